Source: an optimization exercise on an open RTL-to-GDS flow (aim: a short achievable clock period and few clock cycles). Production flows keep margins and buffers that such runs may drop. Function was checked by simulation only, so behaviour that the tests miss may differ from the original. Runs are listed by start time; runs that overlapped did not see each other's results, and the first one shown may already differ from the original design. Not every run is shown, and edits may drop behaviour that the tests do not exercise. Power figures rest on the tool's default switching activity, not on a simulated workload.

`design/flow/run.sh`:
```
#!/bin/bash
# synth_recipe.tcl (not shown) runs the flow's synth.tcl, then flattens the netlist and writes it again
# the make line also repeats each setting of config.mk as NAME=value (left out here)
make -C /OpenROAD-flow-scripts/flow DESIGN_CONFIG=/design/flow/config.mk WORK_HOME=/design/flow/orfs CLKGATE_MAP_FILE= SYNTH_SCRIPT=/design/flow/synth_recipe.tcl finish
```
`design/flow/design.v`:
```
package rv_isa_pkg;
    localparam int unsigned NUM_REGS = 32;   
    typedef enum logic [6:0] {
        OPC_LOAD   = 7'b0000011,
        OPC_OP_IMM = 7'b0010011,
        OPC_AUIPC  = 7'b0010111,
        OPC_STORE  = 7'b0100011,
        OPC_OP     = 7'b0110011,
        OPC_LUI    = 7'b0110111,
        OPC_BRANCH = 7'b1100011,
        OPC_JALR   = 7'b1100111,
        OPC_JAL    = 7'b1101111,
        OPC_SYSTEM = 7'b1110011
    } opcode_e;
    typedef logic [2:0] funct3_t;
    localparam funct3_t F3_SR = 3'b101;   
    typedef enum logic [3:0] {
        ALU_ADD  = 4'b0000,
        ALU_SLL  = 4'b0001,
        ALU_SLT  = 4'b0010,
        ALU_SLTU = 4'b0011,
        ALU_XOR  = 4'b0100,
        ALU_SRL  = 4'b0101,
        ALU_OR   = 4'b0110,
        ALU_AND  = 4'b0111,
        ALU_SUB  = 4'b1000,
        ALU_SRA  = 4'b1101
    } alu_op_e;
    typedef enum logic [2:0] {
        BR_EQ  = 3'b000,
        BR_NE  = 3'b001,
        BR_LT  = 3'b100,
        BR_GE  = 3'b101,
        BR_LTU = 3'b110,
        BR_GEU = 3'b111
    } branch_cond_e;
endpackage
package rv_pipe_pkg;
    typedef logic [32-1:0] word_t;
    typedef logic [5-1:0] reg_addr_t;
    typedef enum logic {
        FWD_REG = 1'b0,   
        FWD_WB  = 1'b1    
    } fwd_sel_e;
endpackage
module rv_fetch
#(
    parameter logic [32-1:0] RESET_ADDR = 32'h8000_0000
) (
    input  logic  clk,
    input  logic  rst_n,
    input  logic  stall_i,
    input  logic  redirect_i,
    input  rv_pipe_pkg::word_t target_i,
    input  logic  flush_i,
    input  rv_pipe_pkg::word_t instr_data_i,
    output rv_pipe_pkg::word_t instr_addr_o,
    output rv_pipe_pkg::word_t if_instr_o,
    output rv_pipe_pkg::word_t if_pc_o
);
    rv_pipe_pkg::word_t pc;
    rv_pipe_pkg::word_t pc_next;
    assign pc_next      = redirect_i ? target_i : pc + 32'd4;
    assign instr_addr_o = pc;   
    always_ff @(posedge clk or negedge rst_n) begin
        if (!rst_n) begin
            pc         <= RESET_ADDR;
            if_instr_o <= 32'h0000_0013;
        end else if (!stall_i) begin
            pc <= pc_next;
            if (flush_i) begin
                if_instr_o <= 32'h0000_0013;   
            end else begin
                if_instr_o <= instr_data_i;
            end
        end
    end
    always_ff @(posedge clk) begin
        if (!stall_i) begin
            if_pc_o <= pc;
        end
    end
endmodule
module rv_decode
(
    input  logic      clk,
    input  logic      rst_n,
    input  logic      stall_i,
    input  logic      flush_i,
    input  rv_pipe_pkg::word_t     if_instr_i,
    input  rv_pipe_pkg::word_t     if_pc_i,
    input  rv_pipe_pkg::word_t     rs1_data_i,
    input  rv_pipe_pkg::word_t     rs2_data_i,
    output rv_pipe_pkg::reg_addr_t rs1_addr_o,
    output rv_pipe_pkg::reg_addr_t rs2_addr_o,
    output rv_pipe_pkg::word_t     ex_pc_o,
    output rv_isa_pkg::alu_op_e   ex_op_o,
    output rv_isa_pkg::funct3_t   ex_funct3_o,
    output rv_pipe_pkg::reg_addr_t ex_rd_o,
    output logic      ex_reg_we_o,
    output logic      ex_branch_o,
    output rv_pipe_pkg::word_t     ex_opa_o,
    output rv_pipe_pkg::word_t     ex_opb_o,
    output rv_pipe_pkg::word_t     ex_rs2_val_o,
    output rv_pipe_pkg::reg_addr_t ex_rs1_idx_o,
    output rv_pipe_pkg::reg_addr_t ex_rs2_idx_o,
    output logic      ex_opb_is_reg_o,
    output rv_pipe_pkg::word_t     ex_imm_o,
    output logic      ex_valid_op_o
);
    rv_isa_pkg::opcode_e   opcode;
    rv_isa_pkg::funct3_t   funct3;
    rv_pipe_pkg::reg_addr_t rd;
    logic      funct7_b5;
    rv_pipe_pkg::word_t     imm_i, imm_b, imm_u, imm;
    logic      is_op, is_op_imm, is_lui, is_branch;
    logic      use_imm;
    rv_isa_pkg::alu_op_e   alu_op;
    assign opcode     = rv_isa_pkg::opcode_e'(if_instr_i[6:0]);
    assign rd         = if_instr_i[11:7];
    assign funct3     = if_instr_i[14:12];
    assign rs1_addr_o = if_instr_i[19:15];
    assign rs2_addr_o = if_instr_i[24:20];
    assign funct7_b5  = if_instr_i[30];
    assign imm_i = {{20{if_instr_i[31]}}, if_instr_i[31:20]};
    assign imm_b = {{20{if_instr_i[31]}}, if_instr_i[7], if_instr_i[30:25],
                    if_instr_i[11:8], 1'b0};
    assign imm_u = {if_instr_i[31:12], 12'b0};
    assign is_op     = (opcode == rv_isa_pkg::OPC_OP);
    assign is_op_imm = (opcode == rv_isa_pkg::OPC_OP_IMM);
    assign is_lui    = (opcode == rv_isa_pkg::OPC_LUI);
    assign is_branch = (opcode == rv_isa_pkg::OPC_BRANCH);
    assign use_imm   = is_op_imm || is_lui;
    assign imm = is_op_imm ? imm_i :
                 is_branch ? imm_b :
                 is_lui    ? imm_u : '0;
    always_comb begin
        case (opcode)
            rv_isa_pkg::OPC_OP:     alu_op = rv_isa_pkg::alu_op_e'({funct7_b5, funct3});
            rv_isa_pkg::OPC_OP_IMM: alu_op = rv_isa_pkg::alu_op_e'({(funct3 == rv_isa_pkg::F3_SR) & funct7_b5, funct3});
            default:    alu_op = rv_isa_pkg::ALU_ADD;   
        endcase
    end
    always_ff @(posedge clk or negedge rst_n) begin
        if (!rst_n) begin
            ex_reg_we_o   <= 1'b0;
            ex_branch_o   <= 1'b0;
            ex_valid_op_o <= 1'b1;
        end else if (!stall_i) begin
            if (flush_i) begin
                ex_reg_we_o   <= 1'b0;
                ex_branch_o   <= 1'b0;
                ex_valid_op_o <= 1'b1;
            end else begin
                ex_reg_we_o   <= is_op || use_imm;
                ex_branch_o   <= is_branch;
                ex_valid_op_o <= is_op || use_imm || is_branch;
            end
        end
    end
    always_ff @(posedge clk) begin
        if (!stall_i) begin
            ex_pc_o         <= if_pc_i;
            ex_op_o         <= alu_op;
            ex_funct3_o     <= funct3;
            ex_rd_o         <= rd;
            ex_opa_o        <= is_lui ? '0 : rs1_data_i;
            ex_opb_o        <= use_imm ? imm : rs2_data_i;
            ex_rs2_val_o    <= rs2_data_i;
            ex_rs1_idx_o    <= is_lui ? '0 : rs1_addr_o;   
            ex_rs2_idx_o    <= rs2_addr_o;
            ex_opb_is_reg_o <= !use_imm;
            ex_imm_o        <= imm;
        end
    end
endmodule
module rv_regfile_wb
(
    input  logic      clk,
    input  logic      rst_n,
    input  logic      stall_i,
    input  rv_pipe_pkg::reg_addr_t rs1_addr_i,
    input  rv_pipe_pkg::reg_addr_t rs2_addr_i,
    output rv_pipe_pkg::word_t     rs1_data_o,
    output rv_pipe_pkg::word_t     rs2_data_o,
    input  logic      wb_we_i,
    input  rv_pipe_pkg::reg_addr_t wb_rd_i,
    input  rv_pipe_pkg::word_t     wb_data_i,
    output logic      wb_valid_o,
    output rv_pipe_pkg::reg_addr_t wb_rd_o,
    output rv_pipe_pkg::word_t     wb_data_o
);
    rv_pipe_pkg::word_t regs [1:rv_isa_pkg::NUM_REGS-1];   
    logic  wr_en;
    assign wr_en = wb_we_i && (wb_rd_i != '0) && !stall_i;
    assign rs1_data_o = (rs1_addr_i == '0) ? '0 :
                        (wr_en && rs1_addr_i == wb_rd_i) ? wb_data_i : regs[rs1_addr_i];
    assign rs2_data_o = (rs2_addr_i == '0) ? '0 :
                        (wr_en && rs2_addr_i == wb_rd_i) ? wb_data_i : regs[rs2_addr_i];
    always_ff @(posedge clk) begin
        if (wr_en) begin
            regs[wb_rd_i] <= wb_data_i;
        end
    end
    assign wb_valid_o = wr_en;
    assign wb_rd_o    = wb_rd_i;
    assign wb_data_o  = wb_data_i;
endmodule
module rv_execute
(
    input  logic      clk,
    input  logic      rst_n,
    input  logic      stall_i,
    input  rv_pipe_pkg::word_t     ex_pc_i,
    input  rv_isa_pkg::alu_op_e   ex_op_i,
    input  rv_isa_pkg::funct3_t   ex_funct3_i,
    input  rv_pipe_pkg::reg_addr_t ex_rd_i,
    input  logic      ex_reg_we_i,
    input  logic      ex_branch_i,
    input  rv_pipe_pkg::word_t     ex_opa_i,
    input  rv_pipe_pkg::word_t     ex_opb_i,
    input  rv_pipe_pkg::word_t     ex_rs2_val_i,
    input  rv_pipe_pkg::reg_addr_t ex_rs1_idx_i,
    input  rv_pipe_pkg::reg_addr_t ex_rs2_idx_i,
    input  logic      ex_opb_is_reg_i,
    input  rv_pipe_pkg::word_t     ex_imm_i,
    input  logic      ex_valid_op_i,
    output rv_pipe_pkg::word_t     target_o,
    output logic      redirect_o,
    output logic      flush_o,
    output logic      wb_we_o,
    output rv_pipe_pkg::reg_addr_t wb_rd_o,
    output rv_pipe_pkg::word_t     wb_data_o,
    output logic      error_o
);
    rv_pipe_pkg::fwd_sel_e fwd_a, fwd_b;
    rv_pipe_pkg::word_t    rs1_val, rs2_val;
    rv_pipe_pkg::word_t    alu_b;
    rv_pipe_pkg::word_t    alu_res;
    logic     taken;
    assign fwd_a = (wb_we_o && wb_rd_o != '0 && wb_rd_o == ex_rs1_idx_i) ? rv_pipe_pkg::FWD_WB : rv_pipe_pkg::FWD_REG;
    assign fwd_b = (wb_we_o && wb_rd_o != '0 && wb_rd_o == ex_rs2_idx_i) ? rv_pipe_pkg::FWD_WB : rv_pipe_pkg::FWD_REG;
    assign rs1_val = (fwd_a == rv_pipe_pkg::FWD_WB) ? wb_data_o : ex_opa_i;
    assign rs2_val = (fwd_b == rv_pipe_pkg::FWD_WB) ? wb_data_o : ex_rs2_val_i;
    assign alu_b   = ex_opb_is_reg_i ? rs2_val : ex_opb_i;
    always_comb begin
        case (ex_op_i)
            rv_isa_pkg::ALU_SUB:  alu_res = rs1_val - alu_b;
            rv_isa_pkg::ALU_SLL:  alu_res = rs1_val << alu_b[4:0];
            rv_isa_pkg::ALU_SLT:  alu_res = {31'b0, $signed(rs1_val) < $signed(alu_b)};
            rv_isa_pkg::ALU_SLTU: alu_res = {31'b0, rs1_val < alu_b};
            rv_isa_pkg::ALU_XOR:  alu_res = rs1_val ^ alu_b;
            rv_isa_pkg::ALU_SRL:  alu_res = rs1_val >> alu_b[4:0];
            rv_isa_pkg::ALU_SRA:  alu_res = $signed(rs1_val) >>> alu_b[4:0];
            rv_isa_pkg::ALU_OR:   alu_res = rs1_val | alu_b;
            rv_isa_pkg::ALU_AND:  alu_res = rs1_val & alu_b;
            default:  alu_res = rs1_val + alu_b;   
        endcase
    end
    always_comb begin
        case (ex_funct3_i)
            rv_isa_pkg::BR_EQ:   taken = (rs1_val == rs2_val);
            rv_isa_pkg::BR_NE:   taken = (rs1_val != rs2_val);
            rv_isa_pkg::BR_LT:   taken = ($signed(rs1_val) < $signed(rs2_val));
            rv_isa_pkg::BR_GE:   taken = ($signed(rs1_val) >= $signed(rs2_val));
            rv_isa_pkg::BR_LTU:  taken = (rs1_val < rs2_val);
            rv_isa_pkg::BR_GEU:  taken = (rs1_val >= rs2_val);
            default: taken = 1'b0;
        endcase
    end
    assign target_o   = ex_pc_i + ex_imm_i;
    assign redirect_o = ex_branch_i && taken;
    assign flush_o    = redirect_o;   
    always_ff @(posedge clk or negedge rst_n) begin
        if (!rst_n) begin
            wb_we_o <= 1'b0;
            error_o <= 1'b0;
        end else if (!stall_i) begin
            wb_we_o <= ex_reg_we_i;
            if (!ex_valid_op_i) begin
                error_o <= 1'b1;   
            end
        end
    end
    always_ff @(posedge clk) begin
        if (!stall_i) begin
            wb_rd_o   <= ex_rd_i;
            wb_data_o <= alu_res;
        end
    end
endmodule
module rv_core_top
#(
    parameter logic [32-1:0] RESET_ADDR = 32'h8000_0000
) (
    input  logic      clk,
    input  logic      rst_n,
    input  logic      instr_ready_i,
    input  rv_pipe_pkg::word_t     instr_data_i,
    output rv_pipe_pkg::word_t     instr_addr_o,
    output logic      wb_valid_o,
    output rv_pipe_pkg::reg_addr_t wb_rd_o,
    output rv_pipe_pkg::word_t     wb_data_o,
    output logic      error_o
);
    logic      stall;
    logic      redirect, flush;
    rv_pipe_pkg::word_t     target;
    rv_pipe_pkg::word_t     if_instr, if_pc;
    rv_pipe_pkg::reg_addr_t rs1_addr, rs2_addr;
    rv_pipe_pkg::word_t     rs1_data, rs2_data;
    rv_pipe_pkg::word_t     ex_pc, ex_opa, ex_opb, ex_rs2_val, ex_imm;
    rv_isa_pkg::alu_op_e   ex_op;
    rv_isa_pkg::funct3_t   ex_funct3;
    rv_pipe_pkg::reg_addr_t ex_rd, ex_rs1_idx, ex_rs2_idx;
    logic      ex_reg_we, ex_branch, ex_opb_is_reg, ex_valid_op;
    logic      wb_we;
    rv_pipe_pkg::reg_addr_t wb_rd;
    rv_pipe_pkg::word_t     wb_data;
    assign stall = !instr_ready_i;   
    rv_fetch #(.RESET_ADDR(RESET_ADDR)) u_fetch (
        .clk(clk), .rst_n(rst_n), .stall_i(stall),
        .redirect_i(redirect), .target_i(target), .flush_i(flush),
        .instr_data_i(instr_data_i), .instr_addr_o(instr_addr_o),
        .if_instr_o(if_instr), .if_pc_o(if_pc)
    );
    rv_decode u_decode (
        .clk(clk), .rst_n(rst_n), .stall_i(stall), .flush_i(flush),
        .if_instr_i(if_instr), .if_pc_i(if_pc),
        .rs1_data_i(rs1_data), .rs2_data_i(rs2_data),
        .rs1_addr_o(rs1_addr), .rs2_addr_o(rs2_addr),
        .ex_pc_o(ex_pc), .ex_op_o(ex_op), .ex_funct3_o(ex_funct3), .ex_rd_o(ex_rd),
        .ex_reg_we_o(ex_reg_we), .ex_branch_o(ex_branch),
        .ex_opa_o(ex_opa), .ex_opb_o(ex_opb), .ex_rs2_val_o(ex_rs2_val),
        .ex_rs1_idx_o(ex_rs1_idx), .ex_rs2_idx_o(ex_rs2_idx),
        .ex_opb_is_reg_o(ex_opb_is_reg), .ex_imm_o(ex_imm), .ex_valid_op_o(ex_valid_op)
    );
    rv_regfile_wb u_regfile (
        .clk(clk), .rst_n(rst_n), .stall_i(stall),
        .rs1_addr_i(rs1_addr), .rs2_addr_i(rs2_addr),
        .rs1_data_o(rs1_data), .rs2_data_o(rs2_data),
        .wb_we_i(wb_we), .wb_rd_i(wb_rd), .wb_data_i(wb_data),
        .wb_valid_o(wb_valid_o), .wb_rd_o(wb_rd_o), .wb_data_o(wb_data_o)
    );
    rv_execute u_execute (
        .clk(clk), .rst_n(rst_n), .stall_i(stall),
        .ex_pc_i(ex_pc), .ex_op_i(ex_op), .ex_funct3_i(ex_funct3), .ex_rd_i(ex_rd),
        .ex_reg_we_i(ex_reg_we), .ex_branch_i(ex_branch),
        .ex_opa_i(ex_opa), .ex_opb_i(ex_opb), .ex_rs2_val_i(ex_rs2_val),
        .ex_rs1_idx_i(ex_rs1_idx), .ex_rs2_idx_i(ex_rs2_idx),
        .ex_opb_is_reg_i(ex_opb_is_reg), .ex_imm_i(ex_imm), .ex_valid_op_i(ex_valid_op),
        .target_o(target), .redirect_o(redirect), .flush_o(flush),
        .wb_we_o(wb_we), .wb_rd_o(wb_rd), .wb_data_o(wb_data), .error_o(error_o)
    );
endmodule
```
`design/flow/constraint.sdc`:
```
create_clock -name core_clock -period 6.5 [get_ports {clk}]
set_input_delay 1.3000 -clock core_clock [delete_from_list [all_inputs] [get_ports {clk}]]
set_output_delay 1.3000 -clock core_clock [all_outputs]
set_load 0.01 [all_outputs]
```
`design/flow/config.mk`:
```
export PLATFORM = sky130hd
export DESIGN_NAME = rv_core_top
export DESIGN_NICKNAME = rv_core_top
export VERILOG_FILES = /design/flow/design.v
export SDC_FILE = /design/flow/constraint.sdc
export NUM_CORES = 4
export LEC_CHECK = 0
export CAP_MARGIN = 20
export CORE_MARGIN = 2
export CORE_UTILIZATION = 40
export SLEW_MARGIN = 20
```
==> flow_summary.yaml, run 1 <==
status:
  status: "finished clean"
critical_path:
  worstPathRequired_ps: 7020
  ff2ff_path_depth: 19
  critPathLaunchType: "flip-flop"
  crit_start: "u_execute.wb_rd_o[3]"
  critical-path-max-stage-delay_ps: 610
  crit_end: "u_execute.wb_data_o[29]"
  crit_type: "reg2reg"
  reg2reg_slack_ps: 380
  critical_path_arrival_ps: 6640
  rr_startpoint: "u_execute.wb_rd_o[3]"
  crit_path_end_kind: "flip-flop"
  crit_path_cell_trace: "or3_1 -> o2111a_1 -> nand2_2 -> buf_12 -> mux2i_1 -> inv_1 -> ha_1 -> buf_4 -> a211oi_1 -> nor4_1 -> a211oi_1 -> o21ai_0 -> a2111oi_0 -> buf_4 -> o31a_1 -> o21ai_0 -> a31o_2 -> mux2i_1 -> nand4_1"
  critPathSlowestCell: "edfxtp_1"
  critPathMaxFanout: 46
  r2r-end: "u_execute.wb_data_o[29]"
cts:
  cts_sinks: 1313
  cts.hold.buffers_added: 0
  clkTransAtPathRegs_ps: 70
  cts_buffers: 145
  post_cts_resized: 0
  cts_tree: "built"
  clockBufferDepth: 3
  clk_latency_ps: 810
  cts_setup_buffers: 0
  cts_max_level: 4
  ctsRootBufferMaster: "clkbuf_16"
floorplan:
  die_area_mm2: 0.183
  die_h_um: 428
  coreArea_mm2: 0.178
  floorplan.initialDensity_pct: 40.2
  io_pins: 106
  rows: 155
  fp.dieW_um: 428
sta:
  slew_violations: 0
  period_needed_ps: 6120
  setup_viol: 0
  relSlewSlack_pct: 19.9
  tightestPinTransition_ps: 1200
  hold_slack_ps: 305
  final_hold_viol_count: 0
  clock.fmax_ghz: 0.164
  min_period_over_period_pct: 94.1
  finClkSkew_ps: 33.3
  tns_ps: 0
  rsz0062_at_grt: "false"
global_route:
  grt_antenna_before_repair: 7
  grt_use_total_pct: 28.2
  grt_pass1_vias: 48754
  overflow: 0
  grt_pass1_wl_mm: 369
  grt_max_degree: 164
synthesis:
  syn_area_mm2: 0.0718
  yosysTopAreaCell: "edfxtp_1"
  synth-seq-cells: 1313
  synthArstFlopShare_pct: 5.26
  synth.top_cell.area_share_pct: 52.1
  synth_area_leaders: "edfxtp_1, mux4_2, mux2i_1"
  synth.distinct_cells: 87
  synth-seq-area-share_pct: 54.5
  yosysWarnings: 4
  synth_flop_cell: "edfxtp_1"
  syn_area_per_cell_um2: 13.9
  netlist_top_cells_count: "edfxtp_1, mux4_2, nor2_1"
  yosys.cell_count.top_type: "edfxtp_1"
  synth_cells: 5171
  synth_edf_count: 1244
pwr:
  total_power_uw: 24700
  vdd_drop_max_uv: 234
  p_per_area_mw_per_mm2: 304
  leakagePower_uw: 0.0279
cells_and_area:
  area_delta_synth_final_pct: 13.4
  nNetsFinal: 5462
  layout-drive-gt1-share_pct: 20.5
  fillers: 15744
  stdcell_count: 7738
routing:
  via_count: 50513
  ant_nets: 0
  dr.pass1.iters: 6
  vias_per_cell: 6.53
  drt-initial-drc-count: 7289
  drc: 0
  finalWirelength_mm: 261
  wl_per_cell_um: 33.7
placed_design:
  placed_cells: 7471
  portBuffers: 105
  dp_hpwl_mm: 169
  gp_congestion: 1.03
run:
  maxCapViolCount: 0
worst_hold_path:
  hp-class: "in2async"
-- power by group --
part           switching, uW  internal (uW)  leakage [uW]
registers                381           9960        0.0122
logic                   3820           2170        0.0134
clock network           3600           4760       0.00230
total                   7810          16900        0.0279
-- layout by cell type, fill, tap and decap left out, types with 74 or more instances in the layout --
master / count
buf_4: 202
clkdlybuf4s50_1: 103
edfxtp_1: 1244
mux4_2: 511
nor2_1: 392
a21o_1: 74
mux2i_1: 316
ha_1: 161
a21oi_1: 328
nand2_1: 243
o21ai_0: 153
inv_1: 131
o22ai_1: 76
clkbuf_16: 148
a211oi_1: 138
-- critical path: cells and delay by family, from the launching register on --
| family | cells | cell delay (ps) |
|---|---|---|
| AND/OR/NAND/NOR | 4 | 900 |
| buffers and inverters | 4 | 800 |
| AO/OA/AOI/OAI | 8 | 2530 |
| adder cells (fa/ha/maj) | 1 | 330 |
| multiplexers | 2 | 640 |
| flip-flops | 1 | 610 |
-- sequential cells by signal, indices dropped and copies added, names as in the netlist, 3 cells and up --
name / count
u_regfile.regs: 992
u_decode.ex_imm_o: 32
u_decode.ex_opa_o: 32
u_decode.ex_opb_o: 32
u_decode.ex_pc_o: 32
u_decode.ex_rs2_val_o: 32
u_execute.wb_data_o: 32
u_fetch.if_instr_o: 32
u_fetch.if_pc_o: 32
u_fetch.pc: 32
u_decode.ex_rd_o: 5
u_decode.ex_rs1_idx_o: 5
u_decode.ex_rs2_idx_o: 5
u_execute.wb_rd_o: 5
u_decode.ex_op_o: 4
u_decode.ex_funct3_o: 3
-- logic make-up after synthesis --
kind of cell             count (synthesis)  synth area share (%)
flip-flops                            1313                  54.5
AO/OA/AOI/OAI                         1210                  11.3
AND/OR/NAND/NOR                       1013                  6.37
multiplexers                           880                  21.3
buffers and inverters                  524                  2.84
adder cells (fa/ha/maj)                164                  2.89
XOR/XNOR                                67                 0.818
-- metrics by stage --
stage / setup WS [ps] / util, % / area (um^2)
2_1_floorplan: 556 / - / 71800
3_3_place_gp: 496 / 42.9 / 76600
3_5_place_dp: 458 / 42.9 / 76600
4_1_cts: 413 / 45.6 / 81400
5_1_grt: 39.0 / 45.6 / 81400
6_report: 385 / 45.6 / 81400
-- final cells by class --
type / count / area [um^2] / share of cell area, %
flip-flops and latches: 1313 / 39100 / 48.1
multi-input cells: 3334 / 31000 / 38.1
clock buffers: 180 / 3850 / 4.74
repair buffers: 331 / 3060 / 3.76
well taps: 2355 / 2950 / 3.62
clock inverters: 85 / 896 / 1.10
inverters: 138 / 520 / 0.640
diodes: 2 / 5.00 / 0.00615
-- worst min path at each step --
| stage | slack (ps) | start | endpoint |
|---|---|---|---|
| final | 310 | rst_n | u_fetch.pc[21] |
| after global routing | 280 | rst_n | u_fetch.pc[23] |
| after CTS | 260 | rst_n | u_fetch.pc[21] |
| after detailed placement | 400 | u_fetch.if_pc_o[26] | u_decode.ex_pc_o[26] |
| after global placement | 400 | u_fetch.if_pc_o[4] | u_decode.ex_pc_o[4] |
| after floorplan | 400 | u_fetch.if_pc_o[0] | u_decode.ex_pc_o[0] |
-- layer usage --
| layer | up-vias | track usage (%) | wire length (um) |
|---|---|---|---|
| met3 | 515 | 5.40 | 24500 |
| li1 | 21018 | - | - |
| met4 | 4 | 11.5 | 11900 |
| met2 | 2788 | 43.3 | 118000 |
| met1 | 26188 | 39.6 | 106000 |
| met5 | - | 0 | 21 |
Testbench counts, summed over its fixed seeds: cycles 25,945.
==> run 2: changes to the inputs <==
==> design/flow/design.v (replaced) <==
package rv_isa_pkg;
    localparam int unsigned NUM_REGS = 32;   
    typedef enum logic [6:0] {
        OPC_LOAD   = 7'b0000011,
        OPC_OP_IMM = 7'b0010011,
        OPC_AUIPC  = 7'b0010111,
        OPC_STORE  = 7'b0100011,
        OPC_OP     = 7'b0110011,
        OPC_LUI    = 7'b0110111,
        OPC_BRANCH = 7'b1100011,
        OPC_JALR   = 7'b1100111,
        OPC_JAL    = 7'b1101111,
        OPC_SYSTEM = 7'b1110011
    } opcode_e;
    typedef logic [2:0] funct3_t;
    localparam funct3_t F3_SR = 3'b101;   
    typedef enum logic [3:0] {
        ALU_ADD  = 4'b0000,
        ALU_SLL  = 4'b0001,
        ALU_SLT  = 4'b0010,
        ALU_SLTU = 4'b0011,
        ALU_XOR  = 4'b0100,
        ALU_SRL  = 4'b0101,
        ALU_OR   = 4'b0110,
        ALU_AND  = 4'b0111,
        ALU_SUB  = 4'b1000,
        ALU_SRA  = 4'b1101
    } alu_op_e;
    typedef enum logic [2:0] {
        BR_EQ  = 3'b000,
        BR_NE  = 3'b001,
        BR_LT  = 3'b100,
        BR_GE  = 3'b101,
        BR_LTU = 3'b110,
        BR_GEU = 3'b111
    } branch_cond_e;
endpackage
package rv_pipe_pkg;
    typedef logic [32-1:0] word_t;
    typedef logic [5-1:0] reg_addr_t;
    typedef enum logic {
        FWD_REG = 1'b0,   
        FWD_WB  = 1'b1    
    } fwd_sel_e;
endpackage
module rv_fetch
#(
    parameter logic [32-1:0] RESET_ADDR = 32'h8000_0000
) (
    input  logic        clk,
    input  logic        rst_n,
    input  logic        instr_ready_i,
    input  logic [31:0] instr_data_i,
    input  logic        redirect_i,      
    input  logic [31:2] target_i,        
    output logic [31:0] instr_addr_o,
    output logic        fd_valid_o,
    output logic [31:0] fd_instr_o,
    output logic [31:2] fd_pc_o,
    output logic        fd_pred_o
);
    logic [31:2] pc;
    logic [31:2] pc_inc;
    logic [31:13] pc_hi_dec;
    logic        is_br, pred;
    logic [11:0] lo_sum;
    logic [31:2] pred_target;
    logic [31:2] pc_next;
    assign instr_addr_o = {pc, 2'b00};
    assign pc_inc    = pc + 30'd1;
    assign pc_hi_dec = pc[31:13] - 19'd1;
    assign is_br = (instr_data_i[6:0] == 7'b1100011);
    assign pred  = instr_ready_i && is_br && instr_data_i[31] &&
                   (instr_data_i[14:13] != 2'b01);
    assign lo_sum      = {1'b0, pc[12:2]} + {1'b0, instr_data_i[31], instr_data_i[7],
                                             instr_data_i[30:25], instr_data_i[11:9]};
    assign pred_target = {lo_sum[11] ? pc[31:13] : pc_hi_dec, lo_sum[10:0]};
    always_comb begin
        if (redirect_i)         pc_next = target_i;
        else if (!instr_ready_i) pc_next = pc;
        else if (pred)          pc_next = pred_target;
        else                    pc_next = pc_inc;
    end
    always_ff @(posedge clk or negedge rst_n) begin
        if (!rst_n) begin
            pc         <= RESET_ADDR[31:2];
            fd_valid_o <= 1'b0;
        end else begin
            pc         <= pc_next;
            fd_valid_o <= instr_ready_i && !redirect_i;
        end
    end
    always_ff @(posedge clk) begin
        fd_instr_o <= instr_data_i;
        fd_pc_o    <= pc;
        fd_pred_o  <= pred;
    end
endmodule
module rv_decode
(
    input  logic        clk,
    input  logic        rst_n,
    input  logic        flush_i,
    input  logic        fd_valid_i,
    input  logic [31:0] fd_instr_i,
    input  logic [31:2] fd_pc_i,
    input  logic        fd_pred_i,
    output logic [4:0]  rs1_addr_o,
    output logic [4:0]  rs2_addr_o,
    input  logic [31:0] rs1_data_i,
    input  logic [31:0] rs2_data_i,
    input  logic        ex_wr_i,
    input  logic [4:0]  ex_rd_i,
    output logic        de_valid_o,
    output logic        de_wr_o,         
    output logic [4:0]  de_rd_o,
    output logic        de_unsup_o,
    output logic        de_branch_o,
    output logic        de_pred_o,
    output logic [31:2] de_alt_o,        
    output logic [5:0]  de_bsel_o,       
    output logic        de_sub_o,
    output logic [6:0]  de_rsel_o,       
    output logic        de_and_o,
    output logic        de_sra_o,
    output logic        de_fwda_o,
    output logic        de_fwdb_o,
    output logic [31:0] de_a_o,
    output logic [31:0] de_b_o
);
    logic [6:0]  opcode;
    logic [2:0]  f3;
    logic [4:0]  rd, rs1, rs2;
    logic        b30;
    logic        is_op, is_opimm, is_lui, is_br, use_rs2;
    logic [31:0] imm_i, imm_u;
    logic [31:2] imm_b;
    logic [3:0]  op;
    assign opcode = fd_instr_i[6:0];
    assign rd     = fd_instr_i[11:7];
    assign f3     = fd_instr_i[14:12];
    assign rs2    = fd_instr_i[24:20];
    assign b30    = fd_instr_i[30];
    assign is_op    = (opcode == 7'b0110011);
    assign is_opimm = (opcode == 7'b0010011);
    assign is_lui   = (opcode == 7'b0110111);
    assign is_br    = (opcode == 7'b1100011);
    assign use_rs2  = is_op || is_br;
    assign rs1 = is_lui ? 5'd0 : fd_instr_i[19:15];
    assign rs1_addr_o = rs1;
    assign rs2_addr_o = rs2;
    assign imm_i = {{20{fd_instr_i[31]}}, fd_instr_i[31:20]};
    assign imm_u = {fd_instr_i[31:12], 12'b0};
    assign imm_b = {{19{fd_instr_i[31]}}, fd_instr_i[31], fd_instr_i[7],
                    fd_instr_i[30:25], fd_instr_i[11:9]};
    always_comb begin
        if (is_op)         op = {b30, f3};
        else if (is_opimm) op = {(f3 == 3'b101) && b30, f3};
        else               op = 4'b0000;
        if (op[3] && op[2:0] != 3'b000 && op[2:0] != 3'b101) op = 4'b0000;
    end
    always_ff @(posedge clk or negedge rst_n) begin
        if (!rst_n) begin
            de_valid_o <= 1'b0;
        end else begin
            de_valid_o <= fd_valid_i && !flush_i;
        end
    end
    always_ff @(posedge clk) begin
        de_wr_o     <= (is_op || is_opimm || is_lui) && (rd != 5'd0);
        de_rd_o     <= rd;
        de_unsup_o  <= !(is_op || is_opimm || is_lui || is_br);
        de_branch_o <= is_br;
        de_pred_o   <= fd_pred_i;
        de_alt_o    <= fd_pc_i + (fd_pred_i ? 30'd1 : imm_b);
        de_bsel_o   <= {f3 == 3'b111, f3 == 3'b110, f3 == 3'b101,
                        f3 == 3'b100, f3 == 3'b001, f3 == 3'b000};
        de_sub_o    <= (op == 4'b1000);
        de_rsel_o   <= {op[2:0] == 3'b110, op[2:0] == 3'b100, op[2:0] == 3'b011,
                        op[2:0] == 3'b010, op[2:0] == 3'b101, op[2:0] == 3'b001,
                        op[2:0] == 3'b000};
        de_and_o    <= (op[2:0] == 3'b111);
        de_sra_o    <= op[3];
        de_fwda_o   <= ex_wr_i && (ex_rd_i == rs1);
        de_fwdb_o   <= use_rs2 && ex_wr_i && (ex_rd_i == rs2);
        de_a_o      <= rs1_data_i;
        de_b_o      <= use_rs2 ? rs2_data_i : (is_lui ? imm_u : imm_i);
    end
endmodule
module rv_regfile_wb
(
    input  logic        clk,
    input  logic [4:0]  rs1_addr_i,
    input  logic [4:0]  rs2_addr_i,
    output logic [31:0] rs1_data_o,
    output logic [31:0] rs2_data_o,
    input  logic        wb_valid_i,
    input  logic [4:0]  wb_rd_i,
    input  logic [31:0] wb_data_i
);
    logic [31:0] regs [1:31];
    always_ff @(posedge clk) begin
        if (wb_valid_i) begin
            regs[wb_rd_i] <= wb_data_i;
        end
    end
    assign rs1_data_o = (rs1_addr_i == 5'd0) ? 32'd0 :
                        (wb_valid_i && wb_rd_i == rs1_addr_i) ? wb_data_i : regs[rs1_addr_i];
    assign rs2_data_o = (rs2_addr_i == 5'd0) ? 32'd0 :
                        (wb_valid_i && wb_rd_i == rs2_addr_i) ? wb_data_i : regs[rs2_addr_i];
endmodule
module rv_execute
(
    input  logic        clk,
    input  logic        rst_n,
    input  logic        de_valid_i,
    input  logic        de_wr_i,
    input  logic [4:0]  de_rd_i,
    input  logic        de_unsup_i,
    input  logic        de_branch_i,
    input  logic        de_pred_i,
    input  logic [31:2] de_alt_i,
    input  logic [5:0]  de_bsel_i,
    input  logic        de_sub_i,
    input  logic [6:0]  de_rsel_i,
    input  logic        de_and_i,
    input  logic        de_sra_i,
    input  logic        de_fwda_i,
    input  logic        de_fwdb_i,
    input  logic [31:0] de_a_i,
    input  logic [31:0] de_b_i,
    output logic        redirect_o,
    output logic [31:2] target_o,
    output logic        wb_valid_o,
    output logic [4:0]  wb_rd_o,
    output logic [31:0] wb_data_o,
    output logic        error_o
);
    logic [31:0] fwd_data;    
    logic [31:0] a, b, sum, sll, sr, res;
    logic        lt, ltu, eq, taken;
    assign a = de_fwda_i ? fwd_data : de_a_i;
    assign b = de_fwdb_i ? fwd_data : de_b_i;
    assign sum = de_sub_i ? a - b : a + b;
    assign sll = a << b[4:0];
    assign sr  = 32'($signed({de_sra_i & a[31], a}) >>> b[4:0]);
    assign lt  = $signed(a) < $signed(b);
    assign ltu = a < b;
    assign eq  = (a == b);
    assign res = ({32{de_rsel_i[0]}} & sum) |
                 ({32{de_rsel_i[1]}} & sll) |
                 ({32{de_rsel_i[2]}} & sr) |
                 {31'd0, de_rsel_i[3] & lt} |
                 {31'd0, de_rsel_i[4] & ltu} |
                 ({32{de_rsel_i[5]}} & (a ^ b)) |
                 ({32{de_rsel_i[6]}} & (a | b)) |
                 ({32{de_and_i}} & (a & b));
    assign taken = (de_bsel_i[0] & eq) | (de_bsel_i[1] & !eq) |
                   (de_bsel_i[2] & lt) | (de_bsel_i[3] & !lt) |
                   (de_bsel_i[4] & ltu) | (de_bsel_i[5] & !ltu);
    assign redirect_o = de_valid_i && de_branch_i && (taken != de_pred_i);
    assign target_o   = de_alt_i;
    always_ff @(posedge clk or negedge rst_n) begin
        if (!rst_n) begin
            wb_valid_o <= 1'b0;
            error_o    <= 1'b0;
        end else begin
            wb_valid_o <= de_valid_i && de_wr_i;
            if (de_valid_i && de_unsup_i) error_o <= 1'b1;   
        end
    end
    always_ff @(posedge clk) begin
        fwd_data <= res;
        wb_rd_o  <= de_rd_i;
        if (de_valid_i && de_wr_i) wb_data_o <= res;
    end
endmodule
module rv_core_top
#(
    parameter logic [32-1:0] RESET_ADDR = 32'h8000_0000
) (
    input  logic      clk,
    input  logic      rst_n,
    input  logic      instr_ready_i,
    input  rv_pipe_pkg::word_t     instr_data_i,
    output rv_pipe_pkg::word_t     instr_addr_o,
    output logic      wb_valid_o,
    output rv_pipe_pkg::reg_addr_t wb_rd_o,
    output rv_pipe_pkg::word_t     wb_data_o,
    output logic      error_o
);
    logic        redirect;
    logic [31:2] target;
    logic        fd_valid, fd_pred;
    logic [31:0] fd_instr;
    logic [31:2] fd_pc;
    logic [4:0]  rs1_addr, rs2_addr;
    logic [31:0] rs1_data, rs2_data;
    logic        de_valid, de_wr, de_unsup, de_branch, de_pred, de_sub, de_and, de_sra;
    logic        de_fwda, de_fwdb;
    logic [4:0]  de_rd;
    logic [31:2] de_alt;
    logic [5:0]  de_bsel;
    logic [6:0]  de_rsel;
    logic [31:0] de_a, de_b;
    rv_fetch #(.RESET_ADDR(RESET_ADDR)) u_fetch (
        .clk(clk), .rst_n(rst_n), .instr_ready_i(instr_ready_i), .instr_data_i(instr_data_i),
        .redirect_i(redirect), .target_i(target), .instr_addr_o(instr_addr_o),
        .fd_valid_o(fd_valid), .fd_instr_o(fd_instr), .fd_pc_o(fd_pc), .fd_pred_o(fd_pred)
    );
    rv_decode u_decode (
        .clk(clk), .rst_n(rst_n), .flush_i(redirect),
        .fd_valid_i(fd_valid), .fd_instr_i(fd_instr), .fd_pc_i(fd_pc), .fd_pred_i(fd_pred),
        .rs1_addr_o(rs1_addr), .rs2_addr_o(rs2_addr),
        .rs1_data_i(rs1_data), .rs2_data_i(rs2_data),
        .ex_wr_i(de_valid && de_wr), .ex_rd_i(de_rd),
        .de_valid_o(de_valid), .de_wr_o(de_wr), .de_rd_o(de_rd), .de_unsup_o(de_unsup),
        .de_branch_o(de_branch), .de_pred_o(de_pred), .de_alt_o(de_alt),
        .de_bsel_o(de_bsel), .de_sub_o(de_sub), .de_rsel_o(de_rsel), .de_and_o(de_and),
        .de_sra_o(de_sra), .de_fwda_o(de_fwda), .de_fwdb_o(de_fwdb),
        .de_a_o(de_a), .de_b_o(de_b)
    );
    rv_regfile_wb u_regfile (
        .clk(clk), .rs1_addr_i(rs1_addr), .rs2_addr_i(rs2_addr),
        .rs1_data_o(rs1_data), .rs2_data_o(rs2_data),
        .wb_valid_i(wb_valid_o), .wb_rd_i(wb_rd_o), .wb_data_i(wb_data_o)
    );
    rv_execute u_execute (
        .clk(clk), .rst_n(rst_n),
        .de_valid_i(de_valid), .de_wr_i(de_wr), .de_rd_i(de_rd), .de_unsup_i(de_unsup),
        .de_branch_i(de_branch), .de_pred_i(de_pred), .de_alt_i(de_alt),
        .de_bsel_i(de_bsel), .de_sub_i(de_sub), .de_rsel_i(de_rsel), .de_and_i(de_and),
        .de_sra_i(de_sra), .de_fwda_i(de_fwda), .de_fwdb_i(de_fwdb),
        .de_a_i(de_a), .de_b_i(de_b),
        .redirect_o(redirect), .target_o(target),
        .wb_valid_o(wb_valid_o), .wb_rd_o(wb_rd_o), .wb_data_o(wb_data_o), .error_o(error_o)
    );
endmodule
==> run 2 against run 1 <==
Core utilization fell by 0.12 points. Cell count rose by 4.2%. Global-route usage barely moved. Sequential power fell by 9%. Count of clock-buffer cells in the layout rose by 3. First-iteration DRC count fell by 5.9%. Clock power fell by 4.2%. Critical path type unchanged. Largest power group unchanged. Highest routed layer unchanged.
==> flow_summary.yaml, run 2 <==
status:
  status: "finished clean"
worst_hold_path:
  hold-path-endpoint: "u_decode.de_rd_o[1]"
  holdCritStartpoint: "u_fetch.fd_instr_o[8]"
  min_path_cells: 0
  hp-class: "reg2reg"
floorplan:
  floorplan.initialDensity_pct: 40.3
  io_pins: 106
  coreArea_mm2: 0.165
  die_area_mm2: 0.170
  die_h_um: 412
  rows: 149
  fp.dieW_um: 412
synthesis:
  syn_area_mm2: 0.0666
  yosysWarnings: 4
  synth.area.mux_share_pct: 14.2
  synth_flop_cell: "edfxtp_1"
  synth_fa_ha_area_share_pct: 2.75
  synth.distinct_cells: 94
  synth_cells: 5789
  netlist_top_cells_count: "edfxtp_1, a21oi_1, nand2_1"
  synth_compound_area_share_pct: 15.6
  yosys.area_share.xor_xnor_pct: 1.29
  synthSimpleGateAreaFrac_pct: 8.51
  synth_comb_area_leader: "compound AO/OA/AOI/OAI gates"
  synth-seq-cells: 1279
  synthArstFlopShare_pct: 2.66
  synth_edf_count: 1024
  yosysTopAreaCell: "edfxtp_1"
  syn_area_per_cell_um2: 11.5
  synth-seq-area-share_pct: 54.1
  synth.top_cell.area_share_pct: 46.2
  yosys.cell_count.top_type: "edfxtp_1"
  synth_area_leaders: "edfxtp_1, dfxtp_1, mux2i_1"
critical_path:
  critPathLaunchType: "flip-flop"
  crit_type: "reg2reg"
  r2r-end: "u_execute.wb_data_o[30]"
  crit_path_end_kind: "flip-flop"
  ff2ff_path_depth: 14
  reg2reg_slack_ps: 1330
  worstPathRequired_ps: 7020
  critPathMaxFanout: 14
  critical_path_arrival_ps: 5690
  rr_startpoint: "u_decode.de_fwda_o"
sta:
  tightestPinTransition_ps: 1100
  relSlewSlack_pct: 26.2
  slew_violations: 0
  min_period_over_period_pct: 79.6
  final_hold_viol_count: 0
  setup_viol: 0
  tns_ps: 0
  period_needed_ps: 5170
  clock.fmax_ghz: 0.193
  finClkSkew_ps: 34.3
  rsz0062_at_grt: "false"
cts:
  clk_latency_ps: 810
  clkTransAtPathRegs_ps: 60
  clockBufferDepth: 3
  cts_max_level: 4
  post_cts_resized: 0
  cts_sinks: 1279
  cts_tree: "built"
  ctsRootBufferMaster: "clkbuf_16"
  cts.hold.buffers_added: 0
  cts_setup_buffers: 0
  cts_buffers: 144
global_route:
  grt_max_degree: 132
  grt_pass1_vias: 49581
  grt_antenna_before_repair: 14
  overflow: 0
  grt_pass1_wl_mm: 350
  grt_use_total_pct: 28.2
pwr:
  vdd_drop_max_uv: 284
  p_per_area_mw_per_mm2: 275
  leakagePower_uw: 0.0264
routing:
  drc: 0
  finalWirelength_mm: 245
  dr.pass1.iters: 9
  wl_per_cell_um: 30.4
  via_count: 51438
  ant_nets: 0
  drt-initial-drc-count: 6857
  vias_per_cell: 6.38
cells_and_area:
  final_common_cell: "edfxtp_1"
  nNetsFinal: 5935
  layout-drive-gt1-share_pct: 14.0
  layout_common_cells: "edfxtp_1, a21oi_1, nand2_1, mux2i_1, o21ai_0"
  largest_reg_flops: 992
  stdcell_count: 8063
  area_delta_synth_final_pct: 12.8
  max_flop_register: "u_regfile.regs"
run:
  maxCapViolCount: 0
placed_design:
  portBuffers: 103
  dp_hpwl_mm: 155
  gp_congestion: 0.960
  placed_cells: 7798
[run 2: cell count changes after synthesis, sizes merged, moves of 88 or more]
cell	previous run	this run
mux2	53	164
edfxtp	1244	1024
a21oi	328	572
nand2	245	529
nor2	426	321
dfxtp	0	221
mux4	511	154
o21ai	157	358
a31oi	33	121
[run 2: worst max path at each step]
stage / from / slack (ps) / depth (start not counted) / end
floorplan: u_decode.de_fwdb_o / 1660 / 14 / u_fetch.pc[12]
global placement: u_fetch.fd_instr_o[3] / 1170 / 9 / u_decode.de_a_o[1]
detailed placement: u_decode.de_fwda_o / 1380 / 11 / u_fetch.pc[13]
CTS: u_decode.de_fwda_o / 1370 / 11 / u_fetch.pc[14]
global route: u_decode.de_fwda_o / 1130 / 14 / u_execute.wb_data_o[30]
finish: u_decode.de_fwda_o / 1330 / 14 / u_execute.wb_data_o[30]
[run 2: logic make-up after synthesis]
family | count (synthesis)
flip-flops | 1279
buffers and inverters | 612
AO/OA/AOI/OAI | 1670
other | 1
multiplexers | 718
XOR/XNOR | 98
adder cells (fa/ha/maj) | 144
AND/OR/NAND/NOR | 1267
[run 2: metal layers]
layer	wire length, um	up-vias	GRT usage, %	part of all wire, %
met5	69	-	0	0.028
met4	11200	10	12.5	4.6
met3	25300	562	5.79	10
met2	109000	3031	43.1	45
met1	98900	25699	38.7	40
li1	-	22136	-	-
[run 2: power breakdown]
| group | internal (uW) | switching [uW] |
|---|---|---|
| logic | 1250 | 2050 |
| registers | 9060 | 313 |
| clock network | 4500 | 3500 |
[run 2: worst max-delay path, cell delays in order (launching register included)]
cell and delay (ps):
dfxtp_2 720, mux2_2 460, ha_1 270, fa_1 450, a21oi_1 180, o21bai_1 130, a2111oi_0 790, o41ai_1 300
nand4_1 210, a31oi_1 200, a31o_2 330, a221oi_1 350, mux2i_1 120, a211oi_1 210, o21ai_0 190
[run 2: final cells by class]
| cell class | count | area (um^2) |
|---|---|---|
| fill | 15106 | 90000 |
| inverter | 157 | 592 |
| antenna | 3 | 7.51 |
| timing repair buffer | 275 | 2550 |
| tap | 2189 | 2740 |
| multi-input combinational | 3899 | 28600 |
| sequential | 1279 | 36100 |
| clock inverter | 78 | 688 |
| clock buffer | 183 | 3950 |
[run 2: through the flow]
stage / util, % / setup slack, ps / cell area (um^2) / power [uW] / hold slack [ps]
3_3_place_gp: 42.7 / 1170 / 70500 / 12800 / 334
5_1_grt: 45.5 / 1130 / 75100 / 21400 / 383
3_5_place_dp: 42.7 / 1380 / 70500 / 12800 / 344
2_1_floorplan: - / 1660 / 66600 / 11600 / 323
6_report: 45.5 / 1330 / 75100 / 20700 / 373
4_1_cts: 45.5 / 1370 / 75100 / 20700 / 370
Testbench counts for the RTL of run 2, summed over its fixed seeds: cycles 22,121.
==> run 3: changes to the inputs <==
==> design/flow/design.v (replaced) <==
package rv_isa_pkg;
    localparam int unsigned NUM_REGS = 32;   
    typedef enum logic [6:0] {
        OPC_LOAD   = 7'b0000011,
        OPC_OP_IMM = 7'b0010011,
        OPC_AUIPC  = 7'b0010111,
        OPC_STORE  = 7'b0100011,
        OPC_OP     = 7'b0110011,
        OPC_LUI    = 7'b0110111,
        OPC_BRANCH = 7'b1100011,
        OPC_JALR   = 7'b1100111,
        OPC_JAL    = 7'b1101111,
        OPC_SYSTEM = 7'b1110011
    } opcode_e;
    typedef logic [2:0] funct3_t;
    localparam funct3_t F3_SR = 3'b101;   
    typedef enum logic [3:0] {
        ALU_ADD  = 4'b0000,
        ALU_SLL  = 4'b0001,
        ALU_SLT  = 4'b0010,
        ALU_SLTU = 4'b0011,
        ALU_XOR  = 4'b0100,
        ALU_SRL  = 4'b0101,
        ALU_OR   = 4'b0110,
        ALU_AND  = 4'b0111,
        ALU_SUB  = 4'b1000,
        ALU_SRA  = 4'b1101
    } alu_op_e;
    typedef enum logic [2:0] {
        BR_EQ  = 3'b000,
        BR_NE  = 3'b001,
        BR_LT  = 3'b100,
        BR_GE  = 3'b101,
        BR_LTU = 3'b110,
        BR_GEU = 3'b111
    } branch_cond_e;
endpackage
package rv_pipe_pkg;
    typedef logic [32-1:0] word_t;
    typedef logic [5-1:0] reg_addr_t;
    typedef enum logic {
        FWD_REG = 1'b0,   
        FWD_WB  = 1'b1    
    } fwd_sel_e;
endpackage
module rv_fetch
#(
    parameter logic [32-1:0] RESET_ADDR = 32'h8000_0000
) (
    input  logic        clk,
    input  logic        rst_n,
    input  logic        instr_ready_i,
    input  logic [31:0] instr_data_i,
    input  logic        redirect_i,      
    input  logic [31:2] target_i,        
    output logic [31:0] instr_addr_o,
    output logic [31:2] pc_o,
    output logic        pred_o           
);
    logic [31:2]  pc;
    logic [31:2]  pc_inc;
    logic [31:13] pc_hi_dec;
    logic [11:0]  lo_sum;
    logic [31:2]  pred_target;
    logic [31:2]  pc_next;
    assign instr_addr_o = {pc, 2'b00};
    assign pc_o         = pc;
    assign pc_inc    = pc + 30'd1;
    assign pc_hi_dec = pc[31:13] - 19'd1;
    assign pred_o = instr_ready_i && (instr_data_i[6:0] == 7'b1100011) && instr_data_i[31] &&
                    (instr_data_i[14:13] != 2'b01);
    assign lo_sum      = {1'b0, pc[12:2]} + {1'b0, instr_data_i[31], instr_data_i[7],
                                             instr_data_i[30:25], instr_data_i[11:9]};
    assign pred_target = {lo_sum[11] ? pc[31:13] : pc_hi_dec, lo_sum[10:0]};
    always_comb begin
        if (redirect_i)          pc_next = target_i;
        else if (!instr_ready_i) pc_next = pc;
        else if (pred_o)         pc_next = pred_target;
        else                     pc_next = pc_inc;
    end
    always_ff @(posedge clk or negedge rst_n) begin
        if (!rst_n) pc <= RESET_ADDR[31:2];
        else        pc <= pc_next;
    end
endmodule
module rv_decode
(
    input  logic        clk,
    input  logic        rst_n,
    input  logic        instr_ready_i,
    input  logic [31:0] instr_i,
    input  logic [31:2] pc_i,
    input  logic        pred_i,
    input  logic        flush_i,
    output logic [4:0]  rs1_addr_o,
    output logic [4:0]  rs2_addr_o,
    input  logic [31:0] rs1_data_i,
    input  logic [31:0] rs2_data_i,
    input  logic        x_wr_i,
    input  logic [4:0]  x_rd_i,
    input  logic        w_wr_i,
    input  logic [4:0]  w_rd_i,
    output logic        x_valid_o,
    output logic        x_wr_o,          
    output logic [4:0]  x_rd_o,
    output logic        x_unsup_o,
    output logic        x_branch_o,
    output logic        x_pred_o,
    output logic [31:2] x_alt_o,         
    output logic [5:0]  x_bsel_o,        
    output logic        x_sub_o,
    output logic [6:0]  x_rsel_o,        
    output logic        x_and_o,
    output logic        x_sra_o,
    output logic [2:0]  x_asel_o,        
    output logic [2:0]  x_bsel_src_o,
    output logic [31:0] x_a_o,
    output logic [31:0] x_b_o
);
    logic [6:0]  opcode;
    logic [2:0]  f3;
    logic [4:0]  rd, rs1, rs2;
    logic        b30;
    logic        is_op, is_opimm, is_lui, is_br, use_rs1, use_rs2;
    logic [31:0] imm_i, imm_u;
    logic [31:2] imm_b;
    logic [3:0]  op;
    logic        a1, a2, b1, b2;
    assign opcode = instr_i[6:0];
    assign rd     = instr_i[11:7];
    assign f3     = instr_i[14:12];
    assign rs1    = instr_i[19:15];
    assign rs2    = instr_i[24:20];
    assign b30    = instr_i[30];
    assign rs1_addr_o = rs1;
    assign rs2_addr_o = rs2;
    assign is_op    = (opcode == 7'b0110011);
    assign is_opimm = (opcode == 7'b0010011);
    assign is_lui   = (opcode == 7'b0110111);
    assign is_br    = (opcode == 7'b1100011);
    assign use_rs1  = !is_lui;
    assign use_rs2  = is_op || is_br;
    assign imm_i = {{20{instr_i[31]}}, instr_i[31:20]};
    assign imm_u = {instr_i[31:12], 12'b0};
    assign imm_b = {{19{instr_i[31]}}, instr_i[31], instr_i[7], instr_i[30:25], instr_i[11:9]};
    always_comb begin
        if (is_op)         op = {b30, f3};
        else if (is_opimm) op = {(f3 == 3'b101) && b30, f3};
        else               op = 4'b0000;
        if (op[3] && op[2:0] != 3'b000 && op[2:0] != 3'b101) op = 4'b0000;
    end
    assign a1 = x_wr_i && (x_rd_i == rs1);
    assign a2 = w_wr_i && (w_rd_i == rs1);
    assign b1 = x_wr_i && (x_rd_i == rs2);
    assign b2 = w_wr_i && (w_rd_i == rs2);
    always_ff @(posedge clk or negedge rst_n) begin
        if (!rst_n) x_valid_o <= 1'b0;
        else        x_valid_o <= instr_ready_i && !flush_i;
    end
    always_ff @(posedge clk) begin
        x_wr_o       <= (is_op || is_opimm || is_lui) && (rd != 5'd0);
        x_rd_o       <= rd;
        x_unsup_o    <= !(is_op || is_opimm || is_lui || is_br);
        x_branch_o   <= is_br;
        x_pred_o     <= pred_i;
        x_alt_o      <= pc_i + (pred_i ? 30'd1 : imm_b);
        x_bsel_o     <= {f3 == 3'b111, f3 == 3'b110, f3 == 3'b101,
                         f3 == 3'b100, f3 == 3'b001, f3 == 3'b000};
        x_sub_o      <= (op == 4'b1000);
        x_rsel_o     <= {op[2:0] == 3'b110, op[2:0] == 3'b100, op[2:0] == 3'b011,
                         op[2:0] == 3'b010, op[2:0] == 3'b101, op[2:0] == 3'b001,
                         op[2:0] == 3'b000};
        x_and_o      <= (op[2:0] == 3'b111);
        x_sra_o      <= op[3];
        x_asel_o     <= {use_rs1 && !a1 && a2, use_rs1 && a1, use_rs1 && !a1 && !a2};
        x_bsel_src_o <= {use_rs2 && !b1 && b2, use_rs2 && b1, !(use_rs2 && (b1 || b2))};
        x_a_o        <= rs1_data_i;
        x_b_o        <= use_rs2 ? rs2_data_i : (is_lui ? imm_u : imm_i);
    end
endmodule
module rv_regfile_wb
(
    input  logic        clk,
    input  logic [4:0]  rs1_addr_i,
    input  logic [4:0]  rs2_addr_i,
    output logic [31:0] rs1_data_o,
    output logic [31:0] rs2_data_o,
    input  logic        we_i,
    input  logic [4:0]  wd_addr_i,
    input  logic [31:0] wd_data_i
);
    logic [31:0] regs [0:31];
    assign regs[0] = 32'd0;
    for (genvar r = 1; r < 32; r++) begin : g_reg
        always_ff @(posedge clk) begin
            if (we_i && wd_addr_i == 5'(r)) regs[r] <= wd_data_i;
        end
    end
    assign rs1_data_o = regs[rs1_addr_i];
    assign rs2_data_o = regs[rs2_addr_i];
endmodule
module rv_execute
(
    input  logic        clk,
    input  logic        rst_n,
    input  logic        x_valid_i,
    input  logic        x_wr_i,
    input  logic [4:0]  x_rd_i,
    input  logic        x_unsup_i,
    input  logic        x_branch_i,
    input  logic        x_pred_i,
    input  logic [31:2] x_alt_i,
    input  logic [5:0]  x_bsel_i,
    input  logic        x_sub_i,
    input  logic [6:0]  x_rsel_i,
    input  logic        x_and_i,
    input  logic        x_sra_i,
    input  logic [2:0]  x_asel_i,
    input  logic [2:0]  x_bsel_src_i,
    input  logic [31:0] x_a_i,
    input  logic [31:0] x_b_i,
    output logic        redirect_o,
    output logic [31:2] target_o,
    output logic        wb_valid_o,
    output logic [4:0]  wb_rd_o,
    output logic [31:0] wb_data_o,
    output logic        error_o
);
    logic [31:0] r1, r2;      
    logic [31:0] a, b, sum, sll, sr, res;
    logic        lt, ltu, eq, taken;
    assign a = ({32{x_asel_i[0]}} & x_a_i) | ({32{x_asel_i[1]}} & r1) | ({32{x_asel_i[2]}} & r2);
    assign b = ({32{x_bsel_src_i[0]}} & x_b_i) | ({32{x_bsel_src_i[1]}} & r1) |
               ({32{x_bsel_src_i[2]}} & r2);
    assign sum = x_sub_i ? a - b : a + b;
    assign sll = a << b[4:0];
    assign sr  = 32'($signed({x_sra_i & a[31], a}) >>> b[4:0]);
    assign lt  = $signed(a) < $signed(b);
    assign ltu = a < b;
    assign eq  = (a == b);
    assign res = ({32{x_rsel_i[0]}} & sum) |
                 ({32{x_rsel_i[1]}} & sll) |
                 ({32{x_rsel_i[2]}} & sr) |
                 {31'd0, x_rsel_i[3] & lt} |
                 {31'd0, x_rsel_i[4] & ltu} |
                 ({32{x_rsel_i[5]}} & (a ^ b)) |
                 ({32{x_rsel_i[6]}} & (a | b)) |
                 ({32{x_and_i}} & (a & b));
    assign taken = (x_bsel_i[0] & eq) | (x_bsel_i[1] & !eq) |
                   (x_bsel_i[2] & lt) | (x_bsel_i[3] & !lt) |
                   (x_bsel_i[4] & ltu) | (x_bsel_i[5] & !ltu);
    assign redirect_o = x_valid_i && x_branch_i && (taken != x_pred_i);
    assign target_o   = x_alt_i;
    always_ff @(posedge clk or negedge rst_n) begin
        if (!rst_n) begin
            wb_valid_o <= 1'b0;
            error_o    <= 1'b0;
        end else begin
            wb_valid_o <= x_valid_i && x_wr_i;
            if (x_valid_i && x_unsup_i) error_o <= 1'b1;   
        end
    end
    always_ff @(posedge clk) begin
        r1      <= res;
        r2      <= r1;
        wb_rd_o <= x_rd_i;
        if (x_valid_i && x_wr_i) wb_data_o <= res;
    end
endmodule
module rv_core_top
#(
    parameter logic [32-1:0] RESET_ADDR = 32'h8000_0000
) (
    input  logic      clk,
    input  logic      rst_n,
    input  logic      instr_ready_i,
    input  rv_pipe_pkg::word_t     instr_data_i,
    output rv_pipe_pkg::word_t     instr_addr_o,
    output logic      wb_valid_o,
    output rv_pipe_pkg::reg_addr_t wb_rd_o,
    output rv_pipe_pkg::word_t     wb_data_o,
    output logic      error_o
);
    logic        redirect;
    logic [31:2] target;
    logic [31:2] pc;
    logic        pred;
    logic [4:0]  rs1_addr, rs2_addr;
    logic [31:0] rs1_data, rs2_data;
    logic        x_valid, x_wr, x_unsup, x_branch, x_pred, x_sub, x_and, x_sra;
    logic [4:0]  x_rd;
    logic [31:2] x_alt;
    logic [5:0]  x_bsel;
    logic [6:0]  x_rsel;
    logic [2:0]  x_asel, x_bsrc;
    logic [31:0] x_a, x_b;
    rv_fetch #(.RESET_ADDR(RESET_ADDR)) u_fetch (
        .clk(clk), .rst_n(rst_n), .instr_ready_i(instr_ready_i), .instr_data_i(instr_data_i),
        .redirect_i(redirect), .target_i(target), .instr_addr_o(instr_addr_o),
        .pc_o(pc), .pred_o(pred)
    );
    rv_decode u_decode (
        .clk(clk), .rst_n(rst_n), .instr_ready_i(instr_ready_i), .instr_i(instr_data_i),
        .pc_i(pc), .pred_i(pred), .flush_i(redirect),
        .rs1_addr_o(rs1_addr), .rs2_addr_o(rs2_addr),
        .rs1_data_i(rs1_data), .rs2_data_i(rs2_data),
        .x_wr_i(x_valid && x_wr), .x_rd_i(x_rd), .w_wr_i(wb_valid_o), .w_rd_i(wb_rd_o),
        .x_valid_o(x_valid), .x_wr_o(x_wr), .x_rd_o(x_rd), .x_unsup_o(x_unsup),
        .x_branch_o(x_branch), .x_pred_o(x_pred), .x_alt_o(x_alt),
        .x_bsel_o(x_bsel), .x_sub_o(x_sub), .x_rsel_o(x_rsel), .x_and_o(x_and),
        .x_sra_o(x_sra), .x_asel_o(x_asel), .x_bsel_src_o(x_bsrc),
        .x_a_o(x_a), .x_b_o(x_b)
    );
    rv_regfile_wb u_regfile (
        .clk(clk), .rs1_addr_i(rs1_addr), .rs2_addr_i(rs2_addr),
        .rs1_data_o(rs1_data), .rs2_data_o(rs2_data),
        .we_i(wb_valid_o), .wd_addr_i(wb_rd_o), .wd_data_i(wb_data_o)
    );
    rv_execute u_execute (
        .clk(clk), .rst_n(rst_n),
        .x_valid_i(x_valid), .x_wr_i(x_wr), .x_rd_i(x_rd), .x_unsup_i(x_unsup),
        .x_branch_i(x_branch), .x_pred_i(x_pred), .x_alt_i(x_alt),
        .x_bsel_i(x_bsel), .x_sub_i(x_sub), .x_rsel_i(x_rsel), .x_and_i(x_and),
        .x_sra_i(x_sra), .x_asel_i(x_asel), .x_bsel_src_i(x_bsrc),
        .x_a_i(x_a), .x_b_i(x_b),
        .redirect_o(redirect), .target_o(target),
        .wb_valid_o(wb_valid_o), .wb_rd_o(wb_rd_o), .wb_data_o(wb_data_o), .error_o(error_o)
    );
endmodule
--- a/design/flow/config.mk
+++ b/design/flow/config.mk
@@ -7,2 +7,3 @@
 export LEC_CHECK = 0
+export ABC_CLOCK_PERIOD_IN_PS = 2500
 export CAP_MARGIN = 20
@@ -10,2 +11,3 @@
 export CORE_UTILIZATION = 40
+export SETUP_SLACK_MARGIN = 3.7
 export SLEW_MARGIN = 20
==> run 3 against run 2 <==
Highest routed layer unchanged. Sequential power shrank 2.2%. Largest power group unchanged. Final area grew 4.9%. Worst hold slack lost 7.0 ps. Clock skew grew 15 ps. Synthesized area shrank 11%. Flip-flop and latch count shrank 28. Critical path depth grew 3. Count of clock-buffer cells in the layout shrank 22. Cell count shrank 4.6%.
==> flow_summary.yaml, run 3 <==
synthesis:
  yosysTopAreaCell: "edfxtp_1"
  synth_area_leaders: "edfxtp_1, a22oi_1, dfxtp_1"
  synth.top_cell.area_share_pct: 51.9
  yosys.cell_count.top_type: "edfxtp_1"
  synth_edf_count: 1024
  netlist_top_cells_count: "edfxtp_1, a22oi_1, clkbuf_1"
  synth-seq-cells: 1251
  syn_area_per_cell_um2: 12.1
  synth.distinct_cells: 88
  synth_flop_cell: "edfxtp_1"
  syn_area_mm2: 0.0592
  synth_cells: 4895
  synthArstFlopShare_pct: 2.64
  yosysWarnings: 5
  synth-seq-area-share_pct: 59.9
sta:
  slew_violations: 0
  period_needed_ps: 4300
  setup_viol: 0
  fin_ws_ps: 2200
  final_hold_viol_count: 0
  clock.fmax_ghz: 0.233
  hold_slack_ps: 366
  rsz0062_at_grt: "true"
  tightestPinTransition_ps: 1210
  finClkSkew_ps: 49.7
  tns_ps: 0
  relSlewSlack_pct: 19.3
  min_period_over_period_pct: 66.1
global_route:
  grt_pass1_wl_mm: 423
  grt_pass1_vias: 52935
  grt_use_total_pct: 40.0
  grt_max_degree: 76
  overflow: 0
  grt_antenna_before_repair: 28
cts:
  cts_max_level: 4
  cts_sinks: 1251
  cts_buffers: 133
  clk_latency_ps: 800
  clkTransAtPathRegs_ps: 60
  ctsRootBufferMaster: "clkbuf_16"
  clockBufferDepth: 3
  cts_tree: "built"
floorplan:
  coreArea_mm2: 0.147
  rows: 141
  die_area_mm2: 0.151
  io_pins: 106
  floorplan.initialDensity_pct: 40.2
  fp.dieW_um: 389
  die_h_um: 389
cells_and_area:
  area_delta_synth_final_pct: 33.1
  fillers: 12027
  layout-drive-gt1-share_pct: 31.5
  final_common_cell: "edfxtp_1"
  largest_reg_flops: 992
  layout_common_cells: "edfxtp_1, buf_4, a22oi_1, nand2_1, nand3_1"
  max_flop_register: "u_regfile.regs"
  multi_input_area_mm2: 0.0261
  stdcell_count: 7695
  seqCellArea_mm2: 0.0355
  nNetsFinal: 5814
  utilization_pct: 53.5
critical_path:
  worstPathRequired_ps: 6990
  reg2reg_slack_ps: 2200
  critical_path_arrival_ps: 4780
  critPathMaxFanout: 6
  critPathLaunchType: "flip-flop"
  crit_path_end_kind: "flip-flop"
  crit_type: "reg2reg"
pwr:
  p_per_area_mw_per_mm2: 273
  leakagePower_uw: 0.0282
  vdd_drop_max_uv: 243
placed_design:
  pre_cts_ws_ps: 1010
  gp_congestion: 0.974
  dp_hpwl_mm: 173
  portBuffers: 103
  placed_cells: 6820
worst_hold_path:
  hp-class: "reg2reg"
routing:
  dr.pass1.iters: 14
  wl_per_cell_um: 41.2
  drc: 0
  drt-initial-drc-count: 12712
  finalWirelength_mm: 317
  ant_nets: 0
  via_count: 57064
  vias_per_cell: 7.42
run:
  maxCapViolCount: 0
status:
  status: "finished clean"
run 3: final cells by class:
type                       count  share of cell area (%)
antenna                       24                  0.0762
clock buffer                 161                    4.59
clock inverter                78                    1.08
inverter                     118                   0.616
multi-input combinational   3172                    33.1
sequential                  1251                    45.1
tap                         1930                    3.06
timing repair buffer         961                    12.4
run 3: where the power goes:
group	switching [uW]	internal, uW
clock	3340	4590
combinational	2560	1890
sequential	230	8930
total	6130	15400
run 3: path summary, 6_finish.rpt:
check	startpoint	end	depth (start not counted)
hold / removal	u_execute.r1[24]	u_execute.r2[24]	0
hold reg to reg	u_execute.r1[24]	u_execute.r2[24]	0
setup reg to reg	u_decode.x_asel_o[0]	u_execute.wb_data_o[20]	17
max in group asynchronous	rst_n	u_fetch.pc[11]	1
setup / recovery	u_decode.x_asel_o[0]	u_execute.wb_data_o[20]	17
min in group asynchronous	rst_n	u_fetch.pc[18]	1
run 3: what timing repair did:
action / in CTS / in global routing
cloned: 31 / 8
setup buffers: 439 / 134
hold buffers: 0 / 0
gates resized for setup: 873 / 268
endpoints found under the setup margin: 388 / 205
pin swaps: 227 / 198
hold endpoints to repair: 0 / 0
run 3: cell families (layout without fill, tap and decap cells):
group | count (synthesis) | after routing | share of synthesized area, %
flops | 1251 | 1251 | 59.9
other cells | 1 | 26 | 0.00633
fa+ha+maj | 142 | 142 | 3.03
compound gates | 1719 | 1720 | 21.5
buf+inv | 477 | 1318 | 3.14
simple gates | 1091 | 1094 | 8.96
xor+xnor | 99 | 99 | 1.46
mux | 115 | 115 | 2.04
run 3: metrics by stage:
stage | total power (uW) | area, um^2
3_3_place_gp | 12400 | 65000
3_5_place_dp | 12400 | 65100
6_report | 21500 | 78800
4_1_cts | 20900 | 76400
5_1_grt | 22000 | 78800
2_1_floorplan | 11200 | 61700
run 3: metal layers:
metal  track usage, %  vias up  routed length (um)
met1             47.2    27168              102000
met3             19.7     2014               56600
met2             56.0     6494              126000
met5            0.925        -                 464
met4             29.1       30               31900
li1                 -    21358                   -
run 3: worst max-delay path, stage by stage (launching register included):
cell,delay [ps]
dfxtp_4,380
buf_4,150
buf_12,130
a222oi_1,540
buf_4,260
inv_4,50
ha_4,300
nand2b_4,170
o2111ai_4,150
a31oi_4,330
o31ai_4,100
buf_12,150
a221oi_4,320
buf_4,180
buf_6,100
mux2i_1,70
xnor2_1,160
a221o_2,440
Testbench counts for the RTL of run 3, summed over its fixed seeds: cycles 21,137.
==> run 4: changes to the inputs <==
==> design/flow/design.v (replaced) <==
package rv_isa_pkg;
    localparam int unsigned NUM_REGS = 32;   
    typedef enum logic [6:0] {
        OPC_LOAD   = 7'b0000011,
        OPC_OP_IMM = 7'b0010011,
        OPC_AUIPC  = 7'b0010111,
        OPC_STORE  = 7'b0100011,
        OPC_OP     = 7'b0110011,
        OPC_LUI    = 7'b0110111,
        OPC_BRANCH = 7'b1100011,
        OPC_JALR   = 7'b1100111,
        OPC_JAL    = 7'b1101111,
        OPC_SYSTEM = 7'b1110011
    } opcode_e;
    typedef logic [2:0] funct3_t;
    localparam funct3_t F3_SR = 3'b101;   
    typedef enum logic [3:0] {
        ALU_ADD  = 4'b0000,
        ALU_SLL  = 4'b0001,
        ALU_SLT  = 4'b0010,
        ALU_SLTU = 4'b0011,
        ALU_XOR  = 4'b0100,
        ALU_SRL  = 4'b0101,
        ALU_OR   = 4'b0110,
        ALU_AND  = 4'b0111,
        ALU_SUB  = 4'b1000,
        ALU_SRA  = 4'b1101
    } alu_op_e;
    typedef enum logic [2:0] {
        BR_EQ  = 3'b000,
        BR_NE  = 3'b001,
        BR_LT  = 3'b100,
        BR_GE  = 3'b101,
        BR_LTU = 3'b110,
        BR_GEU = 3'b111
    } branch_cond_e;
endpackage
package rv_pipe_pkg;
    typedef logic [32-1:0] word_t;
    typedef logic [5-1:0] reg_addr_t;
    typedef enum logic {
        FWD_REG = 1'b0,   
        FWD_WB  = 1'b1    
    } fwd_sel_e;
endpackage
module rv_fetch
#(
    parameter logic [32-1:0] RESET_ADDR = 32'h8000_0000
) (
    input  logic        clk,
    input  logic        rst_n,
    input  logic        instr_ready_i,
    input  logic [31:0] instr_data_i,
    input  logic        redirect_i,      
    input  logic [31:2] target_i,        
    output logic [31:0] instr_addr_o,
    output logic [31:2] pc_o,
    output logic        pred_o,          
    output logic [31:2] alt_o            
);
    logic [31:2]  pc;
    logic [31:2]  pc_inc;
    logic [31:13] pc_hi_dec, pc_hi_inc;
    logic [11:0]  br_lo;
    logic [31:13] br_hi;
    logic [11:0]  lo_sum;
    logic [31:2]  pred_target;
    logic [31:2]  pc_next;
    assign instr_addr_o = {pc, 2'b00};
    assign pc_o         = pc;
    assign pc_inc    = pc + 30'd1;
    assign pc_hi_dec = pc[31:13] - 19'd1;
    assign pc_hi_inc = pc[31:13] + 19'd1;
    assign pred_o = instr_ready_i && (instr_data_i[6:0] == 7'b1100011) && instr_data_i[31] &&
                    (instr_data_i[14:13] != 2'b01);
    assign lo_sum      = {1'b0, pc[12:2]} + {1'b0, instr_data_i[31], instr_data_i[7],
                                             instr_data_i[30:25], instr_data_i[11:9]};
    assign pred_target = {lo_sum[11] ? pc[31:13] : pc_hi_dec, lo_sum[10:0]};
    assign br_lo = {1'b0, pc[12:2]} + {1'b0, instr_data_i[31], instr_data_i[7],
                                       instr_data_i[30:25], instr_data_i[11:9]};
    always_comb begin
        case ({instr_data_i[31], br_lo[11]})
            2'b01:   br_hi = pc_hi_inc;
            2'b10:   br_hi = pc_hi_dec;
            default: br_hi = pc[31:13];
        endcase
    end
    assign alt_o = pred_o ? pc_inc : {br_hi, br_lo[10:0]};
    always_comb begin
        if (redirect_i)          pc_next = target_i;
        else if (!instr_ready_i) pc_next = pc;
        else if (pred_o)         pc_next = pred_target;
        else                     pc_next = pc_inc;
    end
    always_ff @(posedge clk or negedge rst_n) begin
        if (!rst_n) pc <= RESET_ADDR[31:2];
        else        pc <= pc_next;
    end
endmodule
module rv_decode
(
    input  logic [31:0] instr_i,
    output logic [4:0]  rs1_addr_o,
    output logic [4:0]  rs2_addr_o,
    input  logic        x_wr_i,
    input  logic [4:0]  x_rd_i,
    input  logic        w_wr_i,
    input  logic [4:0]  w_rd_i,
    output logic        wr_o,            
    output logic [4:0]  rd_o,
    output logic        unsup_o,
    output logic        branch_o,
    output logic [31:2] immb_o,          
    output logic [5:0]  bsel_o,          
    output logic        sub_o,
    output logic [6:0]  rsel_o,          
    output logic        and_o,
    output logic        sra_o,
    output logic        shift_o,
    output logic [2:0]  asrc_o,          
    output logic [3:0]  bsrc_o,          
    output logic [31:0] imm_o
);
    logic [6:0]  opcode;
    logic [2:0]  f3;
    logic [4:0]  rd, rs1, rs2;
    logic        b30;
    logic        is_op, is_opimm, is_lui, is_br, use_rs1, use_rs2;
    logic [31:2] imm_b;
    logic [3:0]  op;
    logic        a1, a2, b1, b2;
    assign opcode = instr_i[6:0];
    assign rd     = instr_i[11:7];
    assign f3     = instr_i[14:12];
    assign rs1    = instr_i[19:15];
    assign rs2    = instr_i[24:20];
    assign b30    = instr_i[30];
    assign rs1_addr_o = rs1;
    assign rs2_addr_o = rs2;
    assign is_op    = (opcode == 7'b0110011);
    assign is_opimm = (opcode == 7'b0010011);
    assign is_lui   = (opcode == 7'b0110111);
    assign is_br    = (opcode == 7'b1100011);
    assign use_rs1  = !is_lui;
    assign use_rs2  = is_op || is_br;
    assign imm_o = is_lui ? {instr_i[31:12], 12'b0} : {{20{instr_i[31]}}, instr_i[31:20]};
    assign imm_b = {{19{instr_i[31]}}, instr_i[31], instr_i[7], instr_i[30:25], instr_i[11:9]};
    always_comb begin
        if (is_op)         op = {b30, f3};
        else if (is_opimm) op = {(f3 == 3'b101) && b30, f3};
        else               op = 4'b0000;
        if (op[3] && op[2:0] != 3'b000 && op[2:0] != 3'b101) op = 4'b0000;
    end
    assign a1 = x_wr_i && (x_rd_i == rs1);
    assign a2 = w_wr_i && (w_rd_i == rs1);
    assign b1 = x_wr_i && (x_rd_i == rs2);
    assign b2 = w_wr_i && (w_rd_i == rs2);
    assign wr_o     = (is_op || is_opimm || is_lui) && (rd != 5'd0);
    assign rd_o     = rd;
    assign unsup_o  = !(is_op || is_opimm || is_lui || is_br);
    assign branch_o = is_br;
    assign immb_o   = imm_b;
    assign bsel_o   = {f3 == 3'b111, f3 == 3'b110, f3 == 3'b101,
                       f3 == 3'b100, f3 == 3'b001, f3 == 3'b000};
    assign sub_o    = (op == 4'b1000);
    assign rsel_o   = {op[2:0] == 3'b110, op[2:0] == 3'b100, op[2:0] == 3'b011,
                       op[2:0] == 3'b010, op[2:0] == 3'b101, op[2:0] == 3'b001,
                       op[2:0] == 3'b000};
    assign and_o    = (op[2:0] == 3'b111);
    assign sra_o    = op[3];
    assign shift_o  = (op[1:0] == 2'b01);
    assign asrc_o   = {use_rs1 && !a1 && a2, use_rs1 && a1, use_rs1 && !a1 && !a2};
    assign bsrc_o   = {!use_rs2, use_rs2 && !b1 && b2, use_rs2 && b1, use_rs2 && !b1 && !b2};
endmodule
module rv_regfile_wb
(
    input  logic        clk,
    input  logic [4:0]  rs1_addr_i,
    input  logic [4:0]  rs2_addr_i,
    output logic [31:0] rs1_data_o,
    output logic [31:0] rs2_data_o,
    input  logic        we_i,
    input  logic [4:0]  wd_addr_i,
    input  logic [31:0] wd_data_i
);
    logic [31:0] regs [0:31];
    assign regs[0] = 32'd0;
    for (genvar r = 1; r < 32; r++) begin : g_reg
        always_ff @(posedge clk) begin
            if (we_i && wd_addr_i == 5'(r)) regs[r] <= wd_data_i;
        end
    end
    assign rs1_data_o = regs[rs1_addr_i];
    assign rs2_data_o = regs[rs2_addr_i];
endmodule
module rv_execute
(
    input  logic        clk,
    input  logic        rst_n,
    input  logic        instr_ready_i,
    input  logic        d_wr_i,
    input  logic [4:0]  d_rd_i,
    input  logic        d_unsup_i,
    input  logic        d_branch_i,
    input  logic        d_pred_i,
    input  logic [31:2] d_alt_i,
    input  logic [5:0]  d_bsel_i,
    input  logic        d_sub_i,
    input  logic [6:0]  d_rsel_i,
    input  logic        d_and_i,
    input  logic        d_sra_i,
    input  logic        d_shift_i,
    input  logic [2:0]  d_asrc_i,
    input  logic [3:0]  d_bsrc_i,
    input  logic [31:0] d_imm_i,
    input  logic [31:0] rs1_data_i,
    input  logic [31:0] rs2_data_i,
    output logic        x_wr_o,          
    output logic [4:0]  x_rd_o,
    output logic        redirect_o,
    output logic [31:2] target_o,
    output logic        wb_valid_o,
    output logic [4:0]  wb_rd_o,
    output logic [31:0] wb_data_o,
    output logic [31:0] w_data_o,        
    output logic        error_o
);
    logic        x_valid, x_wr, x_unsup, x_pred, x_sub, x_and, x_sra;
    logic [4:0]  x_rd;
    logic [31:2] x_alt;
    logic [6:0]  x_rsel;
    logic [31:0] a, b, bx;    
    logic [4:0]  shamt;       
    logic [31:0] r1;          
    logic [31:0] a_next, b_next;
    logic        d_use_sub;
    logic [31:0] sum, sll, sr, res;
    logic        lt, ltu, eq;
    assign a_next = ({32{d_asrc_i[0]}} & rs1_data_i) | ({32{d_asrc_i[1]}} & res) |
                    ({32{d_asrc_i[2]}} & r1);
    assign b_next = ({32{d_bsrc_i[0]}} & rs2_data_i) | ({32{d_bsrc_i[1]}} & res) |
                    ({32{d_bsrc_i[2]}} & r1) | ({32{d_bsrc_i[3]}} & d_imm_i);
    assign d_use_sub = d_sub_i;
    logic       d_valid_br;
    logic [2:0] mt, mf;   
    assign d_valid_br = instr_ready_i && !redirect_o && d_branch_i;
    always_ff @(posedge clk or negedge rst_n) begin
        if (!rst_n) begin
            x_valid <= 1'b0;
            mt      <= 3'b000;
            mf      <= 3'b000;
        end else begin
            x_valid <= instr_ready_i && !redirect_o;
            for (int c = 0; c < 3; c++) begin
                mt[c] <= d_valid_br && (d_pred_i ? d_bsel_i[2*c+1] : d_bsel_i[2*c]);
                mf[c] <= d_valid_br && (d_pred_i ? d_bsel_i[2*c] : d_bsel_i[2*c+1]);
            end
        end
    end
    always_ff @(posedge clk) begin
        x_wr     <= d_wr_i;
        x_rd     <= d_rd_i;
        x_unsup  <= d_unsup_i;
        x_pred   <= d_pred_i;
        x_alt    <= d_alt_i;
        x_sub    <= d_use_sub;
        x_rsel   <= d_rsel_i;
        x_and    <= d_and_i;
        x_sra    <= d_sra_i;
        a        <= a_next;
        b        <= b_next;
        bx       <= b_next ^ {32{d_use_sub}};
        shamt    <= b_next[4:0] & {5{d_shift_i}};
    end
    assign x_wr_o   = x_valid && x_wr;
    assign w_data_o = r1;
    assign x_rd_o = x_rd;
    assign sum = a + bx + {31'd0, x_sub};
    assign sll = a << shamt;
    assign sr  = 32'($signed({x_sra & a[31], a}) >>> shamt);
    assign lt  = $signed(a) < $signed(b);
    assign ltu = a < b;
    assign eq  = (a == b);
    assign res = ({32{x_rsel[0]}} & sum) |
                 ({32{x_rsel[1]}} & sll) |
                 ({32{x_rsel[2]}} & sr) |
                 {31'd0, x_rsel[3] & lt} |
                 {31'd0, x_rsel[4] & ltu} |
                 ({32{x_rsel[5]}} & (a ^ b)) |
                 ({32{x_rsel[6]}} & (a | b)) |
                 ({32{x_and}} & (a & b));
    assign redirect_o = (eq & mt[0]) | (!eq & mf[0]) | (lt & mt[1]) | (!lt & mf[1]) |
                        (ltu & mt[2]) | (!ltu & mf[2]);
    assign target_o   = x_alt;
    always_ff @(posedge clk or negedge rst_n) begin
        if (!rst_n) begin
            wb_valid_o <= 1'b0;
            error_o    <= 1'b0;
        end else begin
            wb_valid_o <= x_valid && x_wr;
            if (x_valid && x_unsup) error_o <= 1'b1;   
        end
    end
    always_ff @(posedge clk) begin
        r1      <= res;
        wb_rd_o <= x_rd;
        if (x_valid && x_wr) wb_data_o <= res;
    end
endmodule
module rv_core_top
#(
    parameter logic [32-1:0] RESET_ADDR = 32'h8000_0000
) (
    input  logic      clk,
    input  logic      rst_n,
    input  logic      instr_ready_i,
    input  rv_pipe_pkg::word_t     instr_data_i,
    output rv_pipe_pkg::word_t     instr_addr_o,
    output logic      wb_valid_o,
    output rv_pipe_pkg::reg_addr_t wb_rd_o,
    output rv_pipe_pkg::word_t     wb_data_o,
    output logic      error_o
);
    logic        redirect;
    logic [31:2] target;
    logic [31:2] pc;
    logic        pred;
    logic [4:0]  rs1_addr, rs2_addr;
    logic [31:0] rs1_data, rs2_data;
    logic        x_wr;
    logic [4:0]  x_rd;
    logic        d_wr, d_unsup, d_branch, d_sub, d_and, d_sra, d_shift;
    logic [4:0]  d_rd;
    logic [31:2] d_immb, d_alt;
    logic [31:0] w_data;
    logic [5:0]  d_bsel;
    logic [6:0]  d_rsel;
    logic [2:0]  d_asrc;
    logic [3:0]  d_bsrc;
    logic [31:0] d_imm;
    rv_fetch #(.RESET_ADDR(RESET_ADDR)) u_fetch (
        .clk(clk), .rst_n(rst_n), .instr_ready_i(instr_ready_i), .instr_data_i(instr_data_i),
        .redirect_i(redirect), .target_i(target), .instr_addr_o(instr_addr_o),
        .pc_o(pc), .pred_o(pred), .alt_o(d_alt)
    );
    rv_decode u_decode (
        .instr_i(instr_data_i),
        .rs1_addr_o(rs1_addr), .rs2_addr_o(rs2_addr),
        .x_wr_i(x_wr), .x_rd_i(x_rd), .w_wr_i(wb_valid_o), .w_rd_i(wb_rd_o),
        .wr_o(d_wr), .rd_o(d_rd), .unsup_o(d_unsup), .branch_o(d_branch), .immb_o(d_immb),
        .bsel_o(d_bsel), .sub_o(d_sub), .rsel_o(d_rsel), .and_o(d_and), .sra_o(d_sra),
        .shift_o(d_shift), .asrc_o(d_asrc), .bsrc_o(d_bsrc), .imm_o(d_imm)
    );
    rv_regfile_wb u_regfile (
        .clk(clk), .rs1_addr_i(rs1_addr), .rs2_addr_i(rs2_addr),
        .rs1_data_o(rs1_data), .rs2_data_o(rs2_data),
        .we_i(wb_valid_o), .wd_addr_i(wb_rd_o), .wd_data_i(w_data)
    );
    rv_execute u_execute (
        .clk(clk), .rst_n(rst_n), .instr_ready_i(instr_ready_i),
        .d_wr_i(d_wr), .d_rd_i(d_rd), .d_unsup_i(d_unsup), .d_branch_i(d_branch),
        .d_pred_i(pred), .d_alt_i(d_alt), .d_bsel_i(d_bsel), .d_sub_i(d_sub),
        .d_rsel_i(d_rsel), .d_and_i(d_and), .d_sra_i(d_sra), .d_shift_i(d_shift),
        .d_asrc_i(d_asrc), .d_bsrc_i(d_bsrc), .d_imm_i(d_imm),
        .rs1_data_i(rs1_data), .rs2_data_i(rs2_data),
        .x_wr_o(x_wr), .x_rd_o(x_rd), .redirect_o(redirect), .target_o(target),
        .wb_valid_o(wb_valid_o), .wb_rd_o(wb_rd_o), .wb_data_o(wb_data_o), .w_data_o(w_data),
        .error_o(error_o)
    );
endmodule
==> run 4 against run 3 <==
Still clean on timing, DRC and antenna. Cell count grew 4.3%. Wire length grew 7.8%. Setup slack gained 800 ps. Core utilization is essentially flat. Sequential power grew 15%. Flip-flop and latch count shrank 3. Synthesized cell count grew 5.6%. Power grew 7.1%. Clock skew grew 22 ps. Global-route usage grew 2.0 points. Die area grew 4.1%. Combinational power grew 4.9%. Critical endpoint is now u_execute.bx[2]. Largest cell class unchanged.
==> flow_summary.yaml, run 4 <==
status:
  status: "finished clean"
critical_path:
  critical_path_arrival_ps: 4200
  rr_startpoint: "u_execute.bx[0]"
  crit_type: "reg2reg"
  critPathMaxFanout: 3
  crit_path_end_kind: "flip-flop"
  critPathLaunchType: "flip-flop"
  worstPathRequired_ps: 7210
  crit_start: "u_execute.bx[0]"
cells_and_area:
  area_delta_synth_final_pct: 33.4
  utilization_pct: 53.6
  multi_input_area_mm2: 0.0293
  final_cell_area_mm2: 0.0823
  largest_reg_flops: 992
  max_flop_register: "u_regfile.regs"
  nNetsFinal: 6038
  fillers: 12811
  seqCellArea_mm2: 0.0356
  layout_common_cells: "edfxtp_1, a22oi_1, buf_4, nand2_1, nor2_1"
  final_common_cell: "edfxtp_1"
  layout-drive-gt1-share_pct: 33.0
placed_design:
  pre_cts_ws_ps: 915
  dp_hpwl_mm: 194
  postPlaceCellArea_mm2: 0.0676
  gp_congestion: 1.02
  portBuffers: 103
cts:
  cts_sinks: 1248
  cts_tree: "built"
  clockBufferDepth: 3
  cts_max_level: 4
  clk_latency_ps: 830
  clkTransAtPathRegs_ps: 60
  cts_buffers: 135
  ctsRootBufferMaster: "clkbuf_16"
  cts.hold.buffers_added: 0
floorplan:
  coreArea_mm2: 0.154
  floorplan.initialDensity_pct: 40.1
  die_h_um: 397
  io_pins: 106
  die_area_mm2: 0.157
  rows: 144
  fp.dieW_um: 397
global_route:
  grt_antenna_before_repair: 19
  grt_pass1_vias: 54604
  grt_pass1_wl_mm: 456
  overflow: 0
  grt_max_degree: 50
  grt_use_total_pct: 42.0
synthesis:
  netlist_top_cells_count: "edfxtp_1, a22oi_1, nand2_1"
  synth.top_cell.area_share_pct: 49.8
  synth-seq-cells: 1248
  synth-seq-area-share_pct: 57.4
  syn_area_mm2: 0.0617
  yosysWarnings: 5
  synth_cells: 5170
  synthArstFlopShare_pct: 3.13
  yosysTopAreaCell: "edfxtp_1"
  synth_edf_count: 1024
  syn_area_per_cell_um2: 11.9
  yosys.cell_count.top_type: "edfxtp_1"
  synth_area_leaders: "edfxtp_1, a22oi_1, dfxtp_1"
  synth.distinct_cells: 91
  synth_flop_cell: "edfxtp_1"
routing:
  drt-initial-drc-count: 13144
  dr.pass1.iters: 12
  drc: 0
  vias_per_cell: 7.38
  wl_per_cell_um: 42.5
  ant_nets: 0
  finalWirelength_mm: 341
  via_count: 59219
pwr:
  leakagePower_uw: 0.0297
  p_per_area_mw_per_mm2: 280
  vdd_drop_max_uv: 270
sta:
  finClkSkew_ps: 72.0
  period_needed_ps: 3490
  hold_slack_ps: 401
  fin_ws_ps: 3010
  setup_viol: 0
  tns_ps: 0
  min_period_over_period_pct: 53.7
  rsz0062_at_grt: "true"
  tightestPinTransition_ps: 1160
  slew_violations: 0
  final_hold_viol_count: 0
  relSlewSlack_pct: 22.4
  clock.fmax_ghz: 0.286
worst_hold_path:
  holdCritStartpoint: "u_execute.x_rd[0]"
  hp-class: "reg2reg"
run:
  maxCapViolCount: 0
==> run 4: changes by cell type in the layout (fill, tap and decap cells not counted), sizes merged, moves of 61 or more <==
| cell | delta |
|---|---|
| a221oi | -149 |
| a222oi | -61 |
| a22o | -151 |
| a22oi | +261 |
| and3 | +130 |
| mux4 | +65 |
| nand2 | +150 |
| o21ai | -85 |
==> run 4: path summary, 6_finish.rpt <==
| kind | depth (start not counted) | slack (ps) | endpoint |
|---|---|---|---|
| worst min-delay path | 0 | 400 | u_execute.wb_rd_o[0] |
| worst min register to register | 0 | 400 | u_execute.wb_rd_o[0] |
| max in group asynchronous | 2 | 5420 | u_fetch.pc[6] |
| min in group asynchronous | 2 | 610 | u_execute.mt[0] |
| worst max-delay path | 10 | 3010 | u_execute.bx[2] |
| worst max register to register | 10 | 3010 | u_execute.bx[2] |
==> run 4: critical path, cell delays in order, from the launching register on <==
cell      delay (ps)
dfxtp_4          400
fa_2             440
fa_2             370
buf_6            120
buf_6            100
xor2_1           140
a221o_2          440
a222oi_1         780
inv_1            180
a311oi_4         320
xnor2_1          150
==> run 4: layout make-up <==
| type | instances | share of cell area [%] |
|---|---|---|
| clock inverter | 57 | 0.892 |
| timing repair buffer | 930 | 12.0 |
| inverter | 118 | 0.617 |
| sequential | 1248 | 43.3 |
| tap | 2044 | 3.11 |
| antenna | 19 | 0.0578 |
| multi-input combinational | 3425 | 35.6 |
| clock buffer | 184 | 4.48 |
==> run 4: repair_timing <==
item	CTS	global route
gates cloned	42	4
setup endpoints to repair	429	208
setup buffers	497	85
resized for setup	1056	215
hold endpoints to repair	0	0
pin swaps	282	144
==> run 4: cell families (layout without fill, tap and decap cells) <==
family | Yosys count | after routing | share of synthesized area, %
flip-flops | 1248 | 1248 | 57.4
multiplexers | 172 | 172 | 4.21
AND/OR/NAND/NOR | 1330 | 1355 | 10.6
XOR/XNOR | 109 | 109 | 1.55
other | 1 | 21 | 0.00608
adder cells (fa/ha/maj) | 145 | 145 | 2.98
buffers and inverters | 524 | 1289 | 3.45
AO/OA/AOI/OAI | 1641 | 1642 | 19.7
==> run 4: per-layer routing <==
layer  vias up  global-route usage [%]  part of all wire [%]
li1      22152                       -                     -
met1     28928                    54.0                    35
met2      6384                    56.2                    39
met3      1741                    19.8                    18
met4        14                    26.7                   8.4
met5         -                       0                 0.052
==> run 4: power breakdown <==
group	internal [uW]	switching, uW	total (uW)
clock	4500	3430	7930
sequential	9730	733	10500
combinational	1900	2770	4670
total	16100	6930	23100
==> run 4: metrics by stage <==
step | instances | total power [uW]
after floorplan | 5171 | 12200
after global placement | 7135 | 13700
after detailed placement | 7137 | 13800
after CTS | 7917 | 22400
after global routing | 8009 | 23500
final | 8025 | 23100
Testbench counts for the RTL of run 4, summed over its fixed seeds: cycles 21,137.
==> run 5: changes to the inputs <==
--- a/design/flow/design.v
+++ b/design/flow/design.v
@@ -53,43 +53,137 @@
     input  logic [31:0] instr_data_i,
-    input  logic        redirect_i,      
-    input  logic [31:2] target_i,        
+    input  logic        x_wr_i,          
+    input  logic [4:0]  x_rd_i,
+    input  logic        x_mis_i,         
+    input  logic [31:2] x_target_i,      
+    input  logic        bx_mis_i,        
+    input  logic [31:2] bx_target_i,
     output logic [31:0] instr_addr_o,
-    output logic [31:2] pc_o,
     output logic        pred_o,          
-    output logic [31:2] alt_o            
+    output logic [31:2] alt_o,           
+    output logic        alt_inc_o,       
+    output logic        alt_dec_o,       
+    output logic        fold_o,          
+    output logic        fold_p1_o,       
+    output logic        fold_p2_o,       
+    output logic [2:0]  fold_mt_o,       
+    output logic [2:0]  fold_mf_o,       
+    output logic [31:2] fold_alt_o       
 );
+    localparam int NE = 8;               
+    localparam int IW = 3;               
     logic [31:2]  pc;
     logic [31:2]  pc_inc;
-    logic [31:13] pc_hi_dec, pc_hi_inc;
     logic [11:0]  br_lo;
-    logic [31:13] br_hi;
-    logic [11:0]  lo_sum;
     logic [31:2]  pred_target;
     logic [31:2]  pc_next;
-    assign instr_addr_o = {pc, 2'b00};
-    assign pc_o         = pc;
+    logic         is_br;
+    logic [2:0]   f3;
     assign pc_inc    = pc + 30'd1;
-    assign pc_hi_dec = pc[31:13] - 19'd1;
-    assign pc_hi_inc = pc[31:13] + 19'd1;
-    assign pred_o = instr_ready_i && (instr_data_i[6:0] == 7'b1100011) && instr_data_i[31] &&
-                    (instr_data_i[14:13] != 2'b01);
-    assign lo_sum      = {1'b0, pc[12:2]} + {1'b0, instr_data_i[31], instr_data_i[7],
-                                             instr_data_i[30:25], instr_data_i[11:9]};
-    assign pred_target = {lo_sum[11] ? pc[31:13] : pc_hi_dec, lo_sum[10:0]};
+    logic redirect_i;
+    assign redirect_i = x_mis_i || bx_mis_i;
+    assign is_br = (instr_data_i[6:0] == 7'b1100011);
+    assign f3    = instr_data_i[14:12];
     assign br_lo = {1'b0, pc[12:2]} + {1'b0, instr_data_i[31], instr_data_i[7],
                                        instr_data_i[30:25], instr_data_i[11:9]};
+    assign pred_o = instr_ready_i && is_br && instr_data_i[31] && (f3[2:1] != 2'b01) &&
+                    br_lo[11];
+    assign pred_target = {pc[31:13], br_lo[10:0]};
+    assign alt_o     = pred_o ? pc_inc : {pc[31:13], br_lo[10:0]};
+    assign alt_inc_o = !pred_o && !instr_data_i[31] && br_lo[11];
+    assign alt_dec_o = !pred_o && instr_data_i[31] && !br_lo[11];
+    logic         c_valid [NE];
+    logic [31:5]  c_tag   [NE];          
+    logic         c_p1    [NE];
+    logic         c_p2    [NE];
+    logic [2:0]   c_mt    [NE];
+    logic [2:0]   c_mf    [NE];
+    logic [31:2]  c_next  [NE];          
+    logic [31:2]  c_alt   [NE];          
+    logic [NE-1:0] hit_e;
+    logic         hit;
+    logic [31:2]  c_next_sel;
+    logic         prev_ok;               
+    logic [31:2]  prev_pc;
+    logic         alloc;
     always_comb begin
-        case ({instr_data_i[31], br_lo[11]})
-            2'b01:   br_hi = pc_hi_inc;
-            2'b10:   br_hi = pc_hi_dec;
-            default: br_hi = pc[31:13];
-        endcase
+        fold_p1_o  = 1'b0;
+        fold_p2_o  = 1'b0;
+        fold_mt_o  = '0;
+        fold_mf_o  = '0;
+        c_next_sel = '0;
+        fold_alt_o = '0;
+        for (int e = 0; e < NE; e++) begin
+            hit_e[e]   = c_valid[e] && (c_tag[e] == pc[31:5]) && (pc[4:2] == 3'(e));
+            fold_p1_o  = fold_p1_o | (hit_e[e] & c_p1[e]);
+            fold_p2_o  = fold_p2_o | (hit_e[e] & c_p2[e]);
+            fold_mt_o  = fold_mt_o  | ({3{hit_e[e]}} & c_mt[e]);
+            fold_mf_o  = fold_mf_o  | ({3{hit_e[e]}} & c_mf[e]);
+            c_next_sel = c_next_sel | ({30{hit_e[e]}} & c_next[e]);
+            fold_alt_o = fold_alt_o | ({30{hit_e[e]}} & c_alt[e]);
+        end
+    end
+    assign hit    = |hit_e;
+    assign fold_o = instr_ready_i && hit && !is_br;
+    logic [4:0] rs1, rs2;
+    logic       ops_ok, p1, p2;
+    assign rs1    = instr_data_i[19:15];
+    assign rs2    = instr_data_i[24:20];
+    assign p1     = x_wr_i && (rs1 == x_rd_i);
+    assign p2     = x_wr_i && (rs2 == x_rd_i);
+    assign ops_ok = (p1 || rs1 == 5'd0) && (p2 || rs2 == 5'd0);
+    assign alloc  = instr_ready_i && is_br && prev_ok && ops_ok;
+    logic         w_en;
+    logic [31:2]  w_tag, w_bpc, w_target, w_fall;
+    logic [31:2]  w_imm;
+    logic         w_p1, w_p2;
+    logic [2:0]   w_f3;
+    logic         w_pt;
+    logic [2:0]   w_mt, w_mf;
+    logic [2:0]   cond_t, cond_f;    
+    assign w_target = w_bpc + w_imm;
+    assign w_fall   = w_bpc + 30'd1;
+    assign w_pt     = w_imm[31] && (w_f3[2:1] != 2'b01);
+    assign cond_t   = {w_f3 == 3'b110, w_f3 == 3'b100, w_f3 == 3'b000};    
+    assign cond_f   = {w_f3 == 3'b111, w_f3 == 3'b101, w_f3 == 3'b001};    
+    assign w_mt     = w_pt ? cond_f : cond_t;
+    assign w_mf     = w_pt ? cond_t : cond_f;
+    always_ff @(posedge clk or negedge rst_n) begin
+        if (!rst_n) begin
+            for (int e = 0; e < NE; e++) c_valid[e] <= 1'b0;
+            prev_ok <= 1'b0;
+            w_en    <= 1'b0;
+        end else begin
+            if (w_en) c_valid[w_tag[IW+1:2]] <= 1'b1;
+            prev_ok <= instr_ready_i && !redirect_i && !is_br && !fold_o;
+            w_en    <= alloc;
+        end
+    end
+    always_ff @(posedge clk) begin
+        prev_pc  <= pc;
+        w_tag    <= prev_pc;
+        w_p1     <= p1;
+        w_p2     <= p2;
+        w_bpc    <= pc;
+        w_imm    <= {{19{instr_data_i[31]}}, instr_data_i[31], instr_data_i[7],
+                     instr_data_i[30:25], instr_data_i[11:9]};
+        w_f3     <= f3;
+        if (w_en) begin
+            c_tag[w_tag[IW+1:2]]    <= w_tag[31:5];
+            c_p1[w_tag[IW+1:2]]     <= w_p1;
+            c_p2[w_tag[IW+1:2]]     <= w_p2;
+            c_mt[w_tag[IW+1:2]]     <= w_mt;
+            c_mf[w_tag[IW+1:2]]     <= w_mf;
+            c_next[w_tag[IW+1:2]]   <= w_pt ? w_target : w_fall;
+            c_alt[w_tag[IW+1:2]]    <= w_pt ? w_fall : w_target;
+        end
     end
-    assign alt_o = pred_o ? pc_inc : {br_hi, br_lo[10:0]};
+    logic [31:2] f_next;
     always_comb begin
-        if (redirect_i)          pc_next = target_i;
-        else if (!instr_ready_i) pc_next = pc;
-        else if (pred_o)         pc_next = pred_target;
-        else                     pc_next = pc_inc;
+        if (!rst_n)              f_next = RESET_ADDR[31:2];
+        else if (!instr_ready_i) f_next = pc;
+        else if (fold_o)         f_next = c_next_sel;
+        else if (pred_o)         f_next = pred_target;
+        else                     f_next = pc_inc;
     end
+    assign pc_next = bx_mis_i ? bx_target_i : (x_mis_i ? x_target_i : f_next);
     always_ff @(posedge clk or negedge rst_n) begin
@@ -98,2 +192,7 @@
     end
+    logic [31:2] pc_out;
+    always_ff @(posedge clk) begin
+        pc_out <= pc_next;
+    end
+    assign instr_addr_o = {pc_out, 2'b00};
 endmodule
@@ -206,2 +305,4 @@
     input  logic [31:2] d_alt_i,
+    input  logic        d_alt_inc_i,
+    input  logic        d_alt_dec_i,
     input  logic [5:0]  d_bsel_i,
@@ -217,6 +318,17 @@
     input  logic [31:0] rs2_data_i,
+    input  logic        d_fold_i,
+    input  logic        d_fp1_i,         
+    input  logic        d_fp2_i,
+    input  logic [2:0]  d_fmt_i,
+    input  logic [2:0]  d_fmf_i,
+    input  logic [31:2] d_falt_i,
     output logic        x_wr_o,          
     output logic [4:0]  x_rd_o,
-    output logic        redirect_o,
-    output logic [31:2] target_o,
+    output logic        x_mis_o,         
+    output logic [31:2] x_target_o,
+    output logic        bx_mis_o,        
+    output logic [31:2] bx_target_o,
+    output logic        w_valid_o,
+    output logic [4:0]  w_rd_o,
+    output logic [31:0] w_data_o,
     output logic        wb_valid_o,
@@ -224,10 +336,11 @@
     output logic [31:0] wb_data_o,
-    output logic [31:0] w_data_o,        
     output logic        error_o
 );
-    logic        x_valid, x_wr, x_unsup, x_pred, x_sub, x_and, x_sra;
+    logic        x_valid, x_wr, x_unsup, x_add, x_sub, x_and, x_sra;
     logic [4:0]  x_rd;
     logic [31:2] x_alt;
+    logic        x_alt_inc, x_alt_dec;
+    logic [31:13] x_alt_hi;
     logic [6:0]  x_rsel;
-    logic [31:0] a, b, bx;    
+    logic [31:0] a, b;        
     logic [4:0]  shamt;       
@@ -235,5 +348,12 @@
     logic [31:0] a_next, b_next;
-    logic        d_use_sub;
-    logic [31:0] sum, sll, sr, res;
+    logic [31:0] sum, dif, sll, sr, res;
+    logic        err;
     logic        lt, ltu, eq;
+    logic        d_valid, x_mis, redirect;
+    logic        xf_p1, xf_p2;
+    logic [2:0]  xf_mt, xf_mf, bx_mt, bx_mf;
+    logic [31:2] xf_alt, bx_alt;
+    logic [31:0] ba, bb, ba_next, bb_next;
+    logic        b_eq, b_lt, b_ltu, bx_mis;
+    assign d_valid = instr_ready_i && !redirect;
     assign a_next = ({32{d_asrc_i[0]}} & rs1_data_i) | ({32{d_asrc_i[1]}} & res) |
@@ -242,6 +362,3 @@
                     ({32{d_bsrc_i[2]}} & r1) | ({32{d_bsrc_i[3]}} & d_imm_i);
-    assign d_use_sub = d_sub_i;
-    logic       d_valid_br;
     logic [2:0] mt, mf;   
-    assign d_valid_br = instr_ready_i && !redirect_o && d_branch_i;
     always_ff @(posedge clk or negedge rst_n) begin
@@ -251,8 +368,16 @@
             mf      <= 3'b000;
+            xf_mt   <= 3'b000;
+            xf_mf   <= 3'b000;
+            bx_mt   <= 3'b000;
+            bx_mf   <= 3'b000;
         end else begin
-            x_valid <= instr_ready_i && !redirect_o;
+            x_valid <= d_valid;
             for (int c = 0; c < 3; c++) begin
-                mt[c] <= d_valid_br && (d_pred_i ? d_bsel_i[2*c+1] : d_bsel_i[2*c]);
-                mf[c] <= d_valid_br && (d_pred_i ? d_bsel_i[2*c] : d_bsel_i[2*c+1]);
+                mt[c] <= d_valid && d_branch_i && (d_pred_i ? d_bsel_i[2*c+1] : d_bsel_i[2*c]);
+                mf[c] <= d_valid && d_branch_i && (d_pred_i ? d_bsel_i[2*c] : d_bsel_i[2*c+1]);
             end
+            xf_mt <= d_fmt_i & {3{d_valid && d_fold_i}};
+            xf_mf <= d_fmf_i & {3{d_valid && d_fold_i}};
+            bx_mt <= xf_mt & {3{!bx_mis}};
+            bx_mf <= xf_mf & {3{!bx_mis}};
         end
@@ -263,5 +388,7 @@
         x_unsup  <= d_unsup_i;
-        x_pred   <= d_pred_i;
         x_alt    <= d_alt_i;
-        x_sub    <= d_use_sub;
+        x_alt_inc <= d_alt_inc_i;
+        x_alt_dec <= d_alt_dec_i;
+        x_add    <= d_rsel_i[0] && !d_sub_i;
+        x_sub    <= d_rsel_i[0] && d_sub_i;
         x_rsel   <= d_rsel_i;
@@ -271,15 +398,19 @@
         b        <= b_next;
-        bx       <= b_next ^ {32{d_use_sub}};
         shamt    <= b_next[4:0] & {5{d_shift_i}};
+        xf_p1    <= d_fp1_i;
+        xf_p2    <= d_fp2_i;
+        xf_alt   <= d_falt_i;
+        bx_alt   <= xf_alt;
+        ba       <= ba_next;
+        bb       <= bb_next;
     end
-    assign x_wr_o   = x_valid && x_wr;
-    assign w_data_o = r1;
+    assign x_wr_o = x_valid && x_wr;
     assign x_rd_o = x_rd;
-    assign sum = a + bx + {31'd0, x_sub};
+    rv_add u_add (.a(a), .b(b), .cin(1'b0), .sum(sum));
+    rv_add u_sub (.a(a), .b(~b), .cin(1'b1), .sum(dif));
     assign sll = a << shamt;
     assign sr  = 32'($signed({x_sra & a[31], a}) >>> shamt);
-    assign lt  = $signed(a) < $signed(b);
-    assign ltu = a < b;
-    assign eq  = (a == b);
-    assign res = ({32{x_rsel[0]}} & sum) |
+    rv_cmp u_cmp (.a(a), .b(b), .eq(eq), .lt(lt), .ltu(ltu));
+    assign res = ({32{x_add}} & sum) |
+                 ({32{x_sub}} & dif) |
                  ({32{x_rsel[1]}} & sll) |
@@ -291,12 +422,26 @@
                  ({32{x_and}} & (a & b));
-    assign redirect_o = (eq & mt[0]) | (!eq & mf[0]) | (lt & mt[1]) | (!lt & mf[1]) |
-                        (ltu & mt[2]) | (!ltu & mf[2]);
-    assign target_o   = x_alt;
+    assign x_mis = (eq & mt[0]) | (!eq & mf[0]) | (lt & mt[1]) | (!lt & mf[1]) |
+                   (ltu & mt[2]) | (!ltu & mf[2]);
+    assign ba_next = res & {32{xf_p1}};
+    assign bb_next = res & {32{xf_p2}};
+    rv_cmp u_bcmp (.a(ba), .b(bb), .eq(b_eq), .lt(b_lt), .ltu(b_ltu));
+    assign bx_mis = (b_eq & bx_mt[0]) | (!b_eq & bx_mf[0]) | (b_lt & bx_mt[1]) |
+                    (!b_lt & bx_mf[1]) | (b_ltu & bx_mt[2]) | (!b_ltu & bx_mf[2]);
+    assign x_mis_o  = x_mis;
+    assign bx_mis_o = bx_mis;
+    assign redirect = bx_mis || x_mis;
+    always_comb begin
+        if (x_alt_inc)      x_alt_hi = x_alt[31:13] + 19'd1;
+        else if (x_alt_dec) x_alt_hi = x_alt[31:13] - 19'd1;
+        else                x_alt_hi = x_alt[31:13];
+    end
+    assign x_target_o  = {x_alt_hi, x_alt[12:2]};
+    assign bx_target_o = bx_alt;
     always_ff @(posedge clk or negedge rst_n) begin
         if (!rst_n) begin
-            wb_valid_o <= 1'b0;
-            error_o    <= 1'b0;
+            w_valid_o <= 1'b0;
+            err       <= 1'b0;
         end else begin
-            wb_valid_o <= x_valid && x_wr;
-            if (x_valid && x_unsup) error_o <= 1'b1;   
+            w_valid_o <= x_valid && x_wr && !bx_mis;
+            if (x_valid && x_unsup && !bx_mis) err <= 1'b1;   
         end
@@ -304,6 +449,67 @@
     always_ff @(posedge clk) begin
-        r1      <= res;
-        wb_rd_o <= x_rd;
-        if (x_valid && x_wr) wb_data_o <= res;
+        r1     <= res;
+        w_rd_o <= x_rd;
+    end
+    always_ff @(posedge clk) begin
+        wb_valid_o <= rst_n && x_valid && x_wr && !bx_mis;
+        error_o    <= rst_n && (err || (x_valid && x_unsup && !bx_mis));
+        wb_rd_o    <= x_wr ? x_rd : 5'd0;
+        wb_data_o  <= x_wr ? res : 32'd0;
+    end
+    assign w_data_o = r1;
+endmodule
+module rv_add
+(
+    input  logic [31:0] a,
+    input  logic [31:0] b,
+    input  logic        cin,
+    output logic [31:0] sum
+);
+    logic [31:0] p0;
+    logic [31:0] g [0:5];
+    logic [31:0] p [0:5];
+    assign p0   = a ^ b;
+    assign g[0] = (a & b) | {31'd0, p0[0] & cin};
+    assign p[0] = p0;
+    for (genvar l = 0; l < 5; l++) begin : g_lvl
+        for (genvar i = 0; i < 32; i++) begin : g_bit
+            if (i >= (1 << l)) begin : g_comb
+                assign g[l+1][i] = g[l][i] | (p[l][i] & g[l][i-(1<<l)]);
+                assign p[l+1][i] = p[l][i] & p[l][i-(1<<l)];
+            end else begin : g_pass
+                assign g[l+1][i] = g[l][i];
+                assign p[l+1][i] = p[l][i];
+            end
+        end
     end
+    assign sum = p0 ^ {g[5][30:0], cin};
+endmodule
+module rv_cmp
+(
+    input  logic [31:0] a,
+    input  logic [31:0] b,
+    output logic        eq,
+    output logic        lt,
+    output logic        ltu
+);
+    logic [30:0] l [0:5];
+    logic [30:0] e [0:5];
+    assign l[0] = ~a[30:0] & b[30:0];
+    assign e[0] = ~(a[30:0] ^ b[30:0]);
+    for (genvar k = 0; k < 5; k++) begin : g_lvl
+        for (genvar i = 0; i < 31; i++) begin : g_bit
+            if (i >= (1 << k)) begin : g_comb
+                assign l[k+1][i] = l[k][i] | (e[k][i] & l[k][i-(1<<k)]);
+                assign e[k+1][i] = e[k][i] & e[k][i-(1<<k)];
+            end else begin : g_pass
+                assign l[k+1][i] = l[k][i];
+                assign e[k+1][i] = e[k][i];
+            end
+        end
+    end
+    logic e31;
+    assign e31 = ~(a[31] ^ b[31]);
+    assign eq  = e31 & e[5][30];
+    assign ltu = (~a[31] & b[31]) | (e31 & l[5][30]);
+    assign lt  = (a[31] & ~b[31]) | (e31 & l[5][30]);
 endmodule
@@ -323,6 +529,5 @@
 );
-    logic        redirect;
-    logic [31:2] target;
-    logic [31:2] pc;
-    logic        pred;
+    logic        x_mis, bx_mis;
+    logic [31:2] x_target, bx_target;
+    logic        pred, d_alt_inc, d_alt_dec;
     logic [4:0]  rs1_addr, rs2_addr;
@@ -334,3 +539,2 @@
     logic [31:2] d_immb, d_alt;
-    logic [31:0] w_data;
     logic [5:0]  d_bsel;
@@ -340,6 +544,17 @@
     logic [31:0] d_imm;
+    logic [31:0] w_data;
+    logic        w_valid;
+    logic [4:0]  w_rd;
+    logic        fold;
+    logic        fold_p1, fold_p2;
+    logic [2:0]  fold_mt, fold_mf;
+    logic [31:2] fold_alt;
     rv_fetch #(.RESET_ADDR(RESET_ADDR)) u_fetch (
         .clk(clk), .rst_n(rst_n), .instr_ready_i(instr_ready_i), .instr_data_i(instr_data_i),
-        .redirect_i(redirect), .target_i(target), .instr_addr_o(instr_addr_o),
-        .pc_o(pc), .pred_o(pred), .alt_o(d_alt)
+        .x_wr_i(x_wr), .x_rd_i(x_rd),
+        .x_mis_i(x_mis), .x_target_i(x_target), .bx_mis_i(bx_mis), .bx_target_i(bx_target),
+        .instr_addr_o(instr_addr_o),
+        .pred_o(pred), .alt_o(d_alt), .alt_inc_o(d_alt_inc), .alt_dec_o(d_alt_dec),
+        .fold_o(fold), .fold_p1_o(fold_p1), .fold_p2_o(fold_p2),
+        .fold_mt_o(fold_mt), .fold_mf_o(fold_mf), .fold_alt_o(fold_alt)
     );
@@ -348,3 +563,3 @@
         .rs1_addr_o(rs1_addr), .rs2_addr_o(rs2_addr),
-        .x_wr_i(x_wr), .x_rd_i(x_rd), .w_wr_i(wb_valid_o), .w_rd_i(wb_rd_o),
+        .x_wr_i(x_wr), .x_rd_i(x_rd), .w_wr_i(w_valid), .w_rd_i(w_rd),
         .wr_o(d_wr), .rd_o(d_rd), .unsup_o(d_unsup), .branch_o(d_branch), .immb_o(d_immb),
@@ -356,3 +571,3 @@
         .rs1_data_o(rs1_data), .rs2_data_o(rs2_data),
-        .we_i(wb_valid_o), .wd_addr_i(wb_rd_o), .wd_data_i(w_data)
+        .we_i(w_valid), .wd_addr_i(w_rd), .wd_data_i(w_data)
     );
@@ -361,3 +576,3 @@
         .d_wr_i(d_wr), .d_rd_i(d_rd), .d_unsup_i(d_unsup), .d_branch_i(d_branch),
-        .d_pred_i(pred), .d_alt_i(d_alt), .d_bsel_i(d_bsel), .d_sub_i(d_sub),
+        .d_pred_i(pred), .d_alt_i(d_alt), .d_alt_inc_i(d_alt_inc), .d_alt_dec_i(d_alt_dec), .d_bsel_i(d_bsel), .d_sub_i(d_sub),
         .d_rsel_i(d_rsel), .d_and_i(d_and), .d_sra_i(d_sra), .d_shift_i(d_shift),
@@ -365,4 +580,7 @@
         .rs1_data_i(rs1_data), .rs2_data_i(rs2_data),
-        .x_wr_o(x_wr), .x_rd_o(x_rd), .redirect_o(redirect), .target_o(target),
-        .wb_valid_o(wb_valid_o), .wb_rd_o(wb_rd_o), .wb_data_o(wb_data_o), .w_data_o(w_data),
+        .d_fold_i(fold), .d_fp1_i(fold_p1), .d_fp2_i(fold_p2),
+        .d_fmt_i(fold_mt), .d_fmf_i(fold_mf), .d_falt_i(fold_alt),
+        .x_wr_o(x_wr), .x_rd_o(x_rd), .x_mis_o(x_mis), .x_target_o(x_target), .bx_mis_o(bx_mis), .bx_target_o(bx_target),
+        .w_valid_o(w_valid), .w_rd_o(w_rd), .w_data_o(w_data),
+        .wb_valid_o(wb_valid_o), .wb_rd_o(wb_rd_o), .wb_data_o(wb_data_o),
         .error_o(error_o)
--- a/design/flow/config.mk
+++ b/design/flow/config.mk
@@ -7,6 +7,6 @@
 export LEC_CHECK = 0
-export ABC_CLOCK_PERIOD_IN_PS = 2500
 export CAP_MARGIN = 20
 export CORE_MARGIN = 2
-export CORE_UTILIZATION = 40
+export CORE_UTILIZATION = 35
+export PLACE_DENSITY = 0.55
 export SETUP_SLACK_MARGIN = 3.7
==> run 5 against run 4 <==
Setup slack worse by 410 ps. Synthesized cell count is 49% higher. Register-to-register slack worse by 410 ps. Critical path depth increased by 6. Synthesized area increased by 61%. Wire length up 39%. Final area is 55% higher. Still clean. Flip-flop and latch count is 987 higher. Via count rose by 39%. Critical path type unchanged. Largest power group unchanged. Sequential power rose by 59%.
==> flow_summary.yaml, run 5 <==
status:
  status: "finished clean"
global_route:
  grt_pass1_wl_mm: 635
  grt_use_total_pct: 31.6
  grt_antenna_before_repair: 33
  overflow: 0
  grt_max_degree: 79
  grt_pass1_vias: 76701
pwr:
  intPower_uw: 26300
  pwr-share-clk_pct: 39.3
  p_comb_share_pct: 14.2
  switchingPower_uw: 9660
  seqPwrFrac_pct: 46.6
  p_per_area_mw_per_mm2: 283
  leakagePower_uw: 0.0445
  p_sw_share_pct: 26.9
  vdd_drop_max_uv: 227
critical_path:
  crit_path_end_kind: "flip-flop"
  rr_startpoint: "u_execute.a[29]"
  critPathMaxFanout: 14
  reg2reg_slack_ps: 2600
  ff2ff_path_depth: 16
  worstPathRequired_ps: 7310
  crit_end: "u_fetch.pc[21]"
  crit_path_cell_trace: "inv_1 -> ha_4 -> nor4_4 -> nand4_1 -> buf_6 -> buf_4 -> nor3_4 -> o311ai_2 -> buf_4 -> nand4b_1 -> mux2i_2 -> buf_4 -> buf_6 -> nand3_4 -> or4_4 -> a21oi_2"
  r2r-end: "u_fetch.pc[21]"
  critPathLaunchType: "flip-flop"
  crit_type: "reg2reg"
  cpMostUsedCell: "buf_4"
  crit_start: "u_execute.a[29]"
  critical_path_arrival_ps: 4710
  critical-path-max-stage-delay_ps: 590
  critPathSlowestCell: "or4_4"
sta:
  clock.fmax_ghz: 0.256
  finClkSkew_ps: 130
  min_period_over_period_pct: 60.0
  tns_ps: 0
  final_hold_viol_count: 0
  rsz0062_at_grt: "true"
  tightestPinTransition_ps: 1210
  setup_viol: 0
  period_needed_ps: 3900
  slew_violations: 0
  relSlewSlack_pct: 18.9
floorplan:
  die_h_um: 536
  fp.dieW_um: 536
  die_area_mm2: 0.287
  io_pins: 106
  floorplan.initialDensity_pct: 35.1
  coreArea_mm2: 0.282
  rows: 195
routing:
  drc: 0
  wl_per_cell_um: 38.0
  drt-initial-drc-count: 15868
  finalWirelength_mm: 475
  ant_nets: 0
  via_count: 82178
  dr.pass1.iters: 11
  vias_per_cell: 6.58
synthesis:
  synth_compound_area_share_pct: 16.2
  synth_flop_cell: "edfxtp_1"
  synthArstFlopShare_pct: 2.73
  synth.top_cell.area_share_pct: 53.1
  synth_area_leaders: "edfxtp_1, dfxtp_1, a22oi_1"
  syn_area_mm2: 0.0991
  yosys.area_share.xor_xnor_pct: 3.16
  synthSimpleGateAreaFrac_pct: 9.51
  synth_comb_area_leader: "compound AO/OA/AOI/OAI gates"
  synth.area.mux_share_pct: 2.32
  syn_area_per_cell_um2: 12.8
  synth_fa_ha_area_share_pct: 2.86
  synth.distinct_cells: 97
  yosys.cell_count.top_type: "edfxtp_1"
  synth_cells: 7720
  synth_edf_count: 1752
  synth-seq-cells: 2235
  yosysWarnings: 12
  netlist_top_cells_count: "edfxtp_1, a22oi_1, nand2_1"
  yosysTopAreaCell: "edfxtp_1"
  synth-seq-area-share_pct: 63.2
cells_and_area:
  multi_input_area_mm2: 0.0401
  largest_reg_flops: 992
  max_flop_register: "u_regfile.regs"
  nNetsFinal: 8788
  seqCellArea_mm2: 0.0630
  fillers: 25154
  final_common_cell: "edfxtp_1"
  layout_common_cells: "edfxtp_1, a22oi_1, buf_4, nand2_1, dfxtp_1"
  stdcell_count: 12489
  layout-drive-gt1-share_pct: 28.8
  area_delta_synth_final_pct: 28.3
worst_hold_path:
  min_path_cells: 0
  hp-class: "reg2reg"
cts:
  ctsRootBufferMaster: "clkbuf_16"
  cts.hold.buffers_added: 0
  cts_sinks: 2235
  clkTransAtPathRegs_ps: 70
  cts_buffers: 240
  cts_tree: "built"
  clk_latency_ps: 950
  cts_max_level: 4
  clockBufferDepth: 4
run:
  maxCapViolCount: 0
placed_design:
  portBuffers: 103
  gp_congestion: 0.984
  placed_cells: 11410
  dp_hpwl_mm: 284
-- run 5: changes by cell type in the layout (fill, tap and decap cells not counted), sizes merged, moves of 132 or more --
cell / previous run / this run
a22o: 31 / 207
clkbuf: 190 / 327
edfxtp: 1024 / 1752
xor2: 35 / 167
a221oi: 33 / 220
dfxtp: 185 / 422
-- run 5: logic make-up (layout without fill, tap and decap cells) --
| group | Yosys count | in the layout |
|---|---|---|
| other | 1 | 22 |
| AND/OR/NAND/NOR | 1900 | 1906 |
| flip-flops | 2235 | 2235 |
| multiplexers | 160 | 160 |
| AO/OA/AOI/OAI | 2155 | 2156 |
| adder cells (fa/ha/maj) | 224 | 224 |
| XOR/XNOR | 357 | 357 |
| buffers and inverters | 688 | 1686 |
-- run 5: area by class of cell --
class / instances / share of cell area [%]
antenna: 20 / 0.0394
clock buffer: 309 / 5.15
clock inverter: 130 / 1.13
inverter: 199 / 0.640
multi-input combinational: 4805 / 31.5
sequential: 2235 / 49.5
tap: 3743 / 3.68
timing repair buffer: 1048 / 8.32
-- run 5: routing by layer --
layer	track usage [%]	share of wire, %
met1	41.9	38
met2	45.2	41
met3	11.6	15
met4	15.8	6.3
met5	0.633	0.079
-- run 5: repair_timing --
item | CTS | global route
setup buffers | 484 | 113
setup endpoints to repair | 921 | 800
gates resized for setup | 1575 | 361
cloned | 16 | 6
pin swaps | 286 | 178
-- run 5: critical path, delay by kind of cell, from the launching register on --
| kind | cells | cell delay (ps) |
|---|---|---|
| AO/OA/AOI/OAI | 2 | 280 |
| buffers and inverters | 6 | 920 |
| multiplexers | 1 | 320 |
| flip-flops | 1 | 450 |
| AND/OR/NAND/NOR | 6 | 1600 |
| adder cells (fa/ha/maj) | 1 | 310 |
-- run 5: how the worst min path moves through the flow --
stage,from,to,slack (ps)
CTS,u_execute.xf_alt[19],u_execute.bx_alt[19],320
global placement,u_execute.xf_alt[18],u_execute.bx_alt[18],310
detailed placement,u_execute.xf_alt[19],u_execute.bx_alt[19],310
global route,u_execute.xf_alt[6],u_execute.bx_alt[6],330
floorplan,u_execute.xf_alt[10],u_execute.bx_alt[10],310
finish,u_execute.xf_alt[11],u_execute.bx_alt[11],320
-- run 5: power by group through the flow --
stage	sequential (uW)	clock, uW	combinational [uW]
after global routing	16700	14700	5190
after floorplan	17000	0	1460
after CTS	16700	14200	4510
after global placement	17000	0	3270
after detailed placement	17000	0	3280
final	16700	14100	5090
-- run 5: metrics by stage --
stage	hold slack (ps)	total power, uW	instance area, um^2	util [%]	setup WS, ps
3_3_place_gp	313	20300	107000	37.9	1020
5_1_grt	328	36700	127000	45.1	2520
4_1_cts	321	35400	125000	44.2	2740
2_1_floorplan	310	18400	99300	-	2810
3_5_place_dp	312	20300	107000	37.9	1010
6_report	321	35900	127000	45.1	2600
Testbench counts for the RTL of run 5, summed over its fixed seeds: cycles 18,954.
==> run 6: changes to the inputs <==
--- a/design/flow/config.mk
+++ b/design/flow/config.mk
@@ -9,5 +9,4 @@
 export CORE_MARGIN = 2
-export CORE_UTILIZATION = 35
-export PLACE_DENSITY = 0.55
-export SETUP_SLACK_MARGIN = 3.7
+export CORE_UTILIZATION = 40
+export SETUP_SLACK_MARGIN = 5
 export SLEW_MARGIN = 20
==> run 6 against run 5 <==
Synthesized cell count did not move. Setup slack improved by 220 ps. Maximum frequency rose by 5.9%. Global-route usage rose by 8.9 points. Largest cell class unchanged. Via count rose by 10%. Synthesized area did not move. Critical endpoint is now u_fetch.pc[11]. Wire length rose by 14%. Largest power group unchanged.
==> flow_summary.yaml, run 6 <==
routing:
  drc: 0
  ant_nets: 0
  via_count: 90801
  finalWirelength_mm: 543
  drt-initial-drc-count: 20339
  dr_wl_met3_mm: 94.6
  vias_per_cell: 7.18
  top_layer: "met5"
  wl_per_cell_um: 42.9
  met1_length_mm: 181
  dr.pass1.iters: 17
  dr_wl_met2_mm: 211
sta:
  rsz0062_at_grt: "true"
  min_period_over_period_pct: 56.7
  finClkSkew_ps: 103
  slew_violations: 0
  relSlewSlack_pct: 14.4
  final_hold_viol_count: 0
  clock.fmax_ghz: 0.271
  tightestPinTransition_ps: 1270
  hold_slack_ps: 298
  setup_viol: 0
  period_needed_ps: 3680
  tns_ps: 0
synthesis:
  synthArstFlopShare_pct: 2.73
  synth_flop_cell: "edfxtp_1"
  synth.distinct_cells: 97
  synth-seq-area-share_pct: 63.2
  syn_area_per_cell_um2: 12.8
  synth.top_cell.area_share_pct: 53.1
  yosysWarnings: 12
  synth_area_leaders: "edfxtp_1, dfxtp_1, a22oi_1"
  yosysTopAreaCell: "edfxtp_1"
  synth-seq-cells: 2235
  synth_edf_count: 1752
  synth_cells: 7720
  netlist_top_cells_count: "edfxtp_1, a22oi_1, nand2_1"
  yosys.cell_count.top_type: "edfxtp_1"
  syn_area_mm2: 0.0991
cells_and_area:
  layout_common_cells: "edfxtp_1, a22oi_1, buf_4, nand2_1, buf_6"
  max_flop_register: "u_regfile.regs"
  area_delta_synth_final_pct: 40.9
  layout-drive-gt1-share_pct: 36.6
  seqCellArea_mm2: 0.0631
  final_common_cell: "edfxtp_1"
  nNetsFinal: 9366
  fillers: 18734
  largest_reg_flops: 992
  multi_input_area_mm2: 0.0419
cts:
  cts_tree: "built"
  clkTransAtPathRegs_ps: 70
  clockBufferDepth: 3
  clk_latency_ps: 950
  cts_max_level: 4
  cts_sinks: 2235
  ctsRootBufferMaster: "clkbuf_16"
  cts_buffers: 228
critical_path:
  r2r-end: "u_fetch.pc[11]"
  rr_startpoint: "u_fetch.pc[30]"
  reg2reg_slack_ps: 2820
  critPathMaxFanout: 7
  critical_path_arrival_ps: 4460
  ff2ff_path_depth: 12
  crit_type: "reg2reg"
  critPathLaunchType: "flip-flop"
  crit_path_end_kind: "flip-flop"
  worstPathRequired_ps: 7280
floorplan:
  die_h_um: 502
  floorplan.initialDensity_pct: 40.3
  rows: 182
  coreArea_mm2: 0.246
  io_pins: 106
  fp.dieW_um: 502
  die_area_mm2: 0.252
status:
  status: "finished clean"
worst_hold_path:
  hold-path-endpoint: "u_execute.bx_alt[10]"
  hp-class: "reg2reg"
  min_path_cells: 0
  holdCritStartpoint: "u_execute.xf_alt[10]"
pwr:
  leakagePower_uw: 0.0499
  p_per_area_mw_per_mm2: 256
  vdd_drop_max_uv: 319
global_route:
  grt_pass1_vias: 81923
  grt_use_total_pct: 40.6
  grt_antenna_before_repair: 39
  grt_max_degree: 59
  grt_pass1_wl_mm: 699
  overflow: 0
placed_design:
  dp_hpwl_mm: 287
  portBuffers: 103
  gp_congestion: 1.04
run:
  maxCapViolCount: 0
==> run 6: cell counts after synthesis <==
No cell type changed its count.
==> run 6: area by class of cell <==
class	count	share of cell area, %
timing repair buffer	1633	15.7
antenna	34	0.0609
clock inverter	141	1.05
inverter	199	0.590
timing repair inverter	1	0.00538
tap	3312	2.97
clock buffer	289	4.52
multi-input combinational	4809	30.0
sequential	2235	45.2
==> run 6: critical path, stage by stage (launching register included) <==
cell and delay [ps]:
dfrtp_4 590, buf_12 180, xnor2_1 120, nand4_1 430
nor3_4 300, buf_6 170, and3_4 270, nor4_4 70
a211oi_2 300, buf_4 310, nand4_1 310, a31oi_1 290
o211ai_1 170
==> run 6: cells by family (layout without fill, tap and decap cells) <==
family / Yosys count / after routing / share of synthesized area [%]
other cells: 1 / 36 / 0.00378
buf+inv: 688 / 2263 / 2.76
simple gates: 1900 / 1910 / 9.51
compound gates: 2155 / 2156 / 16.2
xor+xnor: 357 / 357 / 3.16
fa+ha+maj: 224 / 224 / 2.86
mux: 160 / 160 / 2.32
flops: 2235 / 2235 / 63.2
==> run 6: metal layers <==
| layer | track usage, % | vias to the layer above |
|---|---|---|
| met1 | 49.8 | 44414 |
| met2 | 55.2 | 9761 |
| met3 | 19.9 | 3183 |
| li1 | - | 33366 |
| met5 | 3.14 | - |
| met4 | 27.7 | 77 |
==> run 6: report_power, final <==
group	total [uW]	internal (uW)	leakage [uW]	switching (uW)
Sequential	16700	16200	0.0202	472
Combinational	5300	1970	0.0259	3330
Clock	13700	7620	0.00378	6090
Total	35700	25800	0.0499	9890
==> run 6: worst max-delay path by stage <==
stage	startpoint	end	slack (ps)	depth (start not counted)
floorplan	instr_data_i[10]	u_fetch.pc[21]	2810	11
global placement	instr_data_i[15]	u_execute.a[24]	540	10
detailed placement	instr_data_i[15]	u_execute.a[24]	500	10
CTS	u_execute.ba[23]	u_execute.mf[0]	3060	10
global route	u_fetch.pc[17]	u_fetch.pc[11]	2880	12
finish	u_fetch.pc[30]	u_fetch.pc[11]	2820	12
==> run 6: through the flow <==
stage	util, %	worst slack (ps)	cells	cell area (um^2)	total power, uW
final	56.7	2820	12653	140000	35700
after global routing	56.7	2880	12623	140000	36300
after CTS	54.5	3060	12366	134000	34900
after detailed placement	43.2	504	11001	106000	20200
after global placement	43.1	538	10996	106000	20200
after floorplan	-	2810	7721	99400	18400
==> run 6: repair_timing <==
item                                    4_1_cts  5_1_grt
hold endpoints to repair                      0        0
setup buffers                               762      195
gates cloned                                173       58
endpoints found under the setup margin     2812     2566
gates resized for setup                    2583      540
hold buffers                                  0        0
pin swaps                                   485      341

==> afterwards: timing with drivers on the ports <==
How much do the figures lean on ideal ports? The routed layouts below were timed once more, with nothing changed but the port constraints.
Step 1 (the two cells are an assumption about what drives the block):
set clk [get_ports {clk}]
set_driving_cell -lib_cell sky130_fd_sc_hd__clkbuf_16 $clk
set_driving_cell -lib_cell sky130_fd_sc_hd__buf_2 [delete_from_list [all_inputs] $clk]
Step 2 moves the port delays by t, midway between the first and last clock arrival at a register: inputs arrive t later, outputs are due t later. That takes back most of the time a late clock gives input paths.
a / b / c = no drivers / after step 1 / after step 2; a / b = the first two.
| run | t, ns | setup slack, ns | worst hold slack (ns) | worst data-port slew with drivers (ns) | pins driven straight from the clock port |
|---|---|---|---|---|---|
| run 1 | 0.879 | 0.385 / 0.385 / 0.385 | 0.305 / 0.255 / 0.412 | 0.05 | 1 |
| run 2 | 0.876 | 1.325 / 1.325 / 1.325 | 0.373 / 0.373 / 0.373 | 0.04 | 1 |
| run 3 | 0.871 | 2.205 / 2.205 / 1.642 | 0.366 / 0.366 / 0.366 | 0.23 | 1 |
| run 4 | 0.891 | 3.008 / 3.007 / 2.116 | 0.401 / 0.401 / 0.401 | 0.16 | 1 |
| run 5 | 0.993 | 2.599 / 2.599 / 2.106 | 0.321 / 0.312 / 0.321 | 0.20 | 1 |
| run 6 | 0.998 | 2.816 / 2.816 / 2.170 | 0.298 / 0.298 / 0.298 | 0.16 | 1 |
After both steps every run listed still meets setup and hold. The setup slack of run 4, which loses most, moves by -0.001 ns with the drivers and by -0.892 ns with both steps.
